This design comes from an exercise in tuning for small area on the open sky130 flow, not from production work. At most, simulation tests tie the RTL to the original design; equivalence was not proved. Runs are listed by start time; runs that overlapped did not see each other's results, and the first one shown may already differ from the original design. Some runs may be left out. An edit can pass the tests and still lose a function that they never use. Function not checked in runs 8 and 9: the RTL went through the layout flow alone.

`config.mk`:
```
export PLATFORM = sky130hd
export DESIGN_NAME = mem_arbiter_n
export DESIGN_NICKNAME = mem_arbiter_n
export VERILOG_FILES = /design/flow/design.v
export SDC_FILE = /design/flow/constraint.sdc
export NUM_CORES = 4
export LEC_CHECK = 0
export CAP_MARGIN = 20
export CORE_AREA = 10 10 570 570
export DIE_AREA = 0 0 580 580
export SLEW_MARGIN = 20
```
`constraint.sdc`:
```
create_clock -name core_clock -period 5.0 [get_ports {clk}]
set_input_delay 1.0000 -clock core_clock [delete_from_list [all_inputs] [get_ports {clk}]]
set_output_delay 1.0000 -clock core_clock [all_outputs]
set_load 0.01 [all_outputs]
```
`design.v`:
```
module mem_arbiter_n #(
  parameter int NUM_CH  = 4,
  parameter int ADDR_W  = 32,
  parameter int LINE_W  = 256,
  parameter int BURST_W = 64
) (
  input  logic                       clk,
  input  logic                       reset_n,
  input  logic [NUM_CH-1:0]          ch_read_i,
  input  logic [NUM_CH-1:0]          ch_write_i,
  input  logic [NUM_CH*ADDR_W-1:0]   ch_addr_i,
  input  logic [NUM_CH*LINE_W-1:0]   ch_wline_i,
  output logic [LINE_W-1:0]          ch_rline_o,
  output logic [NUM_CH-1:0]          ch_resp_o,
  output logic                       stall_o,
  input  logic                       resp_i,
  input  logic [BURST_W-1:0]         burst_i,
  output logic [BURST_W-1:0]         burst_o,
  output logic [ADDR_W-1:0]          address_o,
  output logic                       read_o,
  output logic                       write_o
);
  localparam int BEATS = LINE_W / BURST_W;
  localparam int CNT_W = $clog2(BEATS);
  localparam int CH_W  = (NUM_CH > 1) ? $clog2(NUM_CH) : 1;
  localparam int OFF_W = $clog2(LINE_W / 8);
  localparam logic [ADDR_W-1:0] ADDR_MASK = {ADDR_W{1'b1}} << OFF_W;
  localparam logic [CNT_W-1:0]  CNT_LAST  = CNT_W'(BEATS - 1);
  typedef enum logic [1:0] {
    ST_IDLE  = 2'd0,
    ST_READ  = 2'd1,
    ST_WRITE = 2'd2,
    ST_DONE  = 2'd3
  } state_t;
  state_t              state_q, state_d;
  logic [CNT_W-1:0]    cnt_q;
  logic [CH_W-1:0]     grant_q, grant_sel;
  logic [LINE_W-1:0]   line_q, line_rd;
  logic [NUM_CH-1:0]   req, grant_oh;
  logic [ADDR_W-1:0]   addr_sel;
  logic [LINE_W-1:0]   wline_sel;
  logic                last_beat;
  assign req       = ch_read_i | ch_write_i;
  assign grant_oh  = NUM_CH'(1) << grant_q;
  assign addr_sel  = ch_addr_i[int'(grant_sel)*ADDR_W +: ADDR_W];
  assign wline_sel = ch_wline_i[int'(grant_sel)*LINE_W +: LINE_W];
  assign last_beat = resp_i && (cnt_q == CNT_LAST);
  assign burst_o   = line_q[int'(cnt_q)*BURST_W +: BURST_W];
  assign stall_o   = (|req) & (state_q != ST_DONE);
  always_comb begin
    line_rd = line_q;
    line_rd[int'(cnt_q)*BURST_W +: BURST_W] = burst_i;
  end
  logic [CH_W-1:0] rr_ptr_q;
  int              cand;
  always_comb begin
    grant_sel = '0;
    cand      = 0;
    for (int i = NUM_CH - 1; i >= 0; i--) begin
      cand = int'(rr_ptr_q) + i;
      if (cand >= NUM_CH) cand = cand - NUM_CH;
      if (req[cand[CH_W-1:0]]) grant_sel = cand[CH_W-1:0];
    end
  end
  always_ff @(posedge clk or negedge reset_n) begin
    if (!reset_n) begin
      rr_ptr_q <= '0;
    end else if (state_q == ST_DONE) begin
      rr_ptr_q <= (int'(grant_q) == NUM_CH - 1) ? '0 : grant_q + 1'b1;
    end
  end
  always_ff @(posedge clk or negedge reset_n) begin
    if (!reset_n) state_q <= ST_IDLE;
    else          state_q <= state_d;
  end
  always_comb begin
    state_d = state_q;
    case (state_q)
      ST_IDLE:  if (|req) state_d = ch_write_i[grant_sel] ? ST_WRITE : ST_READ;
      ST_READ:  if (last_beat) state_d = ST_DONE;
      ST_WRITE: if (last_beat) state_d = ST_DONE;
      ST_DONE:  state_d = ST_IDLE;
      default:  state_d = ST_IDLE;
    endcase
  end
  always_ff @(posedge clk or negedge reset_n) begin
    if (!reset_n) begin
      cnt_q      <= '0;
      grant_q    <= '0;
      line_q     <= '0;
      address_o  <= '0;
      ch_rline_o <= '0;
      ch_resp_o  <= '0;
      read_o     <= 1'b0;
      write_o    <= 1'b0;
    end else begin
      read_o    <= (state_d == ST_READ);
      write_o   <= (state_d == ST_WRITE);
      ch_resp_o <= '0;
      case (state_q)
        ST_IDLE: begin
          if (|req) begin
            grant_q   <= grant_sel;
            address_o <= addr_sel & ADDR_MASK;
            line_q    <= wline_sel;
            cnt_q     <= '0;
          end
        end
        ST_READ: begin
          if (resp_i) begin
            line_q <= line_rd;
            cnt_q  <= cnt_q + 1'b1;
            if (cnt_q == CNT_LAST) begin
              ch_rline_o <= line_rd;
              ch_resp_o  <= grant_oh;
            end
          end
        end
        ST_WRITE: begin
          if (resp_i) begin
            cnt_q <= cnt_q + 1'b1;
            if (cnt_q == CNT_LAST) begin
              ch_rline_o <= line_q;
              ch_resp_o  <= grant_oh;
            end
          end
        end
        default: ;
      endcase
    end
  end
endmodule
```
`run.sh`:
```
#!/bin/bash
# synth_recipe.tcl (not shown) runs the flow's synth.tcl, then flattens the netlist and writes it again
# the make line also repeats each setting of config.mk as NAME=value (left out here)
make -C /OpenROAD-flow-scripts/flow DESIGN_CONFIG=/design/flow/config.mk WORK_HOME=/design/flow/orfs CLKGATE_MAP_FILE= SYNTH_SCRIPT=/design/flow/synth_recipe.tcl finish
```
==> results of run 1 <==
-- layer usage --
metal | global-route usage, % | wire length (um)
met5 | 0.553 | 896
met3 | 10.5 | 52900
met2 | 36.8 | 184000
met1 | 27.3 | 157000
met4 | 9.93 | 22400
-- worst max-delay path, cell delays in order, from the launching register on --
cell,delay [ns]
dfrtp_4,0.86
buf_12,0.31
mux4_2,0.31
clkdlybuf4s50_1,0.88
-- cell usage after synthesis (all sizes together), types with 64 or more instances --
| cell | count | area, sq um |
|---|---|---|
| a22o | 128 | 1120 |
| nand2b | 113 | 707 |
| a31oi | 67 | 419 |
| or4bb | 64 | 721 |
| mux4 | 64 | 1440 |
| buf | 168 | 1000 |
| a2111oi | 129 | 1370 |
| nor3 | 67 | 335 |
| o41ai | 106 | 928 |
| nand3 | 88 | 450 |
| nand2 | 485 | 1830 |
| o21ai | 311 | 1560 |
| clkbuf | 425 | 1600 |
| a21oi | 328 | 1650 |
| nor2 | 137 | 514 |
| o211ai | 94 | 716 |
| and3 | 441 | 2760 |
| nor3b | 66 | 581 |
| a22oi | 151 | 1130 |
| a211oi | 345 | 2590 |
| dfrtp | 553 | 13800 |
| mux2i | 155 | 1550 |
-- state kept, by name, indices dropped and copies added (netlist names), 2 cells and up --
name / flops
ch_rline_o: 256
line_q: 256
address_o: 27
ch_resp_o: 4
cnt_q: 2
grant_q: 2
rr_ptr_q: 2
state_q: 2
-- final timing paths --
path	to	slack, ns	depth (start not counted)
worst max-delay path	burst_o[16]	0.65	3
worst min-delay path	grant_q[0]	0.33	1
worst max register to register	line_q[152]	1.12	8
worst min register to register	ch_rline_o[137]	0.48	2
max in group asynchronous	line_q[162]	3.47	2
min in group core_clock	ch_rline_o[137]	0.48	2
-- final cells by class --
class | instances | area share (%)
Antenna cell | 137 | 0.529
Multi-Input combinational cell | 3577 | 37.9
Clock buffer | 110 | 3.48
Sequential cell | 553 | 21.3
Timing Repair Buffer | 1794 | 28.0
Inverter | 31 | 0.199
Tap cell | 4140 | 7.99
Clock inverter | 28 | 0.531
-- cells by family (layout without fill, tap and decap cells) --
| family | count (synthesis) | count (layout) |
|---|---|---|
| compound gates | 1771 | 1771 |
| fa+ha+maj | 12 | 12 |
| buf+inv | 624 | 1963 |
| flops | 553 | 553 |
| mux | 222 | 222 |
| other cells | 1 | 142 |
| simple gates | 1567 | 1567 |
-- through the flow --
step	hold WS (ns)	area (sq um)
after floorplan	0.482	40900
after global placement	0.463	61900
after detailed placement	0.470	61900
after CTS	0.262	64500
after global routing	0.302	64700
final	0.328	64900
==> metrics.md, run 1 <==
| Metric | Value |
|---|---|
| Post-Layout Cell Count | 10370 |
| Unrepaired setup endpoints after global routing | false |
| IO buf count | 1560 |
| Initial Util | 13.1% |
| CORE AREA | 312000 sq um |
| Slack of the critical path | 0.645 ns |
| Vias/cell | 4.98 |
| YS warnings | 1 |
| Post-synthesis compound-gate area fraction | 30.6% |
| Die X | 580 um |
| Worst-path clk slew | 0.06 ns |
| Sequential fraction of the synthesis area | 33.9% |
| Most common flop cell mapped by yosys | dfrtp_1 |
| # IOs | 1586 |
| H-tree depth | 3 |
| Cells after Synth | 4750 |
| Die H | 580 um |
| Period utilisation layout | 87.1% |
| Yosys cell types | 71 |
| # hold bufs at CTS | 0 |
| Most common cell after layout, fill and taps aside | clkdlybuf4s50_1 |
| Worst Setup Start Kind | flip-flop |
| Vias | 51687 |
| Nets | 7277 |
| Die Area | 336000 sq um |
| Multi-input gate area | 24600 sq um |
| Main combinational cell family by area after synthesis | compound AO/OA/AOI/OAI gates |
| Detailed Routing Iterations Pass 1 | 8 |
| Drt drc | 0 |
| Reg2reg start | cnt_q[1] |
| Iter 0 DRT Violations | 7564 |
| Max-cap violations | 0 |
| Setup Fix Bufs, Post-CTS | 0 |
| GP Congestion | 0.944 |
| Number of synthesized flops with an enable pin | 0 |
| CP endpoint kind | primary output |
| Initial antenna violation count | 341 |
| Largest net degree at the start of global routing | 146 |
| Max Slew Vio Count | 0 |
| Cts bufs inserted | 81 |
| XOR/XNOR share of the synthesized area | 0% |
| Post-synthesis mux area share | 7.41% |
| Number of fill cells | 34582 |
| Setup violations, final | 0 |
| Adder-cell share of the synthesized area | 0.367% |
| Post-DRT Antenna Nets | 0 |
| Async SR Flop Fraction | 100% |
| Later-pin clock latency in the skew report | 0.79 ns |
| CP required | 4.00 ns |
| Clock Sinks | 553 |
| Seq cells post-synth | 553 |
| Vias in the first global route | 48725 |
| First-pass GRT wire length | 530000 um |
| Outcome | timing/DRC/antenna clean |
| Post-CTS Resized | 0 |
| Worst EP arrival | 3.35 ns |
| Final HPWL DP | 342000 um |
| Row Count | 205 |
| Origin of the worst setup path | cnt_q[1] |
| HP Class | in2async |
| CTS tree | built |
| CTS max path bufs | 4 |
| WS Path Type | reg2out |
| FMAX | 230 MHz |
| Post-synthesis cell area | 40900 sq um |
| Routed len/inst | 40.2 um |
| Slew @ Worst Pin | 1.03 ns |
| Root buf cell | clkbuf_16 |
| Grt ovf | 0 |
| Hold Violations, Final | 0 |
| Critical path fanouts, max | 40 |
| Simple-gate share of the synthesized area | 21.1% |
| Final Skew | 0.0420 ns |
| Total track usage | 23.3% |
| Placed Cells | 10095 |
| Most frequent cells in the layout | clkdlybuf4s50_1, dfrtp_1, nand2_1 |
| Syn Area/Cell | 8.60 sq um |
| Fin util | 20.8% |
| Layout area overhead | 58.7% |
| Worst slack, placed | 0.508 ns |
| Register area | 13800 sq um |
| Worst slew margin | 30.9% |
| Minimum clock period after layout | 4.35 ns |
| Ratio of cells with drive above 1 in the final layout | 8.70% |
| Setup TNS Final | 0 ns |
| DRT Wirelength | 417000 um |
Power of run 1 is not shown: the default activity estimate is doubtful for this run.
==> inputs of run 2 (changes only) <==
==> design.v (replaced) <==
module mem_arbiter_n #(
  parameter int NUM_CH  = 4,
  parameter int ADDR_W  = 32,
  parameter int LINE_W  = 256,
  parameter int BURST_W = 64
) (
  input  logic                       clk,
  input  logic                       reset_n,
  input  logic [NUM_CH-1:0]          ch_read_i,
  input  logic [NUM_CH-1:0]          ch_write_i,
  input  logic [NUM_CH*ADDR_W-1:0]   ch_addr_i,
  input  logic [NUM_CH*LINE_W-1:0]   ch_wline_i,
  output logic [LINE_W-1:0]          ch_rline_o,
  output logic [NUM_CH-1:0]          ch_resp_o,
  output logic                       stall_o,
  input  logic                       resp_i,
  input  logic [BURST_W-1:0]         burst_i,
  output logic [BURST_W-1:0]         burst_o,
  output logic [ADDR_W-1:0]          address_o,
  output logic                       read_o,
  output logic                       write_o
);
  localparam int BEATS = LINE_W / BURST_W;
  localparam int CNT_W = $clog2(BEATS);
  localparam int CH_W  = (NUM_CH > 1) ? $clog2(NUM_CH) : 1;
  localparam int OFF_W = $clog2(LINE_W / 8);
  logic [NUM_CH-1:0] req;
  logic [CH_W-1:0]   ptr_q;       
  logic [CNT_W-1:0]  cnt_q;       
  logic              done_q;      
  logic [CH_W-1:0]   grant_sel;
  logic [CH_W-1:0]   grant;
  logic [NUM_CH-1:0] grant_oh;
  logic [BEATS-1:0]  beat_oh;
  logic              busy, idle, last_beat;
  assign req       = ch_read_i | ch_write_i;
  assign busy      = read_o | write_o;
  assign idle      = ~busy & ~done_q;
  assign last_beat = resp_i & (cnt_q == CNT_W'(BEATS - 1));
  assign grant     = ptr_q - 1'b1;
  always_comb begin
    for (int c = 0; c < NUM_CH; c++) grant_oh[c] = (grant == CH_W'(c));
    for (int k = 0; k < BEATS; k++)  beat_oh[k]  = (cnt_q == CNT_W'(k));
  end
  always_comb begin
    grant_sel = '0;
    for (int i = NUM_CH - 1; i >= 0; i--) begin
      if (req[CH_W'(ptr_q + CH_W'(i))]) grant_sel = CH_W'(ptr_q + CH_W'(i));
    end
  end
  always_ff @(posedge clk or negedge reset_n) begin
    if (!reset_n) begin
      ptr_q   <= '0;
      cnt_q   <= '0;
      done_q  <= 1'b0;
      read_o  <= 1'b0;
      write_o <= 1'b0;
    end else begin
      done_q <= busy & last_beat;
      if (idle) begin
        if (|req) begin
          ptr_q   <= grant_sel + 1'b1;
          write_o <= ch_write_i[grant_sel];
          read_o  <= ~ch_write_i[grant_sel];
        end
      end else if (busy & resp_i) begin
        cnt_q <= cnt_q + 1'b1;
        if (last_beat) begin
          read_o  <= 1'b0;
          write_o <= 1'b0;
        end
      end
    end
  end
  assign ch_resp_o = done_q ? grant_oh : '0;
  assign stall_o   = (|req) & ~done_q;
  always_comb begin
    address_o = '0;
    burst_o   = '0;
    for (int c = 0; c < NUM_CH; c++) begin
      address_o = address_o | ({ADDR_W{grant_oh[c]}} & ch_addr_i[c*ADDR_W +: ADDR_W]);
      for (int k = 0; k < BEATS; k++)
        burst_o = burst_o | ({BURST_W{grant_oh[c] & beat_oh[k]}} &
                             ch_wline_i[c*LINE_W + k*BURST_W +: BURST_W]);
    end
    address_o[OFF_W-1:0] = '0;
  end
  always_ff @(posedge clk) begin
    for (int k = 0; k < BEATS - 1; k++)
      if (beat_oh[k]) ch_rline_o[k*BURST_W +: BURST_W] <= burst_i;
    ch_rline_o[(BEATS-1)*BURST_W +: BURST_W] <= burst_i;
  end
endmodule
==> run 2 against run 1 <==
Setup slack worse by 0.71 ns. Highest routed layer unchanged. Non-clock buffer count shrank 73. Global-route usage shrank 7.1 points. Now fails the layout checks on negative setup slack.
==> metrics.md, run 2 <==
| Metric | Value |
|---|---|
| Die X | 580 um |
| Root buf cell | clkbuf_16 |
| Clock Sinks | 263 |
| # hold bufs at CTS | 0 |
| Area post-placement | 36200 sq um |
| Most common cell after layout, fill and taps aside | clkdlybuf4s50_1 |
| Nets | 4109 |
| Most common flop cell mapped by yosys | edfxtp_1 |
| Leading area contributor after synthesis | edfxtp_1 |
| Routed len/inst | 40.5 um |
| CP required | 4.00 ns |
| Max-cap violations | 0 |
| Drt drc | 0 |
| Post-synthesis cell area | 14400 sq um |
| Worst hold endpoint | read_o |
| Hold Path Stages | 2 |
| R2R setup slack | 2.45 ns |
| Cell area after layout | 37700 sq um |
| Sequential fraction of the synthesis area | 50.3% |
| Most frequent cells in the layout | clkdlybuf4s50_1, edfxtp_1, a222oi_1 |
| Area contributors post-synth | edfxtp_1, a222oi_1, a22oi_1, dfxtp_1, a22o_1 |
| Worst EP arrival | 4.07 ns |
| CTS max path bufs | 3 |
| Initial Util | 4.60% |
| Reg2Reg Depth | 5 |
| CP peak stage delay | 0.72 ns |
| Largest net degree at the start of global routing | 79 |
| WS Path Type | reg2out |
| Vias in the first global route | 22612 |
| Worst slew margin | 29.7% |
| Initial antenna violation count | 366 |
| Hold Startpoint | read_o |
| Async SR Flop Fraction | 2.66% |
| # IOs | 1586 |
| Met2 global-route usage | 27.8% |
| Ratio of cells with drive above 1 in the final layout | 9.51% |
| Detailed Routing Iterations Pass 1 | 13 |
| Layout area overhead | 162% |
| Vias | 24121 |
| Cts bufs inserted | 24 |
| Minimum clock period after layout | 5.07 ns |
| RR Endpoint | ch_rline_o[15] |
| Synth cell count leaders | edfxtp_1, a222oi_1, a22oi_1 |
| Crit path buffers/inverters | 5 |
| Final HPWL DP | 261000 um |
| Critical path fanouts, max | 19 |
| Slack of the critical path | -0.0690 ns |
| Die H | 580 um |
| Post-DRT Antenna Nets | 0 |
| Setup TNS Final | -0.0690 ns |
| Reg2reg start | cnt_q[0] |
| Grt ovf | 0 |
| Syn Area/Cell | 11.2 sq um |
| Die Area | 336000 sq um |
| Critical-path cell list | inv_1, ha_4, buf_12, buf_4, a22o_1, a222oi_1, buf_2, o2111a_1, o21ai_1, clkdlybuf4s50_1 |
| Iter 0 DRT Violations | 3907 |
| Slew @ Worst Pin | 1.05 ns |
| Number of synthesized flops with an enable pin | 192 |
| Worst Setup Start Kind | flip-flop |
| DRT Wirelength | 291000 um |
| Met1 GRT Util | 16.1% |
| CORE AREA | 312000 sq um |
| Unrepaired setup endpoints after global routing | false |
| FMAX | 197 MHz |
| H-tree depth | 1 |
| Biggest register | ch_rline_o |
| CP endpoint kind | primary output |
| Global route hottest layer | met2 |
| CTS tree | built |
| Hold Violations, Final | 0 |
| Fin util | 12.1% |
| Largest register FFs | 256 |
| HP Class | reg2reg |
| Worst-path clk slew | 0.06 ns |
| Final Skew | 0.0296 ns |
| Outcome | complete, but fails checks |
| YS warnings | 1 |
| Critical-path top delay cell | clkdlybuf4s50_1 |
| Largest registers | ch_rline_o: 256 flops, cnt_q: 2 flops, ptr_q: 2 flops |
| GP Congestion | 1.07 |
| CP delay by family, top | buffers and inverters |
| First-pass GRT wire length | 340000 um |
| Yosys cell types | 60 |
| IO buf count | 1560 |
| Row Count | 205 |
| Grt met3 use | 9.35% |
| Top-area cell type share of the netlist area | 40.1% |
| Setup violations, final | 1 |
| Seq cells post-synth | 263 |
| Total track usage | 16.2% |
| Vias/cell | 3.36 |
| Cells after Synth | 1277 |
| Period utilisation layout | 101% |
| Failing Checks | negative setup slack |
| Later-pin clock latency in the skew report | 0.61 ns |
| Count leader, synth | edfxtp_1 |
| Number of fill cells | 35390 |
| Max Slew Vio Count | 0 |
[run 2: final cells by class]
type | instances | area, sq um | area share [%]
Antenna cell | 144 | 360 | 0.956
Clock buffer | 27 | 612 | 1.62
Sequential cell | 263 | 7230 | 19.2
Timing Repair Buffer | 1721 | 17300 | 46.0
Multi-Input combinational cell | 848 | 6650 | 17.7
Inverter | 16 | 82.6 | 0.219
Clock inverter | 17 | 249 | 0.661
Tap cell | 4140 | 5180 | 13.7
[run 2: what timing repair did]
action                                  4_1_cts  5_1_grt
gates resized for setup                      14        7
endpoints found under the setup margin       24        3
pin swaps                                     6        2
setup buffers                                13        0
cloned                                        1        0
[run 2: routing by layer]
layer  wire [um]  part of all wire, %
met1       97400                   33
met3       39200                   13
met2      138000                   47
met4       14800                  5.1
met5        1350                 0.46
[run 2: metrics by stage]
step           worst slack (ns)  hold slack (ns)  instances
3_3_place_gp             -0.806            0.553       6971
5_1_grt                 0.00831            0.624       7111
6_report                -0.0690            0.588       7176
3_5_place_dp            -0.0681            0.595       6974
2_1_floorplan             0.411            0.498       1281
4_1_cts                  0.0152            0.609       7032
[run 2: how the worst max path moves through the flow]
stage | from | to | slack, ns | depth (start not counted)
floorplan | cnt_q[0] | burst_o[16] | 0.41 | 8
global placement | ch_wline_i[549] | burst_o[37] | -0.81 | 7
detailed placement | cnt_q[0] | burst_o[61] | -0.07 | 11
CTS | ptr_q[1] | burst_o[14] | 0.02 | 9
global route | cnt_q[0] | burst_o[27] | 0.008 | 10
finish | cnt_q[0] | burst_o[27] | -0.07 | 10
[run 2: kinds of logic after synthesis]
logic type	share of synthesized area, %
other cells	0.0261
flops	50.3
fa+ha+maj	0.697
xor+xnor	0.122
mux	0.287
buf+inv	5.17
compound gates	37.8
simple gates	5.65
[run 2: worst reg2reg max path: stages (launching register included)]
cell       delay [ns]
dfrtp_2          0.43
inv_1            0.18
ha_4             0.28
buf_4            0.18
bufbuf_16        0.36
buf_4            0.65
Power of run 2 is not shown: the default activity estimate is doubtful for this run.
==> inputs of run 3 (changes only) <==
==> flow/run.sh (new file) <==
#!/bin/bash
# Standard ORFS layout, except that the port buffers are the smallest buffer cell
# (buffer_ports -buffer_cell sky130_fd_sc_hd__buf_1) instead of the default choice.
set -euo pipefail
bash standard.sh "BUFFER_PORTS_ARGS=-buffer_cell sky130_fd_sc_hd__buf_1" finish > standard_flow.log 2>&1
==> standard.sh (new file) <==
#!/bin/bash
# synth_recipe.tcl (not shown) runs the flow's synth.tcl, then flattens the netlist and writes it again
# the make line also repeats each setting of config.mk as NAME=value (left out here)
make -C /OpenROAD-flow-scripts/flow DESIGN_CONFIG=/design/flow/config.mk WORK_HOME=/design/flow/orfs CLKGATE_MAP_FILE= SYNTH_SCRIPT=/design/flow/synth_recipe.tcl "${@:-finish}"
removed: run.sh
==> run 3 against run 2 <==
Now clean on timing, DRC and antenna. Global-route usage decreased by 0.053 points. Clock-buffer cell count is 1 higher. Final cell count is 0.35% lower. Critical path type unchanged.
==> metrics.md, run 3 <==
| Metric | Value |
|---|---|
| Most frequent cells in the layout | buf_1, edfxtp_1, a222oi_1 |
| Final Skew | 0.0214 ns |
| YS warnings | 1 |
| Top-area cell type share of the netlist area | 40.1% |
| DRT Wirelength | 289000 um |
| Most common cell after layout, fill and taps aside | buf_1 |
| Vias/cell | 3.32 |
| Syn Area/Cell | 11.2 sq um |
| Crit path buffers/inverters | 7 |
| Root buf cell | clkbuf_16 |
| Yosys cell types | 60 |
| CP required | 4.00 ns |
| Number of synthesized flops with an enable pin | 192 |
| Grt ovf | 0 |
| Critical-path top delay cell | buf_4 |
| Row Count | 205 |
| Initial Util | 4.60% |
| Layout area overhead | 93.5% |
| Routed len/inst | 40.5 um |
| Die H | 580 um |
| Slew @ Worst Pin | 1.13 ns |
| Largest registers | ch_rline_o: 256 flops, cnt_q: 2 flops, ptr_q: 2 flops |
| Setup TNS Final | 0 ns |
| Worst EP arrival | 3.82 ns |
| Leading area contributor after synthesis | edfxtp_1 |
| Clock Sinks | 263 |
| IO buf count | 1560 |
| Drt drc | 0 |
| Initial antenna violation count | 402 |
| H-tree depth | 1 |
| Worst-path clk slew | 0.07 ns |
| Most common flop cell mapped by yosys | edfxtp_1 |
| Setup violations, final | 0 |
| Met2 wire length | 141000 um |
| Max-cap violations | 0 |
| Ratio of cells with drive above 1 in the final layout | 8.97% |
| Area contributors post-synth | edfxtp_1, a222oi_1, a22oi_1, dfxtp_1, a22o_1 |
| Largest net degree at the start of global routing | 71 |
| Nets | 4095 |
| Cts bufs inserted | 23 |
| Biggest register | ch_rline_o |
| CTS tree | built |
| Critical Path Most Common Cell | buf_4 |
| Vias in the first global route | 22304 |
| Unrepaired setup endpoints after global routing | false |
| Number of fill cells | 36690 |
| Wl on met1 | 96700 um |
| Seq cells post-synth | 263 |
| Outcome | timing/DRC/antenna clean |
| CP peak stage delay | 0.53 ns |
| Worst slack, placed | 0.291 ns |
| Total track usage | 16.1% |
| Critical-path cell list | inv_1, ha_4, clkinv_2, buf_4, buf_4, buf_4, o21ai_0, a2111oi_4, buf_4, nand2_1, buf_1 |
| Critical path fanouts, max | 18 |
| Die Area | 336000 sq um |
| WS Path Type | reg2out |
| CTS max path bufs | 3 |
| Met3 Wirelength | 37900 um |
| Synth cell count leaders | edfxtp_1, a222oi_1, a22oi_1 |
| Die X | 580 um |
| Top Layer Used | met5 |
| Min Hold Slack | 0.366 ns |
| Post-synthesis cell area | 14400 sq um |
| Final HPWL DP | 263000 um |
| Vias | 23734 |
| HP Class | in2async |
| Async SR Flop Fraction | 2.66% |
| Cells after Synth | 1277 |
| CORE AREA | 312000 sq um |
| Post-DRT Antenna Nets | 0 |
| Later-pin clock latency in the skew report | 0.57 ns |
| Worst slew margin | 24.4% |
| Largest register FFs | 256 |
| GP Congestion | 0.998 |
| Count leader, synth | edfxtp_1 |
| Detailed Routing Iterations Pass 1 | 9 |
| Slack of the critical path | 0.175 ns |
| Minimum clock period after layout | 4.82 ns |
| Hold Violations, Final | 0 |
| # IOs | 1586 |
| Sequential fraction of the synthesis area | 50.3% |
| Max Slew Vio Count | 0 |
| Worst Setup Start Kind | flip-flop |
| FMAX | 207 MHz |
| CP delay by family, top | buffers and inverters |
| CP endpoint kind | primary output |
| Iter 0 DRT Violations | 4101 |
| Period utilisation layout | 96.5% |
| First-pass GRT wire length | 338000 um |
-- run 3: final cells by class --
class,instances,area (sq um),share of cell area [%]
repair buffers,1708,7480,26.9
inverters,16,80.1,0.288
multi-input cells,848,6680,24.0
clock buffers,28,636,2.29
well taps,4140,5180,18.6
diodes,134,335,1.21
flip-flops and latches,263,7220,26.0
clock inverters,14,178,0.639
-- run 3: kinds of logic after synthesis --
kind of cell             count (synthesis)  share of synthesized area [%]
AO/OA/AOI/OAI                          655                           37.8
XOR/XNOR                                 2                          0.122
adder cells (fa/ha/maj)                  8                          0.697
buffers and inverters                  170                           5.17
flip-flops                             263                           50.3
multiplexers                             4                          0.287
other                                    1                         0.0261
AND/OR/NAND/NOR                        174                           5.65
-- run 3: layer usage --
metal / vias up / track usage, %
li1: 8954 / -
met1: 11323 / 16.4
met2: 2533 / 28.4
met3: 728 / 8.34
met4: 196 / 5.54
met5: - / 0
-- run 3: repair_timing --
| item | CTS | global route |
|---|---|---|
| setup endpoints to repair | 14 | 2 |
| pin swaps | 3 | 1 |
| setup buffers | 8 | 2 |
| endpoints found under the hold margin | 0 | 0 |
| hold buffers | 0 | 0 |
| resized for setup | 10 | 4 |
-- run 3: worst paths after layout --
kind                           from              end  slack [ns]  depth (start not counted)
max                        cnt_q[1]      burst_o[37]        0.18                         11
min                         reset_n           read_o        0.37                          1
max reg2reg                cnt_q[0]  ch_rline_o[177]        2.37                          5
min reg2reg                  read_o           read_o        0.54                          2
max in group asynchronous   reset_n         cnt_q[0]        4.25                          1
min in group core_clock      read_o           read_o        0.54                          2
-- run 3: worst register-to-register path, delay by kind of cell, from the launching register on --
| family | cells | cell delay, ns |
|---|---|---|
| buffers and inverters | 4 | 1.30 |
| DFF | 1 | 0.46 |
| adders and majority gates | 1 | 0.51 |
-- run 3: per-stage QoR --
stage,cell area (sq um),instances,util [%]
2_1_floorplan,14400,1281,-
3_3_place_gp,26500,6964,8.49
3_5_place_dp,26500,6965,8.49
4_1_cts,27400,7015,8.78
5_1_grt,27600,7084,8.85
6_report,27800,7151,8.90
Power of run 3 is not shown: the default activity estimate is doubtful for this run.
==> inputs of run 4 (changes only) <==
==> design.v (replaced) <==
module mem_arbiter_n #(
  parameter int NUM_CH  = 4,
  parameter int ADDR_W  = 32,
  parameter int LINE_W  = 256,
  parameter int BURST_W = 64
) (
  input  logic                       clk,
  input  logic                       reset_n,
  input  logic [NUM_CH-1:0]          ch_read_i,
  input  logic [NUM_CH-1:0]          ch_write_i,
  input  logic [NUM_CH*ADDR_W-1:0]   ch_addr_i,
  input  logic [NUM_CH*LINE_W-1:0]   ch_wline_i,
  output logic [LINE_W-1:0]          ch_rline_o,
  output logic [NUM_CH-1:0]          ch_resp_o,
  output logic                       stall_o,
  input  logic                       resp_i,
  input  logic [BURST_W-1:0]         burst_i,
  output logic [BURST_W-1:0]         burst_o,
  output logic [ADDR_W-1:0]          address_o,
  output logic                       read_o,
  output logic                       write_o
);
  localparam int BEATS = LINE_W / BURST_W;
  localparam int OFF_W = $clog2(LINE_W / 8);
  logic [NUM_CH-1:0] req;
  logic [NUM_CH-1:0] grant_q;     
  logic [NUM_CH-1:0] ptr;         
  logic [NUM_CH-1:0] grant_sel;   
  logic [BEATS-1:0]  beat_q;      
  logic              done_q;      
  logic              busy, idle;
  assign req  = ch_read_i | ch_write_i;
  assign busy = read_o | write_o;
  assign idle = ~busy & ~done_q;
  assign ptr  = {grant_q[NUM_CH-2:0], grant_q[NUM_CH-1]};
  always_comb begin
    logic found;
    grant_sel = '0;
    found     = 1'b0;
    for (int p = 0; p < NUM_CH; p++) begin
      if (ptr[p]) begin
        found = 1'b0;
        for (int j = 0; j < NUM_CH; j++) begin
          if (!found && req[(p + j) % NUM_CH]) begin
            grant_sel[(p + j) % NUM_CH] = 1'b1;
            found = 1'b1;
          end
        end
      end
    end
  end
  always_ff @(posedge clk or negedge reset_n) begin
    if (!reset_n) begin
      grant_q <= NUM_CH'(1) << (NUM_CH - 1);
      beat_q  <= BEATS'(1);
      done_q  <= 1'b0;
      read_o  <= 1'b0;
      write_o <= 1'b0;
    end else begin
      done_q <= busy & resp_i & beat_q[BEATS-1];
      if (idle) begin
        if (|req) begin
          grant_q <= grant_sel;
          write_o <= |(ch_write_i & grant_sel);
          read_o  <= ~|(ch_write_i & grant_sel);
        end
      end else if (busy & resp_i) begin
        beat_q <= {beat_q[BEATS-2:0], beat_q[BEATS-1]};
        if (beat_q[BEATS-1]) begin
          read_o  <= 1'b0;
          write_o <= 1'b0;
        end
      end
    end
  end
  assign ch_resp_o = done_q ? grant_q : '0;
  assign stall_o   = (|req) & ~done_q;
  always_comb begin
    address_o = '0;
    burst_o   = '0;
    for (int c = 0; c < NUM_CH; c++) begin
      address_o = address_o | ({ADDR_W{grant_q[c]}} & ch_addr_i[c*ADDR_W +: ADDR_W]);
      for (int k = 0; k < BEATS; k++)
        burst_o = burst_o | ({BURST_W{grant_q[c] & beat_q[k]}} &
                             ch_wline_i[c*LINE_W + k*BURST_W +: BURST_W]);
    end
    address_o[OFF_W-1:0] = '0;
  end
  always_ff @(posedge clk) begin
    for (int k = 0; k < BEATS - 1; k++)
      if (beat_q[k]) ch_rline_o[k*BURST_W +: BURST_W] <= burst_i;
    ch_rline_o[(BEATS-1)*BURST_W +: BURST_W] <= burst_i;
  end
endmodule
==> flow/run.sh (replaced) <==
#!/bin/bash
# Standard ORFS layout with two changes to how it is made:
#  - the port buffers are the smallest buffer cell (buffer_ports -buffer_cell sky130_fd_sc_hd__buf_1);
#  - pins may sit on every routing track (place_pins -min_distance 1 track), so the die can be small.
set -euo pipefail
bash standard.sh \
  "BUFFER_PORTS_ARGS=-buffer_cell sky130_fd_sc_hd__buf_1" \
  "PLACE_PINS_ARGS=-min_distance 1 -min_distance_in_tracks" \
  finish > standard_flow.log 2>&1
--- a/config.mk
+++ b/config.mk
@@ -6,6 +6,6 @@
 export NUM_CORES = 4
 export LEC_CHECK = 0
 export CAP_MARGIN = 20
-export CORE_AREA = 10 10 570 570
-export DIE_AREA = 0 0 580 580
+export CORE_AREA = 5 5 225 225
+export DIE_AREA = 0 0 230 230
 export SLEW_MARGIN = 20
==> run 4 against run 3 <==
The run now fails in 5_1_grt. Area after synthesis increased by 0.45%. Synthesized cell count increased by 0.70%.
==> metrics.md, run 4 <==
| Metric | Value |
|---|---|
| Outcome | stopped before the end |
| Stopped at | 5_1_grt |
| Error | [ERROR GRT-0116] Global routing finished with congestion. Check the congestion regions in the DRC Viewer. |
| Cells after Synth | 1286 |
| Largest net degree at the start of global routing | 71 |
| CTS max path bufs | 3 |
| Die X | 230 um |
| Area contributors post-synth | edfxtp_1, a222oi_1, a22oi_1, dfxtp_1, a22o_1 |
| Clock Sinks | 267 |
| Synth cell count leaders | a22oi_1, edfxtp_1, a222oi_1 |
| Syn Area/Cell | 11.2 sq um |
| # hold bufs at CTS | 0 |
| H-tree depth | 1 |
| Seq cells post-synth | 267 |
| First-pass GRT wire length | 224000 um |
| Most common flop cell mapped by yosys | edfxtp_1 |
| Async SR Flop Fraction | 4.12% |
| Cts bufs inserted | 23 |
| Number of synthesized flops with an enable pin | 192 |
| Root buf cell | clkbuf_16 |
| Die H | 230 um |
| Grt ovf | 20 |
| Leading area contributor after synthesis | edfxtp_1 |
| Count leader, synth | a22oi_1 |
| Setup Fix Bufs, Post-CTS | 0 |
| Sequential fraction of the synthesis area | 50.8% |
| Post-synthesis cell area | 14400 sq um |
| Initial Util | 30.2% |
| Total track usage | 63.0% |
| Worst slack, placed | 1.22 ns |
| Post-CTS Resized | 0 |
| Final HPWL DP | 143000 um |
| Vias in the first global route | 24118 |
| IO buf count | 1560 |
| # IOs | 1586 |
| Yosys cell types | 51 |
| GP Congestion | 1.36 |
| Top-area cell type share of the netlist area | 40.0% |
| Row Count | 80 |
| YS warnings | 1 |
run 4: cell types whose count changed after synthesis, sizes merged, moves of 11 or more:
cell / delta
a22oi: +23
buf: +19
a222oi: -15
nor2: -14
clkbuf: -13
a21oi: +12
a22o: -11
run 4: cell families after synthesis:
kind of cell / after synthesis / synth area share (%)
and+or+nand+nor: 174 / 5.51
AOI/OAI and AO/OA: 670 / 38.1
other: 1 / 0.0260
buffers and inverters: 174 / 5.60
DFF: 267 / 50.8
run 4: how the worst max path moves through the flow:
stage	from	end	cells past startpoint
floorplan	beat_q[2]	burst_o[61]	5
global placement	ch_wline_i[443]	burst_o[59]	6
detailed placement	beat_q[1]	burst_o[20]	6
CTS	grant_q[2]	burst_o[38]	5
run 4: per-layer routing:
metal,GRT usage [%],GRT overflow
met5,9.38,0
met4,68.1,9
met3,43.5,0
met2,79.0,11
met1,64.5,0
run 4: per-stage QoR:
stage | util, % | area (sq um) | instances | hold slack [ns]
floorplan | - | 14400 | 1290 | 0.544
global placement | 43.3 | 20700 | 3348 | 0.518
detailed placement | 43.3 | 20700 | 3348 | 0.541
CTS | 44.8 | 21500 | 3390 | 0.480
==> inputs of run 5 (changes only) <==
--- a/config.mk
+++ b/config.mk
@@ -6,6 +6,6 @@
 export NUM_CORES = 4
 export LEC_CHECK = 0
 export CAP_MARGIN = 20
-export CORE_AREA = 5 5 225 225
-export DIE_AREA = 0 0 230 230
+export CORE_AREA = 5 5 295 295
+export DIE_AREA = 0 0 300 300
 export SLEW_MARGIN = 20
==> run 5 against run 4 <==
Now clean on timing, DRC and antenna. Synthesized cell count unchanged. Area after synthesis is the same.
==> metrics.md, run 5 <==
| Metric | Value |
|---|---|
| Die X | 300 um |
| Critical-path cell list | inv_1, buf_4, nor2_2, buf_4, a22oi_1, o2111a_1, o21ai_0, buf_1 |
| Setup TNS Final | 0 ns |
| Worst EP arrival | 3.27 ns |
| Largest register FFs | 256 |
| Vias in the first global route | 21610 |
| Max-cap violations | 0 |
| Origin of the worst setup path | grant_q[3] |
| CTS tree | built |
| Worst slew margin | 33.3% |
| Worst Setup Start Kind | flip-flop |
| CORE AREA | 83600 sq um |
| Ratio of cells with drive above 1 in the final layout | 4.45% |
| Minimum clock period after layout | 4.27 ns |
| Setup Fix Bufs, Post-CTS | 0 |
| Post-synthesis cell area | 14400 sq um |
| Fin util | 27.2% |
| Most common cell after layout, fill and taps aside | buf_1 |
| Iter 0 DRT Violations | 4178 |
| H-tree depth | 1 |
| Slew @ Worst Pin | 1.00 ns |
| Crit path buffers/inverters | 4 |
| Min Hold Slack | 0.469 ns |
| Root buf cell | clkbuf_16 |
| HP Class | in2async |
| DRT Wirelength | 159000 um |
| YS warnings | 1 |
| Biggest register | ch_rline_o |
| Largest net degree at the start of global routing | 67 |
| Initial Util | 17.3% |
| Critical Path Most Common Cell | buf_4 |
| Total track usage | 32.3% |
| Unrepaired setup endpoints after global routing | false |
| Layout area overhead | 57.2% |
| RR Endpoint | read_o |
| Largest registers | ch_rline_o: 256 flops, beat_q: 4 flops, grant_q: 4 flops |
| Grt ovf | 0 |
| Top-area cell type share of the netlist area | 40.0% |
| Reg2Reg Depth | 6 |
| Period utilisation layout | 85.4% |
| Hold Violations, Final | 0 |
| GP Congestion | 1.19 |
| CP Capture Point | burst_o[33] |
| Multi-input gate area | 6340 sq um |
| WS Path Type | reg2out |
| CTS max path bufs | 3 |
| Row Count | 106 |
| Cts bufs inserted | 22 |
| Syn Area/Cell | 11.2 sq um |
| CP peak stage delay | 0.91 ns |
| Die Area | 90000 sq um |
| Yosys cell types | 51 |
| Drt drc | 0 |
| Critical-path top delay cell | dfstp_4 |
| Clock Sinks | 267 |
| Synth cell count leaders | a22oi_1, edfxtp_1, a222oi_1 |
| Async SR Flop Fraction | 4.12% |
| Levels on crit path | 8 |
| Die H | 300 um |
| Nets | 3999 |
| Outcome | timing/DRC/antenna clean |
| Reg2reg start | grant_q[0] |
| Later-pin clock latency in the skew report | 0.53 ns |
| Count leader, synth | a22oi_1 |
| Routed len/inst | 39.1 um |
| Sequential fraction of the synthesis area | 50.8% |
| CP endpoint kind | primary output |
| Area contributors post-synth | edfxtp_1, a222oi_1, a22oi_1, dfxtp_1, a22o_1 |
| Detailed Routing Iterations Pass 1 | 31 |
| Max Slew Vio Count | 0 |
| FMAX | 234 MHz |
| Worst-path clk slew | 0.07 ns |
| Cells after Synth | 1286 |
| Final HPWL DP | 133000 um |
| Seq cells post-synth | 267 |
| First-pass GRT wire length | 199000 um |
| CP delay by family, top | buffers and inverters |
| Vias | 22715 |
| R2R setup slack | 2.41 ns |
| Initial antenna violation count | 187 |
| Leading area contributor after synthesis | edfxtp_1 |
| Number of synthesized flops with an enable pin | 192 |
| IO buf count | 1560 |
| Register area | 7350 sq um |
| Most common flop cell mapped by yosys | edfxtp_1 |
| Most frequent cells in the layout | buf_1, a22oi_1, edfxtp_1 |
| Post-CTS Resized | 0 |
| # IOs | 1586 |
| Number of fill cells | 9409 |
| CP required | 4.00 ns |
| Final Skew | 0.0199 ns |
| Post-DRT Antenna Nets | 0 |
| Vias/cell | 5.61 |
| Setup violations, final | 0 |
| # hold bufs at CTS | 0 |
| Critical path fanouts, max | 26 |
==> run 5: cell counts after synthesis <==
No cell type changed its count.
==> run 5: cell families (layout without fill, tap and decap cells) <==
group           after synthesis  count (layout)  synth area share [%]
flops                       267             267                  50.8
compound gates              670             670                  38.1
other cells                   1             187                0.0260
simple gates                174             174                  5.51
buf+inv                     174            1672                  5.60
==> run 5: metal layers <==
layer | part of all wire [%] | up-vias | global-route usage (%) | wire (um)
met2 | 43 | 2401 | 47.9 | 68100
met5 | 0.11 | - | 0.812 | 179
li1 | - | 8814 | - | -
met4 | 12 | 24 | 35.5 | 19700
met1 | 32 | 10762 | 33.2 | 51500
met3 | 12 | 714 | 12.1 | 19000
==> run 5: worst min path at each step <==
stage	slack (ns)	cells past startpoint	from	end
floorplan	0.54	2	write_o	write_o
global placement	0.53	1	read_o	read_o
detailed placement	0.53	2	write_o	write_o
CTS	0.45	1	reset_n	grant_q[1]
global route	0.50	1	reset_n	grant_q[0]
finish	0.47	1	reset_n	grant_q[0]
==> run 5: through the flow <==
stage	cells	setup WS, ns	instance area, sq um
floorplan	1290	1.02	14400
global placement	3828	1.12	21500
detailed placement	3828	1.13	21500
CTS	3868	0.653	22200
global route	4001	0.674	22600
finish	4050	0.732	22700
==> run 5: worst register-to-register path, cell delays in order (launching register included) <==
cell,delay [ns]
dfrtp_4,0.70
buf_4,0.59
nor3b_1,0.42
nor3_1,0.07
o21ai_0,0.24
a221oi_1,0.16
a32o_1,0.28
==> run 5: final cells by class <==
type                    instances  share of cell area (%)
flip-flops and latches        267                    32.4
repair buffers               1618                    28.0
multi-input cells             849                    28.0
well taps                    1080                    5.96
clock buffers                  27                    2.69
diodes                        182                    2.01
clock inverters                13                   0.750
inverters                      14                   0.232
Power of run 5 is not shown: the default activity estimate is doubtful for this run.
==> inputs of run 6 (changes only) <==
==> flow/run.sh (replaced) <==
#!/bin/bash
# Standard ORFS layout with these changes to how it is made:
#  - the port buffers are the smallest buffer cell (buffer_ports -buffer_cell sky130_fd_sc_hd__buf_1);
#  - pins may sit on every routing track (place_pins -min_distance 1 track), so the die can be small;
#  - clock tree from clkbuf_4/clkbuf_8, without dummy loads.
set -euo pipefail
bash standard.sh \
  "BUFFER_PORTS_ARGS=-buffer_cell sky130_fd_sc_hd__buf_1" \
  "PLACE_PINS_ARGS=-min_distance 1 -min_distance_in_tracks" \
  "CTS_ARGS=-sink_clustering_enable -repair_clock_nets -dont_use_dummy_load -buf_list {sky130_fd_sc_hd__clkbuf_4 sky130_fd_sc_hd__clkbuf_8}" \
  finish > standard_flow.log 2>&1
==> run 6 against run 5 <==
Die area is the same. Wire length about the same. Register-to-register slack improved by 0.04 ns. Fmax decreased by 1.1%. Area after synthesis is the same. Non-clock buffer count did not move.
==> metrics.md, run 6 <==
| Metric | Value |
|---|---|
| Outcome | timing/DRC/antenna clean |
| Top-area cell type share of the netlist area | 40.0% |
| Hold Violations, Final | 0 |
| Critical path fanouts, max | 31 |
| Worst-path clk slew | 0.06 ns |
| Worst Setup Start Kind | flip-flop |
| Initial antenna violation count | 190 |
| # IOs | 1586 |
| HP Class | in2async |
| Cells after Synth | 1286 |
| Async SR Flop Fraction | 4.12% |
| Final HPWL DP | 133000 um |
| Nets | 4013 |
| Later-pin clock latency in the skew report | 0.52 ns |
| Root buf cell | clkbuf_8 |
| Syn Area/Cell | 11.2 sq um |
| Setup violations, final | 0 |
| Largest registers | ch_rline_o: 256 flops, beat_q: 4 flops, grant_q: 4 flops |
| Clock Sinks | 267 |
| CTS max path bufs | 3 |
| H-tree depth | 2 |
| Row Count | 106 |
| Die Area | 90000 sq um |
| Initial Util | 17.3% |
| Count leader, synth | a22oi_1 |
| Layout area overhead | 55.2% |
| CORE AREA | 83600 sq um |
| Grt ovf | 0 |
| Max Slew Vio Count | 0 |
| Detailed Routing Iterations Pass 1 | 31 |
| Most common cell after layout, fill and taps aside | buf_1 |
| Post-synthesis cell area | 14400 sq um |
| First-pass GRT wire length | 199000 um |
| Synth cell count leaders | a22oi_1, edfxtp_1, a222oi_1 |
| Vias/cell | 5.59 |
| Setup TNS Final | 0 ns |
| Slew @ Worst Pin | 1.03 ns |
| WS Path Type | reg2out |
| Area contributors post-synth | edfxtp_1, a222oi_1, a22oi_1, dfxtp_1, a22o_1 |
| Setup Fix Bufs, Post-CTS | 0 |
| CP required | 4.00 ns |
| Max-cap violations | 0 |
| Yosys cell types | 51 |
| IO buf count | 1560 |
| Routed len/inst | 39.2 um |
| YS warnings | 1 |
| CTS tree | built |
| Drt drc | 0 |
| Biggest register | ch_rline_o |
| Final Skew | 0.0696 ns |
| Post-DRT Antenna Nets | 0 |
| Ratio of cells with drive above 1 in the final layout | 4.53% |
| Leading area contributor after synthesis | edfxtp_1 |
| Largest register FFs | 256 |
| Worst slew margin | 31.5% |
| Iter 0 DRT Violations | 3765 |
| Slack of the critical path | 0.682 ns |
| Worst EP arrival | 3.32 ns |
| Die H | 300 um |
| Number of synthesized flops with an enable pin | 192 |
| GP Congestion | 1.19 |
| Post-CTS Resized | 0 |
| Unrepaired setup endpoints after global routing | false |
| DRT Wirelength | 159000 um |
| CP endpoint kind | primary output |
| Most frequent cells in the layout | buf_1, a22oi_1, edfxtp_1 |
| Sequential fraction of the synthesis area | 50.8% |
| Worst slack, placed | 1.13 ns |
| FMAX | 232 MHz |
| Die X | 300 um |
| Vias | 22626 |
| Minimum clock period after layout | 4.32 ns |
| Vias in the first global route | 21644 |
| Total track usage | 32.4% |
| Period utilisation layout | 86.4% |
| Cts bufs inserted | 36 |
| Largest net degree at the start of global routing | 67 |
| # hold bufs at CTS | 0 |
| Most common flop cell mapped by yosys | edfxtp_1 |
| Seq cells post-synth | 267 |
run 6: path summary, 6_finish.rpt:
kind,startpoint,endpoint,slack [ns],cells past startpoint
setup reg to reg,grant_q[0],read_o,2.45,6
setup / recovery,beat_q[1],burst_o[55],0.68,7
hold / removal,reset_n,grant_q[1],0.48,1
hold reg to reg,write_o,write_o,0.54,2
max in group asynchronous,reset_n,beat_q[1],4.04,1
min in group core_clock,write_o,write_o,0.54,2
run 6: per-layer routing:
layer  track usage, %  up-vias  part of all wire, %
met2             48.0     2368                   43
met5            0.812        -                 0.14
met3             12.2      691                   11
li1                 -     8811                    -
met4             35.7       30                   13
met1             33.3    10726                   33
run 6: cell families (layout without fill, tap and decap cells):
kind of cell	Yosys count	count (layout)	synth area share, %
compound gates	670	670	38.1
buf+inv	174	1668	5.60
flops	267	267	50.8
other cells	1	186	0.0260
simple gates	174	174	5.51
run 6: cell type report:
type	count	area [sq um]
multi-input cells	849	6340
well taps	1080	1350
diodes	181	453
clock buffers	36	495
fillers	9432	61200
flip-flops and latches	267	7350
inverters	14	52.6
repair buffers	1618	6350
run 6: per-stage QoR:
step / instance area [sq um] / cells / hold WS [ns] / util (%)
after floorplan: 14400 / 1290 / 0.544 / -
after global placement: 21500 / 3828 / 0.529 / 25.7
after detailed placement: 21500 / 3828 / 0.532 / 25.7
after CTS: 21900 / 3864 / 0.444 / 26.3
after global routing: 22300 / 4003 / 0.499 / 26.7
final: 22400 / 4045 / 0.478 / 26.8
run 6: critical path: stages (launching register included):
cell	delay, ns
dfrtp_4	0.73
and2_0	0.35
buf_4	0.24
a22o_1	0.22
a221oi_1	0.69
o2111a_1	0.28
o21ai_0	0.08
buf_1	0.14
Power of run 6 is not shown: the default activity estimate is doubtful for this run.
==> inputs of run 7 (changes only) <==
--- a/design.v
+++ b/design.v
@@ -75,20 +75,45 @@
   end
   assign ch_resp_o = done_q ? grant_q : '0;
   assign stall_o   = (|req) & ~done_q;
+  logic [NUM_CH*BEATS-1:0] wsel;
   always_comb begin
-    address_o = '0;
-    burst_o   = '0;
-    for (int c = 0; c < NUM_CH; c++) begin
-      address_o = address_o | ({ADDR_W{grant_q[c]}} & ch_addr_i[c*ADDR_W +: ADDR_W]);
-      for (int k = 0; k < BEATS; k++)
-        burst_o = burst_o | ({BURST_W{grant_q[c] & beat_q[k]}} &
-                             ch_wline_i[c*LINE_W + k*BURST_W +: BURST_W]);
-    end
-    address_o[OFF_W-1:0] = '0;
+    for (int c = 0; c < NUM_CH; c++)
+      for (int k = 0; k < BEATS; k++) wsel[c*BEATS + k] = grant_q[c] & beat_q[k];
   end
+  mem_arbiter_n_amux u_amux (
+    .sel(grant_q),
+    .d  (ch_addr_i),
+    .o  (address_o[ADDR_W-1:OFF_W])
+  );
+  assign address_o[OFF_W-1:0] = '0;
+  mem_arbiter_n_bmux u_bmux (
+    .sel(wsel),
+    .d  (ch_wline_i),
+    .o  (burst_o)
+  );
   always_ff @(posedge clk) begin
     for (int k = 0; k < BEATS - 1; k++)
       if (beat_q[k]) ch_rline_o[k*BURST_W +: BURST_W] <= burst_i;
     ch_rline_o[(BEATS-1)*BURST_W +: BURST_W] <= burst_i;
   end
 endmodule
+module mem_arbiter_n_amux (
+  input  logic [3:0]   sel,
+  input  logic [127:0] d,
+  output logic [26:0]  o
+);
+  always_comb begin
+    o = '0;
+    for (int c = 0; c < 4; c++) o = o | ({27{sel[c]}} & d[c*32 + 5 +: 27]);
+  end
+endmodule
+module mem_arbiter_n_bmux (
+  input  logic [15:0]   sel,
+  input  logic [1023:0] d,
+  output logic [63:0]   o
+);
+  always_comb begin
+    o = '0;
+    for (int i = 0; i < 16; i++) o = o | ({64{sel[i]}} & d[i*64 +: 64]);
+  end
+endmodule
==> flow/run.sh (replaced) <==
#!/bin/bash
# Standard ORFS layout with these changes to how it is made:
#  - the two one-hot multiplexer modules are mapped by hand to a222oi-based gate netlists
#    (flow/handmap.py) before the standard synthesis script runs; every register is
#    synthesized as in the standard synthesis;
#  - the port buffers are the smallest buffer cell (buffer_ports -buffer_cell sky130_fd_sc_hd__buf_1);
#  - pins may sit on every routing track (place_pins -min_distance 1 track), so the die can be small;
#  - clock tree from clkbuf_4, without dummy loads.
set -euo pipefail
python3 flow/handmap.py design.v design_hand.v > handmap.log 2>&1
bash standard.sh \
  "VERILOG_FILES=$PWD/design_hand.v" \
  "BUFFER_PORTS_ARGS=-buffer_cell sky130_fd_sc_hd__buf_1" \
  "PLACE_PINS_ARGS=-min_distance 1 -min_distance_in_tracks" \
  "CTS_ARGS=-sink_clustering_enable -repair_clock_nets -dont_use_dummy_load -buf_list {sky130_fd_sc_hd__clkbuf_4}" \
  finish > standard_flow.log 2>&1
==> flow/handmap.py (new file) <==
#!/usr/bin/env python3
"""Replace the behavioural one-hot multiplexers mem_arbiter_n_bmux and mem_arbiter_n_amux in
the design with sky130hd gate netlists that use a222oi cells (three select/data pairs each).

usage: handmap.py design.v out.v
"""
import re
import sys

P = "sky130_fd_sc_hd__"


def cell(lines, typ, name, **pins):
    conn = ", ".join(f".{p}({n})" for p, n in pins.items())
    lines.append(f"  {P}{typ} {name} ({conn});")


def bmux():
    # o[j] = OR over i of sel[i] & d[i*64 + j], sel one-hot (16 inputs).
    L = ["module mem_arbiter_n_bmux (sel, d, o);",
         "  input [15:0] sel;", "  input [1023:0] d;", "  output [63:0] o;"]
    for j in range(64):
        t = [f"bm_t{j}_{g}" for g in range(6)]
        x = f"bm_x{j}"
        L.append(f"  wire {', '.join(t)}, {x};")
        for g in range(5):
            a, b, c = 3 * g, 3 * g + 1, 3 * g + 2
            cell(L, "a222oi_1", f"bm_aoi{j}_{g}",
                 A1=f"sel[{a}]", A2=f"d[{a*64+j}]", B1=f"sel[{b}]", B2=f"d[{b*64+j}]",
                 C1=f"sel[{c}]", C2=f"d[{c*64+j}]", Y=t[g])
        cell(L, "nand2_1", f"bm_nd{j}", A=f"sel[15]", B=f"d[{15*64+j}]", Y=t[5])
        cell(L, "and3_1", f"bm_an{j}", A=t[0], B=t[1], C=t[2], X=x)
        cell(L, "nand4_1", f"bm_o{j}", A=x, B=t[3], C=t[4], D=t[5], Y=f"o[{j}]")
    L.append("endmodule")
    return "\n".join(L) + "\n"


def amux():
    # o[j] = OR over c of sel[c] & d[c*32 + 5 + j], sel one-hot (4 inputs).
    L = ["module mem_arbiter_n_amux (sel, d, o);",
         "  input [3:0] sel;", "  input [127:0] d;", "  output [26:0] o;"]
    for j in range(27):
        t0, t1 = f"am_t{j}_0", f"am_t{j}_1"
        L.append(f"  wire {t0}, {t1};")
        cell(L, "a222oi_1", f"am_aoi{j}",
             A1="sel[0]", A2=f"d[{0*32+5+j}]", B1="sel[1]", B2=f"d[{1*32+5+j}]",
             C1="sel[2]", C2=f"d[{2*32+5+j}]", Y=t0)
        cell(L, "nand2_1", f"am_nd{j}", A="sel[3]", B=f"d[{3*32+5+j}]", Y=t1)
        cell(L, "nand2_1", f"am_o{j}", A=t0, B=t1, Y=f"o[{j}]")
    L.append("endmodule")
    return "\n".join(L) + "\n"


def main():
    src = open(sys.argv[1]).read()
    for name in ("mem_arbiter_n_bmux", "mem_arbiter_n_amux"):
        m = re.search(r"^\s*module\s+" + name + r"\b.*?^\s*endmodule\b", src, re.S | re.M)
        if not m:
            sys.exit(f"handmap: module {name} not found")
        src = src[:m.start()] + "\n" + src[m.end():]
    src += "\n" + bmux() + "\n" + amux()
    open(sys.argv[2], "w").write(src)


if __name__ == "__main__":
    main()
==> config.mk (replaced) <==
export PLATFORM = sky130hd
export DESIGN_NAME = mem_arbiter_n
export DESIGN_NICKNAME = mem_arbiter_n
export VERILOG_FILES = /design/flow/design.v
export SDC_FILE = /design/flow/constraint.sdc
export NUM_CORES = 4
export LEC_CHECK = 0
export CAP_MARGIN = 10
export CORE_AREA = 14 14 296 296
export DIE_AREA = 0 0 310 310
export SLEW_MARGIN = 10
==> run 7 against run 6 <==
Register-to-register slack better by 0.33 ns. Synthesized cell count down 27%. Critical path depth did not move. Die area up 6.8%. Sequential cell count stayed put. Fmax fell by 8.3%. Sequential share of layout area up 2.1 points. Clock-buffer cell count up 23. Setup slack worse by 0.39 ns. Via count shrank 7.1%. Highest routed layer unchanged.
==> metrics.md, run 7 <==
| Metric | Value |
|---|---|
| Number of synthesized flops with an enable pin | 192 |
| Worst slew margin | 21.2% |
| Synth cell count leaders | a222oi_1, edfxtp_1, nand2_1 |
| WS Path Type | reg2out |
| Unrepaired setup endpoints after global routing | false |
| Post-synthesis cell area | 12500 sq um |
| Post-Layout Cell Count | 3776 |
| Final HPWL DP | 133000 um |
| Minimum clock period after layout | 4.71 ns |
| Worst-path clk slew | 0.07 ns |
| Largest net degree at the start of global routing | 58 |
| Vias | 21022 |
| Clock Sinks | 267 |
| Min Hold Slack | 0.364 ns |
| Later-pin clock latency in the skew report | 0.75 ns |
| Slew @ Worst Pin | 1.18 ns |
| Initial Util | 16.0% |
| CTS tree | built |
| Root buf cell | clkbuf_4 |
| Vias in the first global route | 20971 |
| Cells after Synth | 936 |
| Reg2reg start | grant_q[3] |
| YS warnings | 1 |
| CP required | 4.00 ns |
| Vias/cell | 5.57 |
| R2R setup slack | 2.78 ns |
| Most common cell after layout, fill and taps aside | buf_1 |
| Register area | 7330 sq um |
| Number of fill cells | 8736 |
| Syn Area/Cell | 13.4 sq um |
| Async SR Flop Fraction | 4.12% |
| Post-CTS Resized | 0 |
| Grt ovf | 0 |
| RR Endpoint | write_o |
| CORE AREA | 78100 sq um |
| IO buf count | 1560 |
| H-tree depth | 2 |
| Max-cap violations | 0 |
| Die X | 310 um |
| GP Congestion | 1.11 |
| Final Skew | 0.150 ns |
| Biggest register | ch_rline_o |
| Yosys cell types | 35 |
| Iter 0 DRT Violations | 4119 |
| Detailed Routing Iterations Pass 1 | 15 |
| Critical path fanouts, max | 26 |
| # hold bufs at CTS | 0 |
| Multi-input gate area | 5210 sq um |
| Setup violations, final | 0 |
| HP Class | in2async |
| DRT Wirelength | 156000 um |
| Placed Cells | 3592 |
| Total track usage | 29.7% |
| Cell area after layout | 21000 sq um |
| Period utilisation layout | 94.1% |
| Layout area overhead | 67.7% |
| FMAX | 212 MHz |
| Drt drc | 0 |
| Setup Fix Bufs, Post-CTS | 0 |
| Leading area contributor after synthesis | edfxtp_1 |
| CTS max path bufs | 3 |
| Die Area | 96100 sq um |
| Setup TNS Final | 0 ns |
| Largest register FFs | 256 |
| Nets | 3840 |
| Seq cells post-synth | 267 |
| Die H | 310 um |
| Routed len/inst | 41.4 um |
| Post-DRT Antenna Nets | 0 |
| First-pass GRT wire length | 195000 um |
| Worst Setup Start Kind | flip-flop |
| Row Count | 102 |
| Most common flop cell mapped by yosys | edfxtp_1 |
| # IOs | 1586 |
| Outcome | timing/DRC/antenna clean |
| Count leader, synth | a222oi_1 |
| Cts bufs inserted | 59 |
| Max Slew Vio Count | 0 |
| Ratio of cells with drive above 1 in the final layout | 5.52% |
| Origin of the worst setup path | grant_q[1] |
| Hold Violations, Final | 0 |
| Worst EP arrival | 3.71 ns |
| Area contributors post-synth | edfxtp_1, a222oi_1, dfxtp_1, nand2_1, and3_1 |
| Reg2Reg Depth | 5 |
| Top-area cell type share of the netlist area | 46.0% |
| Largest registers | ch_rline_o: 256 flops, beat_q: 4 flops, grant_q: 4 flops |
| Most frequent cells in the layout | buf_1, a222oi_1, edfxtp_1 |
| CP endpoint kind | primary output |
| Sequential fraction of the synthesis area | 58.4% |
| Area post-placement | 20300 sq um |
| Initial antenna violation count | 150 |
run 7: metrics by stage:
stage	worst slack, ns	util (%)
after floorplan	0.451	-
after detailed placement	0.980	25.9
final	0.294	26.9
after global placement	0.889	25.9
after CTS	0.296	26.5
after global routing	0.206	26.8
run 7: worst max-delay path, cell delays in order, from the launching register on:
cell and delay [ns]:
dfrtp_1 0.72, buf_4 0.42, and2_2 0.59, buf_4 0.44, a222oi_1 0.23, and3_1 0.22
nand4_1 0.07, buf_1 0.36
run 7: area by class of cell:
| type | instances | share of cell area (%) |
|---|---|---|
| multi-input cells | 662 | 24.8 |
| repair buffers | 1620 | 30.5 |
| clock buffers | 59 | 2.11 |
| flip-flops and latches | 267 | 34.9 |
| diodes | 125 | 1.49 |
| inverters | 3 | 0.0536 |
| well taps | 1040 | 6.19 |
run 7: worst max-delay path by stage:
| stage | to | cells after the start |
|---|---|---|
| global placement | burst_o[22] | 7 |
| detailed placement | burst_o[22] | 7 |
| floorplan | burst_o[0] | 5 |
| finish | burst_o[22] | 7 |
| global route | burst_o[22] | 7 |
| CTS | burst_o[22] | 7 |
run 7: layer usage:
layer  routed length (um)  vias up  global-route usage, %
met1                47500     9865                   28.6
li1                     -     8137                      -
met2                70500     2267                   45.1
met4                16800       42                   30.9
met5                  280        -                   1.14
met3                21400      711                   14.0
run 7: logic make-up (layout without fill, tap and decap cells):
kind of cell | Yosys count | count (layout) | share of synthesized area [%]
compound gates | 370 | 370 | 29.2
buf+inv | 11 | 1682 | 0.479
flops | 267 | 267 | 58.4
mux | 4 | 4 | 0.349
other cells | 1 | 130 | 0.0299
simple gates | 283 | 283 | 11.5
Power of run 7 is not shown: the default activity estimate is doubtful for this run.
==> inputs of run 8 (changes only) <==
--- a/design.v
+++ b/design.v
@@ -75,11 +75,6 @@
   end
   assign ch_resp_o = done_q ? grant_q : '0;
   assign stall_o   = (|req) & ~done_q;
-  logic [NUM_CH*BEATS-1:0] wsel;
-  always_comb begin
-    for (int c = 0; c < NUM_CH; c++)
-      for (int k = 0; k < BEATS; k++) wsel[c*BEATS + k] = grant_q[c] & beat_q[k];
-  end
   mem_arbiter_n_amux u_amux (
     .sel(grant_q),
     .d  (ch_addr_i),
@@ -87,7 +82,8 @@
   );
   assign address_o[OFF_W-1:0] = '0;
   mem_arbiter_n_bmux u_bmux (
-    .sel(wsel),
+    .g  (grant_q),
+    .b  (beat_q),
     .d  (ch_wline_i),
     .o  (burst_o)
   );
@@ -108,11 +104,15 @@
   end
 endmodule
 module mem_arbiter_n_bmux (
-  input  logic [15:0]   sel,
+  input  logic [3:0]    g,
+  input  logic [3:0]    b,
   input  logic [1023:0] d,
   output logic [63:0]   o
 );
+  logic [15:0] sel;
   always_comb begin
+    for (int c = 0; c < 4; c++)
+      for (int k = 0; k < 4; k++) sel[c*4 + k] = g[c] & b[k];
     o = '0;
     for (int i = 0; i < 16; i++) o = o | ({64{sel[i]}} & d[i*64 +: 64]);
   end
--- a/flow/run.sh
+++ b/flow/run.sh
@@ -1,6 +1,7 @@
 #!/bin/bash
 # Standard ORFS layout with these changes to how it is made:
 #  - the two one-hot multiplexer modules are mapped by hand to a222oi-based gate netlists
+#    (the write beat selects by and2_4 gates, each driving 64 loads)
 #    (flow/handmap.py) before the standard synthesis script runs; every register is
 #    synthesized as in the standard synthesis;
 #  - the port buffers are the smallest buffer cell (buffer_ports -buffer_cell sky130_fd_sc_hd__buf_1);
--- a/flow/handmap.py
+++ b/flow/handmap.py
@@ -17,8 +17,13 @@
 
 def bmux():
     # o[j] = OR over i of sel[i] & d[i*64 + j], sel one-hot (16 inputs).
-    L = ["module mem_arbiter_n_bmux (sel, d, o);",
-         "  input [15:0] sel;", "  input [1023:0] d;", "  output [63:0] o;"]
+    L = ["module mem_arbiter_n_bmux (g, b, d, o);",
+         "  input [3:0] g;", "  input [3:0] b;", "  input [1023:0] d;", "  output [63:0] o;",
+         "  wire [15:0] sel;"]
+    # sel[c*4 + k] = g[c] & b[k], each driving 64 loads, so a strong AND gate.
+    for c in range(4):
+        for k in range(4):
+            cell(L, "and2_4", f"bm_sel{c*4+k}", A=f"g[{c}]", B=f"b[{k}]", X=f"sel[{c*4+k}]")
     for j in range(64):
         t = [f"bm_t{j}_{g}" for g in range(6)]
         x = f"bm_x{j}"
==> run 8 against run 7 <==
The flow now stops in 5_1_grt. Synthesized cell count shrank 0.11%. Area after synthesis up 0.32%.
==> metrics.md, run 8 <==
| Metric | Value |
|---|---|
| Most common flop cell mapped by yosys | edfxtp_1 |
| Post-CTS Resized | 0 |
| Count leader, synth | a222oi_1 |
| Seq cells post-synth | 267 |
| Top-area cell type share of the netlist area | 45.9% |
| Worst slack, placed | 1.17 ns |
| CTS max path bufs | 3 |
| Outcome | stopped before the end |
| Die X | 310 um |
| Cells after Synth | 935 |
| Initial Util | 16.1% |
| Placed Cells | 3576 |
| Cts bufs inserted | 58 |
| Die H | 310 um |
| Sequential fraction of the synthesis area | 58.3% |
| Grt ovf | 2 |
| Area contributors post-synth | edfxtp_1, a222oi_1, dfxtp_1, nand2_1, and3_1 |
| Syn Area/Cell | 13.4 sq um |
| Setup Fix Bufs, Post-CTS | 0 |
| Error | [ERROR GRT-0116] Global routing finished with congestion. Check the congestion regions in the DRC Viewer. |
| H-tree depth | 2 |
| Leading area contributor after synthesis | edfxtp_1 |
| Post-synthesis cell area | 12600 sq um |
| Async SR Flop Fraction | 4.12% |
| Number of synthesized flops with an enable pin | 192 |
| Synth cell count leaders | a222oi_1, edfxtp_1, nand2_1 |
| IO buf count | 1560 |
| Stopped at | 5_1_grt |
| Vias in the first global route | 22237 |
| Root buf cell | clkbuf_4 |
| Yosys cell types | 36 |
| YS warnings | 1 |
| # hold bufs at CTS | 0 |
| Largest net degree at the start of global routing | 66 |
| Row Count | 102 |
| # IOs | 1586 |
| Final HPWL DP | 141000 um |
| Clock Sinks | 267 |
| First-pass GRT wire length | 209000 um |
| GP Congestion | 1.21 |
| Total track usage | 32.4% |
run 8: cell count changes after synthesis, moves of 2 or more:
cell	before	now
and2_4	0	16
and2_1	18	3
clkbuf_1	3	0
nor2_1	8	5
a211oi_1	2	0
a221o_1	0	2
inv_1	3	1
o21ai_0	4	6
o21ai_1	2	4
o21bai_2	0	2
run 8: cell families after synthesis:
family | share of synthesized area, %
multiplexers | 0.269
AO/OA/AOI/OAI | 29.1
flip-flops | 58.3
AND/OR/NAND/NOR | 11.9
buffers and inverters | 0.388
other | 0.0298
run 8: worst max-delay path by stage:
stage                          start           to  slack, ns  depth (start not counted)
after floorplan            beat_q[2]   burst_o[0]       1.21                          4
after global placement    grant_q[3]  burst_o[28]       1.13                          6
after CTS                 grant_q[3]  burst_o[28]       0.34                          6
after detailed placement  grant_q[3]  burst_o[28]       1.17                          6
run 8: metal layers:
layer,global-route usage (%),overflow
met1,31.8,0
met2,48.4,1
met3,18.4,0
met4,27.8,1
met5,4.70,0
run 8: per-stage QoR:
stage | hold WS [ns] | cell area (sq um)
after floorplan | 0.552 | 12600
after global placement | 0.531 | 20200
after detailed placement | 0.539 | 20200
after CTS | 0.184 | 20600
==> inputs of run 9 (changes only) <==
--- a/flow/run.sh
+++ b/flow/run.sh
@@ -6,12 +6,12 @@
 #    synthesized as in the standard synthesis;
 #  - the port buffers are the smallest buffer cell (buffer_ports -buffer_cell sky130_fd_sc_hd__buf_1);
 #  - pins may sit on every routing track (place_pins -min_distance 1 track), so the die can be small;
-#  - clock tree from clkbuf_4, without dummy loads.
+#  - clock tree from clkbuf_2/clkbuf_4, without dummy loads.
 set -euo pipefail
 python3 flow/handmap.py design.v design_hand.v > handmap.log 2>&1
 bash standard.sh \
   "VERILOG_FILES=$PWD/design_hand.v" \
   "BUFFER_PORTS_ARGS=-buffer_cell sky130_fd_sc_hd__buf_1" \
   "PLACE_PINS_ARGS=-min_distance 1 -min_distance_in_tracks" \
-  "CTS_ARGS=-sink_clustering_enable -repair_clock_nets -dont_use_dummy_load -buf_list {sky130_fd_sc_hd__clkbuf_4}" \
+  "CTS_ARGS=-sink_clustering_enable -repair_clock_nets -dont_use_dummy_load -buf_list {sky130_fd_sc_hd__clkbuf_2 sky130_fd_sc_hd__clkbuf_4}" \
   finish > standard_flow.log 2>&1
==> run 9 against run 8 <==
Synthesized cell count stayed put. Area after synthesis stayed put. The run again fails in 5_1_grt.
==> metrics.md, run 9 <==
| Metric | Value |
|---|---|
| Most common flop cell mapped by yosys | edfxtp_1 |
| Area contributors post-synth | edfxtp_1, a222oi_1, dfxtp_1, nand2_1, and3_1 |
| Count leader, synth | a222oi_1 |
| Vias in the first global route | 22237 |
| Outcome | stopped before the end |
| Largest net degree at the start of global routing | 66 |
| Cells after Synth | 935 |
| YS warnings | 1 |
| Total track usage | 32.4% |
| Cts bufs inserted | 58 |
| Post-synthesis cell area | 12600 sq um |
| # hold bufs at CTS | 0 |
| Final HPWL DP | 141000 um |
| Setup Fix Bufs, Post-CTS | 0 |
| First-pass GRT wire length | 209000 um |
| # IOs | 1586 |
| Async SR Flop Fraction | 4.12% |
| Top-area cell type share of the netlist area | 45.9% |
| Die X | 310 um |
| Initial Util | 16.1% |
| Post-CTS Resized | 0 |
| Row Count | 102 |
| CTS max path bufs | 3 |
| Error | [ERROR GRT-0116] Global routing finished with congestion. Check the congestion regions in the DRC Viewer. |
| Number of synthesized flops with an enable pin | 192 |
| Seq cells post-synth | 267 |
| IO buf count | 1560 |
| GP Congestion | 1.21 |
| Syn Area/Cell | 13.4 sq um |
| Grt ovf | 2 |
| Synth cell count leaders | a222oi_1, edfxtp_1, nand2_1 |
| H-tree depth | 2 |
| Die H | 310 um |
| Yosys cell types | 36 |
| Sequential fraction of the synthesis area | 58.3% |
| Clock Sinks | 267 |
| Root buf cell | clkbuf_4 |
| Leading area contributor after synthesis | edfxtp_1 |
| Stopped at | 5_1_grt |
[run 9: logic make-up after synthesis]
logic type      synth area share, %
flops                          58.3
simple gates                   11.9
other cells                  0.0298
buf+inv                       0.388
mux                           0.269
compound gates                 29.1
[run 9: how the worst max path moves through the flow]
stage                              to  slack [ns]  cells after the start
after detailed placement  burst_o[28]        1.17                      6
after global placement    burst_o[28]        1.13                      6
after floorplan            burst_o[0]        1.21                      4
after CTS                 burst_o[28]        0.34                      6
[run 9: layer usage]
metal,track usage (%),overflow
met5,4.70,0
met4,27.8,1
met3,18.4,0
met2,48.4,1
met1,31.8,0
[run 9: per-stage QoR]
step,instance area (sq um),hold WS [ns],setup WS [ns],util (%),instances
3_3_place_gp,20200,0.531,1.13,25.8,3576
3_5_place_dp,20200,0.539,1.17,25.8,3576
2_1_floorplan,12600,0.552,1.21,-,939
4_1_cts,20600,0.184,0.338,26.4,3634
==> inputs of run 10 (changes only) <==
--- a/design.v
+++ b/design.v
@@ -75,6 +75,11 @@
   end
   assign ch_resp_o = done_q ? grant_q : '0;
   assign stall_o   = (|req) & ~done_q;
+  logic [NUM_CH*BEATS-1:0] wsel;
+  always_comb begin
+    for (int c = 0; c < NUM_CH; c++)
+      for (int k = 0; k < BEATS; k++) wsel[c*BEATS + k] = grant_q[c] & beat_q[k];
+  end
   mem_arbiter_n_amux u_amux (
     .sel(grant_q),
     .d  (ch_addr_i),
@@ -82,14 +87,15 @@
   );
   assign address_o[OFF_W-1:0] = '0;
   mem_arbiter_n_bmux u_bmux (
-    .g  (grant_q),
-    .b  (beat_q),
+    .sel(wsel),
     .d  (ch_wline_i),
     .o  (burst_o)
   );
   always_ff @(posedge clk) begin
     for (int k = 0; k < BEATS - 1; k++)
-      if (beat_q[k]) ch_rline_o[k*BURST_W +: BURST_W] <= burst_i;
+      ch_rline_o[k*BURST_W +: BURST_W] <=
+          ({BURST_W{beat_q[k]}} & burst_i) |
+          ({BURST_W{|(beat_q & ~(BEATS'(1) << k))}} & ch_rline_o[k*BURST_W +: BURST_W]);
     ch_rline_o[(BEATS-1)*BURST_W +: BURST_W] <= burst_i;
   end
 endmodule
@@ -104,15 +110,11 @@
   end
 endmodule
 module mem_arbiter_n_bmux (
-  input  logic [3:0]    g,
-  input  logic [3:0]    b,
+  input  logic [15:0]   sel,
   input  logic [1023:0] d,
   output logic [63:0]   o
 );
-  logic [15:0] sel;
   always_comb begin
-    for (int c = 0; c < 4; c++)
-      for (int k = 0; k < 4; k++) sel[c*4 + k] = g[c] & b[k];
     o = '0;
     for (int i = 0; i < 16; i++) o = o | ({64{sel[i]}} & d[i*64 +: 64]);
   end
==> flow/run.sh (replaced) <==
#!/bin/bash
# Standard ORFS layout with these changes to how it is made:
#  - the two one-hot multiplexer modules are mapped by hand to a222oi-based gate netlists
#    (flow/handmap.py) before the standard synthesis script runs; every register is
#    synthesized as in the standard synthesis;
#  - the port buffers are the smallest buffer cell (buffer_ports -buffer_cell sky130_fd_sc_hd__buf_1);
#  - pins may sit on every routing track (place_pins -min_distance 1 track), so the die can be small;
#  - clock tree from clkbuf_4, without dummy loads.
set -euo pipefail
python3 flow/handmap.py design.v design_hand.v > handmap.log 2>&1
bash standard.sh \
  "VERILOG_FILES=$PWD/design_hand.v" \
  "BUFFER_PORTS_ARGS=-buffer_cell sky130_fd_sc_hd__buf_1" \
  "PLACE_PINS_ARGS=-min_distance 1 -min_distance_in_tracks" \
  "CTS_ARGS=-sink_clustering_enable -repair_clock_nets -dont_use_dummy_load -buf_list {sky130_fd_sc_hd__clkbuf_4}" \
  finish > standard_flow.log 2>&1
--- a/flow/handmap.py
+++ b/flow/handmap.py
@@ -17,13 +17,8 @@
 
 def bmux():
     # o[j] = OR over i of sel[i] & d[i*64 + j], sel one-hot (16 inputs).
-    L = ["module mem_arbiter_n_bmux (g, b, d, o);",
-         "  input [3:0] g;", "  input [3:0] b;", "  input [1023:0] d;", "  output [63:0] o;",
-         "  wire [15:0] sel;"]
-    # sel[c*4 + k] = g[c] & b[k], each driving 64 loads, so a strong AND gate.
-    for c in range(4):
-        for k in range(4):
-            cell(L, "and2_4", f"bm_sel{c*4+k}", A=f"g[{c}]", B=f"b[{k}]", X=f"sel[{c*4+k}]")
+    L = ["module mem_arbiter_n_bmux (sel, d, o);",
+         "  input [15:0] sel;", "  input [1023:0] d;", "  output [63:0] o;"]
     for j in range(64):
         t = [f"bm_t{j}_{g}" for g in range(6)]
         x = f"bm_x{j}"
==> run 10 against run 9 <==
The run now finishes clean. Synthesized cell count is 26% higher. Area after synthesis fell by 0.47%.
==> metrics.md, run 10 <==
| Metric | Value |
|---|---|
| Final HPWL DP | 128000 um |
| Minimum clock period after layout | 4.64 ns |
| Slew @ Worst Pin | 1.10 ns |
| Total track usage | 30.0% |
| Setup violations, final | 0 |
| Drt drc | 0 |
| Hold Violations, Final | 0 |
| Seq cells post-synth | 267 |
| Largest registers | ch_rline_o: 256 flops, beat_q: 4 flops, grant_q: 4 flops |
| H-tree depth | 2 |
| Vias/cell | 5.75 |
| Post-CTS Resized | 0 |
| # IOs | 1586 |
| Post-synthesis cell area | 12500 sq um |
| HP Class | in2async |
| Sequential fraction of the synthesis area | 43.2% |
| Vias | 22895 |
| Syn Area/Cell | 10.6 sq um |
| IO buf count | 1560 |
| Detailed Routing Iterations Pass 1 | 17 |
| WS Path Type | reg2out |
| Multi-input gate area | 6900 sq um |
| Later-pin clock latency in the skew report | 0.73 ns |
| CORE AREA | 78100 sq um |
| Outcome | timing/DRC/antenna clean |
| Largest net degree at the start of global routing | 68 |
| Worst-path clk slew | 0.08 ns |
| Setup Fix Bufs, Post-CTS | 0 |
| FMAX | 215 MHz |
| Largest register FFs | 256 |
| Clock Sinks | 267 |
| Die Area | 96100 sq um |
| Critical path fanouts, max | 42 |
| CTS tree | built |
| Max Slew Vio Count | 0 |
| Routed len/inst | 39.5 um |
| Setup TNS Final | 0 ns |
| CTS max path bufs | 3 |
| GP Congestion | 1.19 |
| Final Skew | 0.0622 ns |
| Ratio of cells with drive above 1 in the final layout | 4.90% |
| Async SR Flop Fraction | 4.12% |
| Worst Setup Start Kind | flip-flop |
| Post-DRT Antenna Nets | 0 |
| Biggest register | ch_rline_o |
| Row Count | 102 |
| Vias in the first global route | 21989 |
| Yosys cell types | 36 |
| Grt ovf | 0 |
| Die X | 310 um |
| Period utilisation layout | 92.9% |
| CP endpoint kind | primary output |
| Top-area cell type share of the netlist area | 41.0% |
| Root buf cell | clkbuf_4 |
| # hold bufs at CTS | 0 |
| Initial antenna violation count | 170 |
| Most common flop cell mapped by yosys | dfxtp_1 |
| Fin util | 26.6% |
| Worst EP arrival | 3.64 ns |
| Worst slew margin | 26.4% |
| Max-cap violations | 0 |
| Number of synthesized flops with an enable pin | 0 |
| Synth cell count leaders | a222oi_1, dfxtp_1, a22o_1 |
| Layout area overhead | 66.0% |
| YS warnings | 1 |
| DRT Wirelength | 157000 um |
| CP required | 4.00 ns |
| Leading area contributor after synthesis | dfxtp_1 |
| Unrepaired setup endpoints after global routing | false |
| Register area | 5410 sq um |
| Die H | 310 um |
| Area contributors post-synth | dfxtp_1, a222oi_1, a22o_1, nand2_1, and3_1 |
| Number of fill cells | 8932 |
| First-pass GRT wire length | 200000 um |
| Cells after Synth | 1178 |
| Initial Util | 16.0% |
| Iter 0 DRT Violations | 5629 |
| Nets | 4023 |
| Most common cell after layout, fill and taps aside | buf_1 |
| Most frequent cells in the layout | buf_1, a222oi_1, dfxtp_1 |
| Cts bufs inserted | 59 |
| Count leader, synth | a222oi_1 |
## run 10: final timing paths
kind,start,slack [ns],endpoint,depth (start not counted)
worst max-delay path,grant_q[3],0.36,burst_o[47],5
worst min-delay path,reset_n,0.29,write_o,1
worst max register to register,beat_q[2],2.23,ch_rline_o[97],4
worst min register to register,ch_rline_o[33],0.47,ch_rline_o[33],1
max in group asynchronous,reset_n,4.25,beat_q[1],1
min in group core_clock,burst_i[1],0.45,ch_rline_o[193],1
## run 10: through the flow
stage | cell area (sq um) | setup slack [ns] | cells | hold slack [ns]
floorplan | 12500 | 1.27 | 1182 | 0.511
global placement | 20000 | 1.19 | 3775 | 0.451
detailed placement | 20000 | 1.20 | 3775 | 0.451
CTS | 20400 | 0.424 | 3834 | 0.230
global route | 20700 | 0.234 | 3933 | 0.297
finish | 20800 | 0.356 | 3981 | 0.292
## run 10: logic make-up (layout without fill, tap and decap cells)
| logic type | count (synthesis) | in the layout | share of synthesized area (%) |
|---|---|---|---|
| AOI/OAI and AO/OA | 565 | 565 | 42.7 |
| buffers and inverters | 55 | 1667 | 2.06 |
| DFF | 267 | 267 | 43.2 |
| muxes | 3 | 3 | 0.270 |
| other | 1 | 152 | 0.0300 |
| and+or+nand+nor | 287 | 287 | 11.8 |
## run 10: final cells by class
type                       instances  area share [%]
antenna                          147            1.77
clock buffer                      59            2.13
inverter                           1          0.0181
multi-input combinational        860            33.2
sequential                       267            26.0
tap                             1040            6.26
timing repair buffer            1607            30.6
## run 10: critical path, stage by stage, from the launching register on
cell and delay [ns]:
dfstp_2 1.00, and2_4 0.83, buf_4 0.37, a222oi_1 0.20, nand4_1 0.19, buf_1 0.35
## run 10: per-layer routing
metal	track usage (%)	vias to the layer above	part of all wire, %
li1	-	8937	-
met1	30.2	10642	31
met2	43.0	2493	42
met3	16.1	787	15
met4	30.0	36	11
met5	2.67	-	0.24
Power of run 10 is not shown: the default activity estimate is doubtful for this run.

-- port drivers added, routing unchanged --
In the flow no input, the clock included, has a driving cell. The finished layouts below were timed again as built, in two steps. Step 1, drivers: a clkbuf_16 drives clk and a buf_2 each remaining input, both assumed. Step 2 times the ports against the registers' clock, not the clock port: input delays grow and output delays shrink by t, the midpoint of the rising clock arrivals with the driver on. a / b / c = ideal / step 1 / step 2; a / b = the first two.
run | t (ns) | slack for setup (ns) | worst hold slack (ns) | worst setup path after step 2 | pins driven straight from the clock port
run 1 | 0.861 | 0.645 / 0.551 / 0.357 | 0.328 / 0.295 / 0.478 | input to register | 1
run 2 | 0.655 | -0.069 / -0.131 / 0.138 | 0.588 / 0.588 / 0.588 | input to output | 1
run 3 | 0.621 | 0.175 / 0.113 / 0.734 | 0.366 / 0.357 / 0.541 | register to output | 1
run 5 | 0.570 | 0.732 / 0.684 / 1.079 | 0.469 / 0.473 / 0.539 | input to output | 1
run 6 | 0.551 | 0.682 / 0.639 / 1.083 | 0.478 / 0.487 / 0.540 | input to output | 1
run 7 | 0.709 | 0.294 / 0.259 / 0.968 | 0.364 / 0.424 / 0.606 | register to output | 1
run 10 | 0.734 | 0.356 / 0.317 / 1.051 | 0.292 / 0.442 / 0.466 | register to output | 1
For run 1, which loses most, drivers alone change the setup slack by -0.094 ns; drivers and shift together by -0.288 ns.
